Background: an optimization exercise with open tools, aiming at small area. Do not read the settings as production practice.
Function was checked by simulation only, so behaviour that the tests miss may differ from the original.
Runs are listed by start time; runs that overlapped did not see each other's results, and the first one shown may already differ from the original design.
Some runs may be left out. An edit can pass the tests and still lose a function that they never use.
Power figures rest on the tool's default switching activity, not on a simulated workload.

### flow/design.v
package pipe_pkg;
  localparam int DEF_DATA_W = 32;
  localparam int DEF_ADDR_W = 5;
  localparam int DEF_PEND_W = 2;
  typedef logic [DEF_ADDR_W-1:0] reg_sel_t;
  typedef logic [DEF_DATA_W-1:0] word_t;
endpackage
import pipe_pkg::*;
module wb_scoreboard
#(
  parameter int ADDR_W = DEF_ADDR_W,
  parameter int PEND_W = DEF_PEND_W
) (
  input  logic              clk,
  input  logic              reset,
  input  logic              wb_en,
  input  logic [ADDR_W-1:0] wb_sel,
  input  logic              iss_en,
  input  logic [ADDR_W-1:0] iss_sel,
  input  logic [ADDR_W-1:0] rd_sel_a,
  input  logic [ADDR_W-1:0] rd_sel_b,
  output logic              hazard_a,
  output logic              hazard_b,
  output logic              pend_ovf
);
  localparam int NREG = 2**ADDR_W;
  localparam logic [PEND_W-1:0] PEND_MAX = '1;
  logic [NREG-1:0][PEND_W-1:0] w_pend;
  logic [NREG-1:0]             w_ovf_hit;
  logic                        r_ovf;
  logic [PEND_W-1:0]           w_pend_a, w_pend_b;
  for (genvar g = 0; g < NREG; g++) begin : g_reg
    logic              w_iss, w_wb;
    logic [PEND_W-1:0] r_cnt;
    assign w_iss = iss_en && (iss_sel == ADDR_W'(g)) && (g != 0);
    assign w_wb  = wb_en  && (wb_sel  == ADDR_W'(g)) && (g != 0);
    always_ff @(posedge clk) begin
      if (reset)
        r_cnt <= '0;
      else if (w_iss && !w_wb) begin
        if (r_cnt != PEND_MAX) r_cnt <= r_cnt + 1'b1;
      end else if (w_wb && !w_iss) begin
        if (r_cnt != '0) r_cnt <= r_cnt - 1'b1;
      end
    end
    assign w_pend[g]    = r_cnt;
    assign w_ovf_hit[g] = w_iss && !w_wb && (r_cnt == PEND_MAX);
  end
  always_ff @(posedge clk) begin
    if (reset)           r_ovf <= 1'b0;
    else if (|w_ovf_hit) r_ovf <= 1'b1;
  end
  assign pend_ovf = r_ovf;
  assign w_pend_a = w_pend[rd_sel_a];
  assign w_pend_b = w_pend[rd_sel_b];
  always_comb begin
    hazard_a = (rd_sel_a != '0) && (w_pend_a != '0);
    hazard_b = (rd_sel_b != '0) && (w_pend_b != '0);
  end
endmodule
import pipe_pkg::*;
module wb_regfile
#(
  parameter int DATA_W = DEF_DATA_W,
  parameter int ADDR_W = DEF_ADDR_W,
  parameter int PEND_W = DEF_PEND_W
) (
  input  logic              clk,
  input  logic              reset,
  input  logic              wb_en,
  input  logic [ADDR_W-1:0] wb_sel,
  input  logic [DATA_W-1:0] wb_data,
  input  logic              iss_en,
  input  logic [ADDR_W-1:0] iss_sel,
  input  logic [ADDR_W-1:0] rd_sel_a,
  input  logic [ADDR_W-1:0] rd_sel_b,
  output logic [DATA_W-1:0] rd_data_a,
  output logic [DATA_W-1:0] rd_data_b,
  output logic              hazard_a,
  output logic              hazard_b,
  output logic              pend_ovf
);
  localparam int NREG = 2**ADDR_W;
  logic [DATA_W-1:0] r_regs [NREG];
  logic              w_wr;
  assign w_wr = wb_en && (wb_sel != '0);
  always_ff @(posedge clk) begin
    if (reset) begin
      for (int i = 0; i < NREG; i++) r_regs[i] <= '0;
    end else if (w_wr) begin
      r_regs[wb_sel] <= wb_data;
    end
  end
  always_comb begin
    rd_data_a = (rd_sel_a == '0) ? '0 : r_regs[rd_sel_a];
    rd_data_b = (rd_sel_b == '0) ? '0 : r_regs[rd_sel_b];
  end
  wb_scoreboard #(.ADDR_W(ADDR_W), .PEND_W(PEND_W)) u_sb (
    .clk      (clk),
    .reset    (reset),
    .wb_en    (wb_en),
    .wb_sel   (wb_sel),
    .iss_en   (iss_en),
    .iss_sel  (iss_sel),
    .rd_sel_a (rd_sel_a),
    .rd_sel_b (rd_sel_b),
    .hazard_a (hazard_a),
    .hazard_b (hazard_b),
    .pend_ovf (pend_ovf)
  );
endmodule
### flow/constraint.sdc
create_clock -name core_clock -period 6.0 [get_ports {clk}]
set_input_delay 1.2000 -clock core_clock [delete_from_list [all_inputs] [get_ports {clk}]]
set_output_delay 1.2000 -clock core_clock [all_outputs]
set_load 0.01 [all_outputs]
### flow/config.mk
export PLATFORM = sky130hd
export DESIGN_NAME = wb_regfile
export DESIGN_NICKNAME = wb_regfile
export VERILOG_FILES = /design/flow/design.v
export SDC_FILE = /design/flow/constraint.sdc
export NUM_CORES = 4
export LEC_CHECK = 0
export CAP_MARGIN = 20
export CORE_MARGIN = 2
export CORE_UTILIZATION = 40
export SLEW_MARGIN = 20
### flow/run.sh
#!/bin/bash
# synth_recipe.tcl (not shown) runs the flow's synth.tcl, then flattens the netlist and writes it again
# the make line also repeats each setting of config.mk as NAME=value (left out here)
make -C /OpenROAD-flow-scripts/flow DESIGN_CONFIG=/design/flow/config.mk WORK_HOME=/design/flow/orfs CLKGATE_MAP_FILE= SYNTH_SCRIPT=/design/flow/synth_recipe.tcl finish
==> flow_summary.toml, run 1 <==
[run_status]
outcome = "timing/DRC/antenna clean"

[finish]
nets = 4052
syn_to_final_growth_pct = 12.94
stdcell_area_um2 = 66740
layout-drive-gt1-share = 0.2629
layoutNonFillerInstCount = 6037

[clock_tree]
cts_resized = 0
htree_levels = 3
insertion_delay_ns = 0.76
cts.sinks = 1087
path_clk_slew_ns = 0.07
cts_tree = "done"
cts_setup_buffers = 0
ctsHoldBuffers = 0
clock-root-buffer = "clkbuf_16"
clk_path_buf_depth = 3
numCtsBuffers = 116

[sta]
worst_pin_slew_ns = 1.215
clock_skew_ns = 0.03404
rsz0062_at_grt = "false"
period_share = 0.9145
slew_headroom = 0.1792
finalSetupViolCount = 0
fin_hold_ws_ns = 0.4950
drv_slew = 0
min_period_ns = 5.487
setup_tns_ns = 0
hold_violations = 0
max_freq_mhz = 182.2

[floorplan]
fp-row-count = 141
fp.dieArea_um2 = 150800
start_util = 0.4016
die_y_um = 388.4
pin_count = 123
fp.coreArea_um2 = 147100
dieWidth_um = 388.4

[synth]
synth_edf_count = 1024
yosysWarnings = 2
syn_area_um2 = 59090
yosys_most_used_dff = "edfxtp_1"
ys_seq_area_frac = 0.5417
async_reset_ff_frac = 0
synth.distinct_cells = 57
yosys-top-cells-area = "edfxtp_1 (52%), mux4_2 (25%), and2_1 (11%), dfxtp_1 (2.1%), clkbuf_1 (1.8%)"
yosysTopAreaCellShare = 0.5204
synth_top_area_cell = "edfxtp_1"
synth_seq_cells = 1087
avgSynthCellArea_um2 = 14.89
synthCells = 3968

[worst_setup_path]
critPathRequiredTime_ns = 4.80
crit_path_cell_trace = "clkdlybuf4s50_1, inv_6, buf_4, mux4_2, inv_1, o21ai_1, clkdlybuf4s50_1"
critPathLaunchType = "primary input"
arrival_ns = 4.29
crit_slowest_cell = "clkdlybuf4s50_1"
end_kind = "output port"
worstSetupPathType = "primary input to output port"
crit_family = "buffers and inverters"
rrSetupSlack_ns = 4.47
cp.buffers_inverters = 5
crit_top_cell = "clkdlybuf4s50_1"
cp_max_fo = 31
max_stage_delay_ns = 0.68

[min_path]
hp-class = "flip-flop to flip-flop"

[power_and_ir_drop]
power_frac_clock = 0.394
switching_share = 0.2535
p_comb_frac = 0.130
intPower_mw = 13.95
p_total_mw = 18.69
pwr-share-seq = 0.476
p_sw_mw = 4.738
cellLeakagePower_nw = 22.53
vdd_drop_max_mv = 0.2681
power_density_nw_per_um2 = 280.0

[route]
detail_route.wl_per_cell_um = 32.34
viasPerCell = 6.183
first_pass_iters = 5
ant_nets = 0
num_vias = 37330
drcViolationCount = 0
wirelength_um = 195200
drtIter0Drc = 4672

[grt]
overflow = 0
grt_pass1_wl_um = 275600
track_usage = 0.2574
grt_max_degree = 82
grt_pass1_vias = 36930
grt_antenna_before_repair = 17

[placement]
hpwl_um = 115300
placed_area_um2 = 62920
gp_congestion = 0.8644
dp_cells = 5808
numPortBuffers = 122

[flow_run]
drv_cap = 0
==> state kept, by name (all words and copies together) (netlist names) <==
name,count
r_regs,1024
u_sb.g.r_cnt,62
u_sb.r_ovf,1
==> power groups by stage <==
stage	clock network (mW)	registers (mW)	logic, mW
finish	7.36	8.89	2.43
global route	7.69	8.93	2.52
CTS	7.43	8.89	2.42
detailed placement	0	9.04	2.41
global placement	0	9.02	2.40
floorplan	0	8.96	1.46
==> synth_stat cells (all sizes together), types with 5 or more instances <==
| master | instances |
|---|---|
| a211o | 29 |
| a21o | 8 |
| a21oi | 88 |
| and2 | 1002 |
| buf | 129 |
| clkbuf | 284 |
| dfxtp | 63 |
| edfxtp | 1024 |
| inv | 98 |
| mux4 | 647 |
| nand2 | 159 |
| nand2b | 5 |
| nand3 | 53 |
| nand4b | 5 |
| nor2 | 49 |
| nor3 | 32 |
| o2111ai | 11 |
| o211ai | 35 |
| o21a | 31 |
| o21ai | 139 |
| o21bai | 8 |
| o22ai | 7 |
| or2 | 17 |
==> cells in the final DEF, fill, tap and decap left out, types with 29 or more instances in the layout <==
cell type           n
edfxtp_1         1024
and2_1           1002
mux4_2            647
nand2_1           159
buf_4             143
clkbuf_16         117
clkdlybuf4s50_1   103
inv_1              98
a21oi_1            88
o21ai_1            82
dfxtp_1            63
o21ai_0            57
nand3_1            53
clkinv_1           35
o211ai_1           33
conb_1             32
o21a_1             31
a211o_1            29
buf_12             29
==> layout make-up <==
class                   instances  area, um^2
diodes                         11       27.53
clock buffers                 131        2980
clock inverters                87       849.6
fillers                     12840       80400
inverters                      99       376.6
multi-input cells            2400       25250
flip-flops and latches       1087       32010
well taps                    1930        2415
repair buffers                292        2823
==> per-stage QoR <==
step / setup slack (ns) / utilization
floorplan: 1.921 / -
global placement: 0.6561 / 0.4277
detailed placement: 0.6645 / 0.4276
CTS: 0.6536 / 0.4537
global route: 0.5131 / 0.4534
finish: 0.5129 / 0.4536
==> logic make-up (layout without fill, tap and decap cells) <==
kind of cell / Yosys count / in the layout / synth area share
compound gates: 371 / 371 / 0.03877
buf+inv: 512 / 609 / 0.03862
mux: 648 / 648 / 0.2468
simple gates: 1349 / 1349 / 0.1341
other cells: 1 / 43 / 0.00006346
flops: 1087 / 1087 / 0.5417
==> metal layers <==
metal / GRT usage / vias up / wire length [um]
li1: - / 15250 / -
met1: 0.3583 / 19590 / 77910
met5: 0 / - / 136
met4: 0.07867 / 22 / 6487
met3: 0.06933 / 369 / 21460
met2: 0.3952 / 2102 / 89260
==> path summary, 6_finish.rpt <==
check | start | end | depth (start not counted)
worst min register to register | u_sb.g_reg[3].r_cnt[1]$_SDFFE_PP0P_ | u_sb.g_reg[3].r_cnt[0]$_SDFFE_PP0P_ | 2
worst max-delay path | rd_sel_b[3] | rd_data_b[6] | 7
worst max register to register | u_sb.g_reg[12].r_cnt[0]$_SDFFE_PP0P_ | u_sb.r_ovf$_SDFFE_PP0P_ | 5
worst min-delay path | u_sb.g_reg[3].r_cnt[1]$_SDFFE_PP0P_ | u_sb.g_reg[3].r_cnt[0]$_SDFFE_PP0P_ | 2
==> worst register-to-register path, cell delays in order (launching register included) <==
cell       delay, ns
dfxtp_1         0.37
and2_1          0.19
o2111ai_1       0.07
o2111ai_1       0.26
nor4_1          0.34
a41oi_1         0.15
==> run 2, diff against run 1 <==
==> flow/design.v (replaced) <==
package pipe_pkg;
  localparam int DEF_DATA_W = 32;
  localparam int DEF_ADDR_W = 5;
  localparam int DEF_PEND_W = 2;
  typedef logic [DEF_ADDR_W-1:0] reg_sel_t;
  typedef logic [DEF_DATA_W-1:0] word_t;
endpackage
import pipe_pkg::*;
module wb_scoreboard
#(
  parameter int NREG = 32
) (
  input  logic            clk,
  input  logic            reset,
  input  logic [NREG-1:1] iss,
  input  logic [NREG-1:1] wb,
  output logic [NREG-1:1] pend_nz,
  output logic            pend_ovf
);
  logic [NREG-1:1] w_ovf_hit;
  logic            r_ovf;
  for (genvar g = 1; g < NREG; g++) begin : g_reg
    logic [1:0] r_cnt;
    logic       w_up, w_dn;
    assign w_up = iss[g] & ~wb[g];
    assign w_dn = wb[g] & ~iss[g];
    always_ff @(posedge clk) begin
      if (reset)
        r_cnt <= 2'b00;
      else if (w_up)
        r_cnt <= {r_cnt[1] | r_cnt[0], ~r_cnt[1]};
      else if (w_dn)
        r_cnt <= {r_cnt[1] & ~r_cnt[0], r_cnt[1]};
    end
    assign pend_nz[g]   = r_cnt[1] | r_cnt[0];
    assign w_ovf_hit[g] = w_up & r_cnt[1] & ~r_cnt[0];
  end
  always_ff @(posedge clk) begin
    if (reset)           r_ovf <= 1'b0;
    else if (|w_ovf_hit) r_ovf <= 1'b1;
  end
  assign pend_ovf = r_ovf;
endmodule
import pipe_pkg::*;
module wb_regfile
#(
  parameter int DATA_W = DEF_DATA_W,
  parameter int ADDR_W = DEF_ADDR_W,
  parameter int PEND_W = DEF_PEND_W
) (
  input  logic              clk,
  input  logic              reset,
  input  logic              wb_en,
  input  logic [ADDR_W-1:0] wb_sel,
  input  logic [DATA_W-1:0] wb_data,
  input  logic              iss_en,
  input  logic [ADDR_W-1:0] iss_sel,
  input  logic [ADDR_W-1:0] rd_sel_a,
  input  logic [ADDR_W-1:0] rd_sel_b,
  output logic [DATA_W-1:0] rd_data_a,
  output logic [DATA_W-1:0] rd_data_b,
  output logic              hazard_a,
  output logic              hazard_b,
  output logic              pend_ovf
);
  localparam int NREG = 2**ADDR_W;
  logic [DATA_W-1:0] r_regs [1:NREG-1];
  logic [DATA_W-1:0] w_wdata;
  logic [NREG-1:1]   w_wb, w_iss, w_pend_nz;
  assign w_wdata = wb_data & {DATA_W{~reset}};
  for (genvar g = 1; g < NREG; g++) begin : g_reg
    assign w_wb[g]  = wb_en  && (wb_sel  == ADDR_W'(g));
    assign w_iss[g] = iss_en && (iss_sel == ADDR_W'(g));
    always_ff @(posedge clk) begin
      if (reset | w_wb[g]) r_regs[g] <= w_wdata;
    end
  end
  logic [NREG-1:1] w_dec_a, w_dec_b;
  for (genvar g = 1; g < NREG; g++) begin : g_dec
    assign w_dec_a[g] = (rd_sel_a == ADDR_W'(g));
    assign w_dec_b[g] = (rd_sel_b == ADDR_W'(g));
  end
  for (genvar b = 0; b <= DATA_W; b++) begin : g_col
    logic [NREG-1:1] w_col;
    for (genvar g = 1; g < NREG; g++) begin : g_bit
      if (b < DATA_W) begin : g_d
        assign w_col[g] = r_regs[g][b];
      end else begin : g_p
        assign w_col[g] = w_pend_nz[g];
      end
    end
    logic w_a, w_b;
    wb_rd_col u_a (.sel(w_dec_a), .d(w_col), .y(w_a));
    wb_rd_col u_b (.sel(w_dec_b), .d(w_col), .y(w_b));
    if (b < DATA_W) begin : g_o
      assign rd_data_a[b] = w_a;
      assign rd_data_b[b] = w_b;
    end else begin : g_h
      assign hazard_a = w_a;
      assign hazard_b = w_b;
    end
  end
  wb_scoreboard #(.NREG(NREG)) u_sb (
    .clk      (clk),
    .reset    (reset),
    .iss      (w_iss),
    .wb       (w_wb),
    .pend_nz  (w_pend_nz),
    .pend_ovf (pend_ovf)
  );
endmodule
module wb_rd_col (
  input  logic [31:1] sel,
  input  logic [31:1] d,
  output logic        y
);
  logic [10:0] w_n;
  for (genvar k = 0; k < 10; k++) begin : g_aoi
    wb_aoi222 u_aoi (
      .a0(sel[3*k+1]), .b0(d[3*k+1]),
      .a1(sel[3*k+2]), .b1(d[3*k+2]),
      .a2(sel[3*k+3]), .b2(d[3*k+3]),
      .y (w_n[k])
    );
  end
  assign w_n[10] = ~(sel[31] & d[31]);
  assign y = ~(&w_n[3:0]) | ~(&w_n[7:4]) | ~(&w_n[10:8]);
endmodule
module wb_aoi222 (
  input  logic a0, b0, a1, b1, a2, b2,
  output logic y
);
  assign y = ~((a0 & b0) | (a1 & b1) | (a2 & b2));
endmodule
--- a/flow/config.mk
+++ b/flow/config.mk
@@ -11 +11,2 @@
 export SLEW_MARGIN = 20
+export SYNTH_HIERARCHICAL = 1
==> run 2 against run 1 <==
  * Still clean
  * Hold slack better by 0.017 ns
  * Register-to-register slack better by 0.06 ns
  * Critical path depth grew 2
  * Sequential share of layout area grew 11 points
  * Combinational power down 41%
  * Die area is 26% lower
  * Via count is 11% lower
  * Global-route usage is 4.0 points higher
  * Count of clock-buffer cells in the layout up 3
  * Flip-flop and latch count is 32 lower
  * Utilization is 2.9 points higher
  * Clock skew shrank 0.0096 ns
  * Highest routed layer unchanged
==> flow_summary.toml, run 2 <==
[sta]
drv_slew = 0
worst_pin_slew_ns = 1.280
period_share = 0.9943
hold_violations = 0
finalSetupViolCount = 0
max_freq_mhz = 167.6
rsz0062_at_grt = "false"
setup_tns_ns = 0
clock_skew_ns = 0.02439
slew_headroom = 0.1446
min_period_ns = 5.966

[power_and_ir_drop]
power_density_nw_per_um2 = 327.1
cellLeakagePower_nw = 17.62
vdd_drop_max_mv = 0.2518

[floorplan]
start_util = 0.4031
pin_count = 123
dieWidth_um = 335.0
fp.dieArea_um2 = 112200
fp-row-count = 121
fp.coreArea_um2 = 108700
die_y_um = 335.0

[synth]
yosysWarnings = 9
synth.distinct_cells = 37
yosys-top-cells-area = "edfxtp_1 (68%), a222oi_1 (15%), dfxtp_1 (2.9%), nand4_1 (1.9%), ha_1 (1.8%)"
synth_seq_cells = 1055
yosysTopAreaCellShare = 0.6798
synth.top_cells.by_count = "edfxtp_1 (992), a222oi_1 (660), nor2_1 (164)"
syn_area_um2 = 43820
yosys_most_used_dff = "edfxtp_1"
ys_seq_area_frac = 0.7086
avgSynthCellArea_um2 = 16.60
synthCells = 2639
yosysMostFrequentCell = "edfxtp_1"
synth_top_area_cell = "edfxtp_1"
synth_edf_count = 992
async_reset_ff_frac = 0

[clock_tree]
path_clk_slew_ns = 0.06
clock-root-buffer = "clkbuf_16"
insertion_delay_ns = 0.71
ctsHoldBuffers = 0
cts_setup_buffers = 0
cts_resized = 0
htree_levels = 3
cts_tree = "done"
clk_path_buf_depth = 3
numCtsBuffers = 107
cts.sinks = 1055

[finish]
final_cell_mix = "edfxtp_1 (992), a222oi_1 (660), nand4_1 (134)"
utilization = 0.4822
nets = 3042
reg.largest.list = "r_regs (992), u_sb.g.r_cnt (31), u_sb.r_ovf (1)"
fillers = 9008
antennaDiodeCount = 0
largest_reg_flops = 992
largest_register = "r_regs"
layoutNonFillerInstCount = 4429
syn_to_final_growth_pct = 19.62
layout_commonest_cell = "edfxtp_1"
layout-drive-gt1-share = 0.1559

[worst_setup_path]
critPathLaunch = "rd_sel_a[0]"
cp.buffers_inverters = 4
reg2reg_depth = 5
worstSetupPathType = "primary input to output port"
arrival_ns = 4.77
critPathRequiredTime_ns = 4.80
rr_endpoint = "u_sb.r_ovf$_SDFFE_PP0P_"
critPathLaunchType = "primary input"
endpoint = "rd_data_a[23]"
end_kind = "output port"
crit_family = "buffers and inverters"
path_depth = 9
cp_max_fo = 21
max_stage_delay_ns = 0.94
crit_path_cell_trace = "clkdlybuf4s50_1, buf_4, nand3b_1, nor2_4, buf_4, a222oi_1, nand4_1, a2111o_1, clkdlybuf4s50_1"
crit_slowest_cell = "nor2_4"
rrSetupSlack_ns = 4.53

[route]
detail_route.wl_per_cell_um = 38.80
wirelength_um = 171800
drcViolationCount = 0
drtIter0Drc = 8302
first_pass_iters = 14
num_vias = 33040
ant_nets = 0
viasPerCell = 7.460

[placement]
numPortBuffers = 122
gp_congestion = 0.9244
hpwl_um = 100500
dp_cells = 4227

[grt]
grt_antenna_before_repair = 8
overflow = 0
grt_pass1_wl_um = 236900
grt_pass1_vias = 32300
grt_max_degree = 79
track_usage = 0.2973

[run_status]
outcome = "timing/DRC/antenna clean"

[min_path]
hp-class = "flip-flop to flip-flop"
whs_path_depth = 2

[flow_run]
drv_cap = 0
run 2: where the power goes:
| group | internal [mW] | switching, mW |
|---|---|---|
| sequential | 8.72 | 0.305 |
| clock | 3.81 | 2.87 |
| combinational | 0.487 | 0.951 |
run 2: through the flow:
| stage | setup WS [ns] | hold WS, ns | power, mW | instance area, um^2 |
|---|---|---|---|---|
| 2_1_floorplan | 0.7735 | 0.4658 | 9.766 | 43820 |
| 3_3_place_gp | 0.1422 | 0.4761 | 10.48 | 48720 |
| 3_5_place_dp | 0.1618 | 0.4958 | 10.55 | 48750 |
| 4_1_cts | 0.1496 | 0.5055 | 17.11 | 52270 |
| 5_1_grt | 0.03194 | 0.5538 | 17.55 | 52420 |
| 6_report | 0.03439 | 0.5118 | 17.15 | 52420 |
run 2: cell type report:
type,instances,area [um^2],share of cell area
timing repair buffer,277,2978,0.05681
sequential,1055,31050,0.5924
clock inverter,66,665.6,0.01270
inverter,43,161.4,0.003079
clock buffer,134,2851,0.05440
multi-input combinational,1440,12940,0.2469
tap,1414,1769,0.03375
run 2: worst min-delay path by stage:
stage | start | endpoint | slack, ns
3_5_place_dp | flip-flop | flip-flop | 0.50
3_3_place_gp | flip-flop | flip-flop | 0.48
4_1_cts | flip-flop | flip-flop | 0.51
2_1_floorplan | flip-flop | flip-flop | 0.47
6_report | flip-flop | flip-flop | 0.51
5_1_grt | flip-flop | flip-flop | 0.55
run 2: tightest hold or removal path: cells and delay by family, from the launching register on:
kind           cells  cell delay [ns]
flip-flops         1             0.33
AO/OA/AOI/OAI      2             0.13
run 2: per-module statistics from Yosys, one instance, submodules excluded, excerpt:
module	cells	times used	area, um^2	flops+latches
wb_aoi222	1	660	10.01	0
wb_rd_col	4	66	27.53	0
wb_regfile	1323	1	31700	992
run 2: logic make-up after synthesis:
kind of cell / synth area share
AO/OA/AOI/OAI: 0.1761
adder cells (fa/ha/maj): 0.01770
buffers and inverters: 0.01830
flip-flops: 0.7086
multiplexers: 0.01371
AND/OR/NAND/NOR: 0.06559
run 2: layer usage:
metal	global-route usage	share of wire	vias to the layer above
met3	0.08720	0.16	639
li1	-	-	12880
met4	0.1614	0.060	18
met5	0.008250	0.0012	-
met1	0.3798	0.34	16270
met2	0.4550	0.44	3238
==> run 3, diff against run 2 <==
--- a/flow/design.v
+++ b/flow/design.v
@@ -14,4 +14,4 @@
   input  logic            reset,
-  input  logic [NREG-1:1] iss,
-  input  logic [NREG-1:1] wb,
+  input  logic [NREG-1:1] up,
+  input  logic [NREG-1:1] dn,
   output logic [NREG-1:1] pend_nz,
@@ -23,15 +23,7 @@
     logic [1:0] r_cnt;
-    logic       w_up, w_dn;
-    assign w_up = iss[g] & ~wb[g];
-    assign w_dn = wb[g] & ~iss[g];
-    always_ff @(posedge clk) begin
-      if (reset)
-        r_cnt <= 2'b00;
-      else if (w_up)
-        r_cnt <= {r_cnt[1] | r_cnt[0], ~r_cnt[1]};
-      else if (w_dn)
-        r_cnt <= {r_cnt[1] & ~r_cnt[0], r_cnt[1]};
-    end
+    logic [1:0] w_nxt;
+    wb_pend_next u_nxt (.up(up[g]), .dn(dn[g]), .cnt(r_cnt), .nxt(w_nxt));
+    always_ff @(posedge clk) r_cnt <= w_nxt;
     assign pend_nz[g]   = r_cnt[1] | r_cnt[0];
-    assign w_ovf_hit[g] = w_up & r_cnt[1] & ~r_cnt[0];
+    assign w_ovf_hit[g] = up[g] & r_cnt[1] & ~r_cnt[0];
   end
@@ -42,2 +34,17 @@
   assign pend_ovf = r_ovf;
+endmodule
+module wb_pend_next (
+  input  logic       up,
+  input  logic       dn,
+  input  logic [1:0] cnt,
+  output logic [1:0] nxt
+);
+  always_comb begin
+    case ({up, dn})
+      2'b10:   nxt = {cnt[1] | cnt[0], ~cnt[1]};
+      2'b01:   nxt = {cnt[1] & ~cnt[0], cnt[1]};
+      2'b11:   nxt = 2'b00;
+      default: nxt = cnt;
+    endcase
+  end
 endmodule
@@ -68,9 +75,14 @@
   logic [DATA_W-1:0] w_wdata;
-  logic [NREG-1:1]   w_wb, w_iss, w_pend_nz;
+  logic [NREG-1:1]   w_we, w_up, w_dn, w_pend_nz;
+  logic              w_same, w_iss_g, w_wb_g;
   assign w_wdata = wb_data & {DATA_W{~reset}};
+  assign w_same  = iss_en & wb_en & (iss_sel == wb_sel);
+  assign w_iss_g = iss_en & ~w_same;
+  assign w_wb_g  = wb_en  & ~w_same;
   for (genvar g = 1; g < NREG; g++) begin : g_reg
-    assign w_wb[g]  = wb_en  && (wb_sel  == ADDR_W'(g));
-    assign w_iss[g] = iss_en && (iss_sel == ADDR_W'(g));
+    assign w_we[g] = reset | (wb_en   && (wb_sel  == ADDR_W'(g)));
+    assign w_up[g] = reset | (w_iss_g && (iss_sel == ADDR_W'(g)));
+    assign w_dn[g] = reset | (w_wb_g  && (wb_sel  == ADDR_W'(g)));
     always_ff @(posedge clk) begin
-      if (reset | w_wb[g]) r_regs[g] <= w_wdata;
+      if (w_we[g]) r_regs[g] <= w_wdata;
     end
@@ -105,4 +117,4 @@
     .reset    (reset),
-    .iss      (w_iss),
-    .wb       (w_wb),
+    .up       (w_up),
+    .dn       (w_dn),
     .pend_nz  (w_pend_nz),
==> flow/flow/run.sh (new file) <==
#!/bin/bash
# Standard synthesis and layout, with three changes to how the layout is made:
# plain buf_1 port buffers (the resizer may still size them), clock tree
# synthesis with larger sink clusters and no dummy loads, and power recovery
# (downsizing of non-critical gates) after global routing.
set -euo pipefail
export BUFFER_PORTS_ARGS="-buffer_cell sky130_fd_sc_hd__buf_1"
export CTS_ARGS="-sink_clustering_enable -repair_clock_nets -dont_use_dummy_load -sink_clustering_size 24 -sink_clustering_max_diameter 80"
export RECOVER_POWER=100
bash standard.sh synth > synth.log 2>&1
bash standard.sh finish > layout.log 2>&1
==> flow/standard.sh (new file) <==
#!/bin/bash
# synth_recipe.tcl (not shown) runs the flow's synth.tcl, then flattens the netlist and writes it again
# the make line also repeats each setting of config.mk as NAME=value (left out here)
make -C /OpenROAD-flow-scripts/flow DESIGN_CONFIG=/design/flow/config.mk WORK_HOME=/design/flow/orfs CLKGATE_MAP_FILE= SYNTH_SCRIPT=/design/flow/synth_recipe.tcl "${@:-finish}"
removed: flow/run.sh
==> run 3 against run 2 <==
  * The layout now fails its checks (capacitance limit, slew limit)
  * Final cell count decreased by 4.6%
  * Critical path type unchanged
  * Highest routed layer unchanged
  * Power decreased by 15%
  * Combinational power increased by 12%
  * Wire length increased by 0.79%
==> flow_summary.toml, run 3 <==
[clock_tree]
clk_path_buf_depth = 3
numCtsBuffers = 53
clock-root-buffer = "clkbuf_16"
cts_resized = 0
cts_tree = "done"
cts.sinks = 1055
cts_setup_buffers = 0
ctsHoldBuffers = 0
path_clk_slew_ns = 0.07
htree_levels = 2
insertion_delay_ns = 0.65

[worst_setup_path]
cp_max_fo = 12
worstSetupPathType = "primary input to output port"
critPathLaunchType = "primary input"
rr_endpoint = "u_sb.r_ovf$_SDFFE_PP0P_"
reg2reg_depth = 4
rrSetupSlack_ns = 4.50
critPathLaunch = "rd_sel_a[0]"
critPathRequiredTime_ns = 4.80
reg2reg_from = "u_sb.g_reg[4].r_cnt[0]$_DFF_P_"
end_kind = "output port"
endpoint = "rd_data_a[8]"
arrival_ns = 4.60

[grt]
overflow = 0
grt_antenna_before_repair = 10
track_usage = 0.2999
grt_max_degree = 96
grt_pass1_wl_um = 237400
grt_pass1_vias = 31070

[route]
ant_nets = 0
routed-wl-met3_um = 31430
met1_length_um = 60710
wl_met2_um = 73090
first_pass_iters = 14
num_vias = 33090
detail_route.wl_per_cell_um = 40.97
drcViolationCount = 0
drtIter0Drc = 9281
topRoutingLayerUsed = "met5"
wirelength_um = 173200
viasPerCell = 7.828

[synth]
syn_area_um2 = 43470
synth_seq_cells = 1055
synth_top_area_cell = "edfxtp_1"
yosysTopAreaCellShare = 0.6852
yosysMostFrequentCell = "edfxtp_1"
synth_edf_count = 992
synthCells = 2619
yosysWarnings = 10
yosys-top-cells-area = "edfxtp_1 (69%), a222oi_1 (15%), dfxtp_1 (2.9%), nand4_1 (2.0%), a2111o_1 (1.7%)"
ys_seq_area_frac = 0.7143
avgSynthCellArea_um2 = 16.60
async_reset_ff_frac = 0
synth.distinct_cells = 36
synth.top_cells.by_count = "edfxtp_1 (992), a222oi_1 (660), nand4_1 (137)"
yosys_most_used_dff = "edfxtp_1"

[finish]
syn_to_final_growth_pct = 10.08
final_cell_mix = "edfxtp_1 (992), a222oi_1 (660), nand4_1 (137)"
largest_register = "r_regs"
layout_commonest_cell = "edfxtp_1"
nets = 2879
layout-drive-gt1-share = 0.1042
reg.largest.list = "r_regs (992), u_sb.g.r_cnt (62), u_sb.r_ovf (1)"
largest_reg_flops = 992

[power_and_ir_drop]
vdd_drop_max_mv = 0.2326
cellLeakagePower_nw = 15.31
switching_share = 0.2610
power_frac_clock = 0.261
power_density_nw_per_um2 = 305.9
intPower_mw = 10.82
p_sw_mw = 3.821
p_total_mw = 14.64
pwr-share-seq = 0.629
p_comb_frac = 0.110

[flow_run]
drv_cap = 16

[sta]
setup_tns_ns = 0
slew_headroom = -1.446
finalSetupViolCount = 0
rsz0062_at_grt = "false"
clock_skew_ns = 0.02011
period_share = 0.9661
hold_violations = 0
max_freq_mhz = 172.5
drv_slew = 431
min_period_ns = 5.796
worst_pin_slew_ns = 3.669

[run_status]
so_faults = "capacitance limit, slew limit"
outcome = "complete, but fails checks"

[floorplan]
start_util = 0.4044
dieWidth_um = 333.7
fp-row-count = 120
die_y_um = 333.7
fp.dieArea_um2 = 111300
pin_count = 123
fp.coreArea_um2 = 107500

[placement]
numPortBuffers = 122
gp_congestion = 0.9970
hpwl_um = 105500

[min_path]
hp-class = "flip-flop to flip-flop"
[run 3: cell count changes after synthesis, sizes merged, moves of 29 or more]
cell     change
a21oi       +29
nand2       +32
ha          -62
inv         -42
nor2        -56
o2bb2ai     +31
o31a        +31
mux2i       -29
[run 3: cell families after synthesis]
family / synth area share
and+or+nand+nor: 0.06430
xor gates and xnor gates: 0.001007
muxes: 0.007138
AOI/OAI and AO/OA: 0.1979
buffers and inverters: 0.01543
DFF: 0.7143
[run 3: worst min path at each step]
| stage | slack (ns) | from | end | depth (start not counted) |
|---|---|---|---|---|
| final | 0.52 | u_sb.g_reg[22].r_cnt[1]$_DFF_P_ | u_sb.g_reg[22].r_cnt[1]$_DFF_P_ | 1 |
| after detailed placement | 0.51 | u_sb.g_reg[15].r_cnt[0]$_DFF_P_ | u_sb.g_reg[15].r_cnt[0]$_DFF_P_ | 1 |
| after CTS | 0.52 | u_sb.g_reg[12].r_cnt[1]$_DFF_P_ | u_sb.g_reg[12].r_cnt[1]$_DFF_P_ | 1 |
| after floorplan | 0.48 | u_sb.g_reg[15].r_cnt[0]$_DFF_P_ | u_sb.g_reg[15].r_cnt[0]$_DFF_P_ | 1 |
| after global placement | 0.50 | u_sb.g_reg[27].r_cnt[0]$_DFF_P_ | u_sb.g_reg[27].r_cnt[0]$_DFF_P_ | 1 |
| after global routing | 0.55 | u_sb.g_reg[15].r_cnt[1]$_DFF_P_ | u_sb.g_reg[15].r_cnt[1]$_DFF_P_ | 1 |
[run 3: routing by layer]
layer,GRT usage,vias up
li1,-,12700
met1,0.4026,16390
met2,0.4389,3448
met3,0.1168,544
met4,0.1122,14
met5,0.003474,-
[run 3: cell type report]
class	instances	area (um^2)
timing repair buffer	250	1493
fill	9354	59650
tap	1403	1755
inverter	1	3.754
antenna	3	7.507
sequential	1055	31050
multi-input combinational	1462	12220
clock buffer	53	1326
[run 3: worst max-delay path, cell delays in order]
cell and delay [ns]:
clkbuf_1 0.30, or3_1 0.60, nor2_2 0.89, clkbuf_1 0.57, a222oi_1 0.23, nand4_1 0.37
a2111o_1 0.23, buf_1 0.18
[run 3: power by group through the flow]
| stage | clock network, mW | logic [mW] | registers [mW] |
|---|---|---|---|
| floorplan | 0 | 0.909 | 9.22 |
| global placement | 0 | 1.52 | 9.29 |
| detailed placement | 0 | 1.55 | 9.34 |
| CTS | 3.84 | 1.55 | 9.17 |
| global route | 4.07 | 1.64 | 9.27 |
| finish | 3.82 | 1.61 | 9.20 |
[run 3: modules after synthesis (local to each module, per instance), a selection]
| module | cell area (um^2) | cells | times used |
|---|---|---|---|
| wb_rd_col | 27.53 | 4 | 66 |
| wb_regfile | 32190 | 1398 | 1 |
| wb_aoi222 | 10.01 | 1 | 660 |
| wb_pend_next | 36.28 | 5 | 31 |
[run 3: through the flow]
stage	hold WS [ns]	util	setup WS, ns	std cells	cell area (um^2)
final	0.5225	0.4451	0.2036	4227	47850
after global routing	0.5460	0.4451	0.2255	4224	47840
after CTS	0.5239	0.4470	0.6713	4224	48050
after detailed placement	0.5105	0.4346	0.6918	4171	46720
after global placement	0.5013	0.4344	0.7431	4171	46700
after floorplan	0.4848	-	0.8196	2619	43470
==> run 4, diff against run 3 <==
==> flow/flow/run.sh (replaced) <==
#!/bin/bash
# Standard synthesis and layout, with three changes to how the layout is made:
# plain buf_1 port buffers (the resizer may still size them), clock tree
# synthesis with larger sink clusters and no dummy loads.

set -euo pipefail
export BUFFER_PORTS_ARGS="-buffer_cell sky130_fd_sc_hd__buf_1"
export CTS_ARGS="-sink_clustering_enable -repair_clock_nets -dont_use_dummy_load -sink_clustering_size 24 -sink_clustering_max_diameter 80"
bash standard.sh synth > synth.log 2>&1
bash standard.sh finish > layout.log 2>&1
==> run 4 against run 3 <==
  * The run now finishes clean
  * Power hardly changed
  * Via count is 0.39% higher
  * Sequential power is essentially flat
  * Setup slack gained 0.16 ns
  * Non-clock buffer count is the same
  * Clock power barely moved
  * Highest routed layer unchanged
  * Maximum frequency is 2.8% higher
  * Critical path type unchanged
  * Global-route usage did not move
  * Synthesized area did not move
  * Final cell count about the same
==> flow_summary.toml, run 4 <==
[run_status]
outcome = "timing/DRC/antenna clean"

[worst_setup_path]
crit_slowest_cell = "nor2_4"
reg2reg_from = "u_sb.g_reg[25].r_cnt[0]$_DFF_P_"
arrival_ns = 4.44
critPathLaunch = "rd_sel_a[0]"
cp_max_fo = 18
end_kind = "output port"
crit_top_cell = "buf_1"
critPathRequiredTime_ns = 4.80
cp.buffers_inverters = 3
worstSetupPathType = "primary input to output port"
crit_family = "simple AND/OR/NAND/NOR gates"
crit_path_cell_trace = "buf_1, nand3b_1, nor2_4, buf_4, a222oi_1, nand4_1, a2111o_1, buf_1"
max_stage_delay_ns = 0.87
critPathLaunchType = "primary input"

[grt]
grt_max_degree = 96
grt_pass1_vias = 31070
overflow = 0
track_usage = 0.2999
grt_antenna_before_repair = 10
grt_pass1_wl_um = 237400

[synth]
synth.distinct_cells = 36
synth_top_area_cell = "edfxtp_1"
synth.top_cells.by_count = "edfxtp_1 (992), a222oi_1 (660), nand4_1 (137)"
yosysMostFrequentCell = "edfxtp_1"
yosysWarnings = 10
avgSynthCellArea_um2 = 16.60
yosys-top-cells-area = "edfxtp_1 (69%), a222oi_1 (15%), dfxtp_1 (2.9%), nand4_1 (2.0%), a2111o_1 (1.7%)"
async_reset_ff_frac = 0
syn_area_um2 = 43470
synthCells = 2619
synth_seq_cells = 1055
synth_edf_count = 992
yosys_most_used_dff = "edfxtp_1"
ys_seq_area_frac = 0.7143
yosysTopAreaCellShare = 0.6852

[finish]
syn_to_final_growth_pct = 10.68
utilization = 0.4475
final_cell_mix = "edfxtp_1 (992), a222oi_1 (660), nand4_1 (137)"
largest_reg_flops = 992
nets = 2879
layout_commonest_cell = "edfxtp_1"
layout-drive-gt1-share = 0.1163
reg.largest.list = "r_regs (992), u_sb.g.r_cnt (62), u_sb.r_ovf (1)"
fillers = 9314
largest_register = "r_regs"

[clock_tree]
path_clk_slew_ns = 0.08
cts_setup_buffers = 0
clock-root-buffer = "clkbuf_16"
ctsHoldBuffers = 0
htree_levels = 2
cts_resized = 0
cts_tree = "done"
clk_path_buf_depth = 3
numCtsBuffers = 53
insertion_delay_ns = 0.65
cts.sinks = 1055

[power_and_ir_drop]
vdd_drop_max_mv = 0.2313
power_density_nw_per_um2 = 304.5
p_total_mw = 14.65
cellLeakagePower_nw = 15.44

[floorplan]
fp-row-count = 120
fp.coreArea_um2 = 107500
dieWidth_um = 333.7
pin_count = 123
start_util = 0.4044
die_y_um = 333.7
fp.dieArea_um2 = 111300

[route]
drcViolationCount = 0
first_pass_iters = 13
num_vias = 33220
ant_nets = 0
detail_route.wl_per_cell_um = 41.00
drtIter0Drc = 9578
wirelength_um = 173300
viasPerCell = 7.861

[placement]
gp_congestion = 0.9970
numPortBuffers = 122
hpwl_um = 105500

[flow_run]
drv_cap = 0

[min_path]
hp-class = "flip-flop to flip-flop"
hp-start = "u_sb.g_reg[26].r_cnt[1]$_DFF_P_"

[sta]
clock_skew_ns = 0.01432
rsz0062_at_grt = "false"
slew_headroom = 0.2374
max_freq_mhz = 177.4
min_period_ns = 5.637
setup_tns_ns = 0
worst_pin_slew_ns = 1.138
fin_hold_ws_ns = 0.5258
finalSetupViolCount = 0
drv_slew = 0
hold_violations = 0
period_share = 0.9395
## run 4: changes by cell type in the layout (fill, tap and decap cells not counted), sizes merged
cell	before	now
buf	205	249
clkbuf	98	54
diode	3	2
## run 4: cell type report
cell class / count / area [um^2] / area share
flip-flops and latches: 1055 / 31050 / 0.6454
inverters: 1 / 3.754 / 0.00007802
diodes: 2 / 5.005 / 0.0001040
multi-input cells: 1462 / 12370 / 0.2572
repair buffers: 250 / 1598 / 0.03321
clock buffers: 53 / 1326 / 0.02757
well taps: 1403 / 1755 / 0.03649
## run 4: kinds of logic (layout without fill, tap and decap cells)
family          after synthesis  count (layout)  share of synthesized area
xor+xnor                      5               5                   0.001007
compound gates              891             891                     0.1979
other cells                   0               2                          0
simple gates                535             535                    0.06430
mux                          31              31                   0.007138
buf+inv                     102             304                    0.01543
flops                      1055            1055                     0.7143
## run 4: path summary, 6_finish.rpt
| path | depth (start not counted) | slack, ns | end |
|---|---|---|---|
| max | 8 | 0.36 | rd_data_a[4] |
| min | 1 | 0.53 | u_sb.g_reg[26].r_cnt[1]$_DFF_P_ |
| max reg2reg | 4 | 4.62 | u_sb.r_ovf$_SDFFE_PP0P_ |
| min reg2reg | 1 | 0.53 | u_sb.g_reg[26].r_cnt[1]$_DFF_P_ |
## run 4: modules after synthesis (local to each module, per instance), a selection
module        cell area (um^2)  flip-flops and latches
wb_rd_col                27.53                       0
wb_pend_next             36.28                       0
wb_regfile               32190                     992
wb_aoi222                10.01                       0
## run 4: power by group
part	leakage, nW	internal (mW)	switching (mW)
combinational	4.67	0.464	1.16
sequential	10.1	8.79	0.406
clock	0.653	1.57	2.26
## run 4: metrics by stage
step / instance area [um^2] / cells / setup WS [ns]
global placement: 46700 / 4171 / 0.7431
global route: 48110 / 4224 / 0.4359
detailed placement: 46720 / 4171 / 0.6918
finish: 48110 / 4226 / 0.3629
floorplan: 43470 / 2619 / 0.8196
CTS: 48050 / 4224 / 0.6713
## run 4: routing by layer
layer | part of all wire | vias to the layer above | global-route usage
met4 | 0.046 | 14 | 0.1122
li1 | - | 12700 | -
met2 | 0.42 | 3453 | 0.4389
met5 | 0.00057 | - | 0.003474
met3 | 0.18 | 553 | 0.1168
met1 | 0.35 | 16500 | 0.4026
==> run 5, diff against run 4 <==
--- a/flow/flow/run.sh
+++ b/flow/flow/run.sh
@@ -7,3 +7,3 @@
 export BUFFER_PORTS_ARGS="-buffer_cell sky130_fd_sc_hd__buf_1"
-export CTS_ARGS="-sink_clustering_enable -repair_clock_nets -dont_use_dummy_load -sink_clustering_size 24 -sink_clustering_max_diameter 80"
+export CTS_ARGS="-sink_clustering_enable -repair_clock_nets -dont_use_dummy_load -buf_list sky130_fd_sc_hd__clkbuf_4 -sink_clustering_size 10 -sink_clustering_max_diameter 50"
 bash standard.sh synth > synth.log 2>&1
--- a/flow/config.mk
+++ b/flow/config.mk
@@ -9,3 +9,3 @@
 export CORE_MARGIN = 2
-export CORE_UTILIZATION = 40
+export CORE_UTILIZATION = 55
 export SLEW_MARGIN = 20
==> run 5 against run 4 <==
  * Non-clock buffer count fell by 1
  * Largest cell class unchanged
  * Sequential share of layout area rose by 0.91 points
  * Die area fell by 27%
  * Wire length fell by 3.0%
  * Largest power group unchanged
  * Hold slack improved by 0.0053 ns
  * Synthesized cell count did not move
==> flow_summary.toml, run 5 <==
[synth]
yosys_most_used_dff = "edfxtp_1"
synth_edf_count = 992
synth.top_cells.by_count = "edfxtp_1 (992), a222oi_1 (660), nand4_1 (137)"
syn_area_um2 = 43470
yosysMostFrequentCell = "edfxtp_1"
async_reset_ff_frac = 0
synth_seq_cells = 1055
synth_top_area_cell = "edfxtp_1"
yosys-top-cells-area = "edfxtp_1 (69%), a222oi_1 (15%), dfxtp_1 (2.9%), nand4_1 (2.0%), a2111o_1 (1.7%)"
yosysWarnings = 10
synthCells = 2619
ys_seq_area_frac = 0.7143
synth.distinct_cells = 36
avgSynthCellArea_um2 = 16.60
yosysTopAreaCellShare = 0.6852

[sta]
setup_tns_ns = 0
period_share = 0.9390
setup_ws_ns = 0.3661
rsz0062_at_grt = "false"
max_freq_mhz = 177.5
min_period_ns = 5.634
drv_slew = 0
worst_pin_slew_ns = 1.252
finalSetupViolCount = 0
clock_skew_ns = 0.05637
slew_headroom = 0.1652
hold_violations = 0

[grt]
gr-usage-met1 = 0.5335
grt_antenna_before_repair = 6
grt_pass1_wl_um = 231100
track_usage = 0.4048
grt_pass1_vias = 31580
grt.met3_usage = 0.1355
grt_max_degree = 70
overflow = 0
use_met2 = 0.6114
grt.busiest_layer = "met2"

[placement]
pre_cts_slack_ns = 0.5074
numPortBuffers = 122
hpwl_um = 101500
gp_congestion = 0.9426

[floorplan]
start_util = 0.5530
fp.coreArea_um2 = 78610
pin_count = 123
fp-row-count = 103
dieWidth_um = 285.1
fp.dieArea_um2 = 81300
die_y_um = 285.1

[finish]
reg.largest.list = "r_regs (992), u_sb.g.r_cnt (62), u_sb.r_ovf (1)"
layout-drive-gt1-share = 0.1403
syn_to_final_growth_pct = 9.138
largest_reg_flops = 992
layout_commonest_cell = "edfxtp_1"
largest_register = "r_regs"
fillers = 5970
nets = 2958
final_cell_mix = "edfxtp_1 (992), a222oi_1 (660), nand4_1 (137)"

[route]
ant_nets = 0
drcViolationCount = 0
drtIter0Drc = 8367
detail_route.wl_per_cell_um = 42.45
viasPerCell = 8.376
wirelength_um = 168000
num_vias = 33150
first_pass_iters = 12

[worst_setup_path]
reg2reg_from = "u_sb.g_reg[30].r_cnt[0]$_DFF_P_"
end_kind = "output port"
endpoint = "rd_data_b[16]"
rr_endpoint = "u_sb.r_ovf$_SDFFE_PP0P_"
critPathLaunchType = "primary input"
critPathRequiredTime_ns = 4.80
cp_max_fo = 27
rrSetupSlack_ns = 4.63
reg2reg_depth = 4
critPathLaunch = "rd_sel_b[0]"
arrival_ns = 4.43
worstSetupPathType = "primary input to output port"

[clock_tree]
htree_levels = 4
ctsHoldBuffers = 0
cts.sinks = 1055
clock-root-buffer = "clkbuf_4"
cts_tree = "done"
insertion_delay_ns = 0.99
cts_setup_buffers = 0
path_clk_slew_ns = 0.07
cts_resized = 0
numCtsBuffers = 133
clk_path_buf_depth = 3

[power_and_ir_drop]
cellLeakagePower_nw = 15.44
vdd_drop_max_mv = 0.1687
power_density_nw_per_um2 = 295.3

[flow_run]
drv_cap = 0

[run_status]
outcome = "timing/DRC/antenna clean"

[min_path]
hp-class = "flip-flop to flip-flop"
[run 5: cell counts after synthesis]
Identical to the previous run, type by type.
[run 5: layer usage]
| layer | vias up | routed length (um) |
|---|---|---|
| met4 | 4 | 8827 |
| met5 | - | 27 |
| met2 | 3297 | 74250 |
| li1 | 12900 | - |
| met3 | 576 | 27460 |
| met1 | 16380 | 57460 |
[run 5: cells by family after synthesis]
kind of cell	after synthesis	synth area share
AOI/OAI and AO/OA	891	0.1979
xor gates and xnor gates	5	0.001007
buffers and inverters	102	0.01543
DFF	1055	0.7143
muxes	31	0.007138
and+or+nand+nor	535	0.06430
[run 5: per-stage QoR]
| stage | cells | util | cell area, um^2 | total power, mW | hold WS [ns] |
|---|---|---|---|---|---|
| 2_1_floorplan | 2619 | - | 43470 | 10.13 | 0.4848 |
| 3_3_place_gp | 3816 | 0.5886 | 46270 | 10.72 | 0.4963 |
| 3_5_place_dp | 3817 | 0.5892 | 46320 | 10.80 | 0.5127 |
| 4_1_cts | 3950 | 0.6019 | 47320 | 13.96 | 0.5268 |
| 5_1_grt | 3956 | 0.6035 | 47440 | 14.42 | 0.5483 |
| 6_report | 3958 | 0.6035 | 47440 | 14.01 | 0.5311 |
[run 5: how the worst min path moves through the flow]
stage,endpoint,cells past startpoint,start
after floorplan,u_sb.g_reg[15].r_cnt[0]$_DFF_P_,1,u_sb.g_reg[15].r_cnt[0]$_DFF_P_
after global placement,u_sb.g_reg[23].r_cnt[0]$_DFF_P_,1,u_sb.g_reg[23].r_cnt[0]$_DFF_P_
after detailed placement,u_sb.g_reg[2].r_cnt[1]$_DFF_P_,1,u_sb.g_reg[2].r_cnt[1]$_DFF_P_
after CTS,u_sb.g_reg[5].r_cnt[1]$_DFF_P_,1,u_sb.g_reg[5].r_cnt[1]$_DFF_P_
after global routing,u_sb.g_reg[11].r_cnt[1]$_DFF_P_,1,u_sb.g_reg[11].r_cnt[1]$_DFF_P_
final,u_sb.g_reg[5].r_cnt[1]$_DFF_P_,1,u_sb.g_reg[5].r_cnt[1]$_DFF_P_
[run 5: final cells by class]
class | count | area (um^2) | area share
Clock buffer | 133 | 998.5 | 0.02104
Antenna cell | 8 | 20.02 | 0.0004220
Multi-Input combinational cell | 1462 | 12420 | 0.2618
Inverter | 1 | 3.754 | 0.00007912
Sequential cell | 1055 | 31050 | 0.6544
Timing Repair Buffer | 249 | 1635 | 0.03447
Tap cell | 1050 | 1314 | 0.02769
[run 5: power breakdown]
part / internal [mW] / switching, mW / total, mW
registers: 8.78 / 0.401 / 9.19
logic: 0.463 / 1.07 / 1.53
clock network: 1.02 / 2.27 / 3.29
total: 10.3 / 3.74 / 14.0
[run 5: critical path: stages]
cell and delay [ns]:
buf_1 0.75, nand3b_1 0.47, nor2_4 0.93, buf_4 0.34
a222oi_1 0.09, nand4_1 0.31, a2111o_1 0.18, buf_1 0.16
[run 5: modules after synthesis, one instance, submodules excluded, a selection]
module	cells	cell area (um^2)	flops+latches	times used
wb_aoi222	1	10.01	0	660
wb_pend_next	5	36.28	0	31
wb_rd_col	4	27.53	0	66
wb_regfile	1398	32190	992	1
==> run 6, diff against run 5 <==
--- a/flow/design.v
+++ b/flow/design.v
@@ -74,6 +74,4 @@
   logic [DATA_W-1:0] r_regs [1:NREG-1];
-  logic [DATA_W-1:0] w_wdata;
-  logic [NREG-1:1]   w_we, w_up, w_dn, w_pend_nz;
+  logic [NREG-1:1]   w_we, w_we_n, w_up, w_dn, w_dec_a, w_dec_b, w_pend_nz;
   logic              w_same, w_iss_g, w_wb_g;
-  assign w_wdata = wb_data & {DATA_W{~reset}};
   assign w_same  = iss_en & wb_en & (iss_sel == wb_sel);
@@ -81,14 +79,30 @@
   assign w_wb_g  = wb_en  & ~w_same;
+  logic [3:0] w_lwe_n, w_lup_n, w_ldn_n, w_la_n, w_lb_n;
+  logic [7:0] w_hwb_n, w_hup_n, w_hdn_n, w_ha_n, w_hb_n;
+  for (genvar j = 0; j < 4; j++) begin : g_lo
+    assign w_lwe_n[j] = ~(~reset & wb_en & (wb_sel[1:0] == 2'(j)));
+    assign w_lup_n[j] = ~(reset | (w_iss_g & (iss_sel[1:0] == 2'(j))));
+    assign w_ldn_n[j] = ~(reset | (w_wb_g  & (wb_sel[1:0]  == 2'(j))));
+    assign w_la_n[j]  = ~(rd_sel_a[1:0] == 2'(j));
+    assign w_lb_n[j]  = ~(rd_sel_b[1:0] == 2'(j));
+  end
+  for (genvar k = 0; k < 8; k++) begin : g_hi
+    assign w_hwb_n[k] = ~(wb_sel[4:2] == 3'(k));
+    assign w_hup_n[k] = ~(reset | (iss_sel[4:2] == 3'(k)));
+    assign w_hdn_n[k] = ~(reset | (wb_sel[4:2]  == 3'(k)));
+    assign w_ha_n[k]  = ~(rd_sel_a[4:2] == 3'(k));
+    assign w_hb_n[k]  = ~(rd_sel_b[4:2] == 3'(k));
+  end
   for (genvar g = 1; g < NREG; g++) begin : g_reg
-    assign w_we[g] = reset | (wb_en   && (wb_sel  == ADDR_W'(g)));
-    assign w_up[g] = reset | (w_iss_g && (iss_sel == ADDR_W'(g)));
-    assign w_dn[g] = reset | (w_wb_g  && (wb_sel  == ADDR_W'(g)));
-    always_ff @(posedge clk) begin
-      if (w_we[g]) r_regs[g] <= w_wdata;
+    wb_nor2 u_we  (.a(w_lwe_n[g % 4]), .b(w_hwb_n[g / 4]), .y(w_we[g]));
+    wb_nor2 u_wen (.a(w_we[g]),        .b(reset),          .y(w_we_n[g]));
+    wb_nor2 u_up  (.a(w_lup_n[g % 4]), .b(w_hup_n[g / 4]), .y(w_up[g]));
+    wb_nor2 u_dn  (.a(w_ldn_n[g % 4]), .b(w_hdn_n[g / 4]), .y(w_dn[g]));
+    wb_nor2 u_da  (.a(w_la_n[g % 4]),  .b(w_ha_n[g / 4]),  .y(w_dec_a[g]));
+    wb_nor2 u_db  (.a(w_lb_n[g % 4]),  .b(w_hb_n[g / 4]),  .y(w_dec_b[g]));
+    logic [DATA_W-1:0] w_nxt;
+    for (genvar b = 0; b < DATA_W; b++) begin : g_bit
+      wb_hold u_hold (.we(w_we[g]), .we_n(w_we_n[g]), .d(wb_data[b]), .q(r_regs[g][b]), .y(w_nxt[b]));
     end
-  end
-  logic [NREG-1:1] w_dec_a, w_dec_b;
-  for (genvar g = 1; g < NREG; g++) begin : g_dec
-    assign w_dec_a[g] = (rd_sel_a == ADDR_W'(g));
-    assign w_dec_b[g] = (rd_sel_b == ADDR_W'(g));
+    always_ff @(posedge clk) r_regs[g] <= w_nxt;
   end
@@ -123,2 +137,18 @@
 endmodule
+module wb_nor2 (
+  input  logic a,
+  input  logic b,
+  output logic y
+);
+  assign y = ~(a | b);
+endmodule
+module wb_hold (
+  input  logic we,
+  input  logic we_n,
+  input  logic d,
+  input  logic q,
+  output logic y
+);
+  assign y = (we & d) | (we_n & q);
+endmodule
 module wb_rd_col (
--- a/flow/flow/run.sh
+++ b/flow/flow/run.sh
@@ -1,6 +1,5 @@
 #!/bin/bash
-# Standard synthesis and layout, with three changes to how the layout is made:
-# plain buf_1 port buffers (the resizer may still size them), clock tree
-# synthesis with larger sink clusters and no dummy loads.
-
+# Standard synthesis and layout, with two changes to how the layout is made:
+# plain buf_1 port buffers (the resizer may still size them), and clock tree
+# synthesis with clkbuf_4 buffers, sink clusters of 10 and no dummy loads.
 set -euo pipefail
--- a/flow/config.mk
+++ b/flow/config.mk
@@ -7,6 +7,7 @@
 export LEC_CHECK = 0
-export CAP_MARGIN = 20
+export CAP_MARGIN = 10
 export CORE_MARGIN = 2
 export CORE_UTILIZATION = 55
-export SLEW_MARGIN = 20
+export PLACE_DENSITY = 0.75
+export SLEW_MARGIN = 10
 export SYNTH_HIERARCHICAL = 1
==> run 6 against run 5 <==
  * Hold slack worse by 0.028 ns
  * Register-to-register slack better by 0.03 ns
  * Via count up 26%
  * Final cell count is 22% higher
  * Critical path type unchanged
==> flow_summary.toml, run 6 <==
[min_path]
whs_path_depth = 1
hp-class = "flip-flop to flip-flop"

[floorplan]
fp-row-count = 100
fp.dieArea_um2 = 77730
die_y_um = 278.8
dieWidth_um = 278.8
pin_count = 123
fp.coreArea_um2 = 74570
start_util = 0.5569

[sta]
period_share = 0.9197
hold_violations = 0
rsz0062_at_grt = "false"
finalSetupViolCount = 0
clock_skew_ns = 0.03596
min_period_ns = 5.518
drv_slew = 0
slew_headroom = 0.09080
worst_pin_slew_ns = 1.364
setup_ws_ns = 0.4815
max_freq_mhz = 181.2
setup_tns_ns = 0

[route]
num_vias = 41710
drcViolationCount = 0
detail_route.wl_per_cell_um = 37.97
ant_nets = 0
viasPerCell = 8.651
wirelength_um = 183100
drtIter0Drc = 10420
first_pass_iters = 15

[synth]
yosysTopAreaCellShare = 0.5085
synth_compound_area_frac = 0.4081
syn_area_um2 = 41530
synth_top_area_cell = "dfxtp_1"
synth_comb_area_leader = "compound AO/OA/AOI/OAI gates"
yosysMostFrequentCell = "dfxtp_1"
synth.top_cells.by_count = "dfxtp_1 (1055), a22o_1 (992), a222oi_1 (661)"
synth_edf_count = 0
async_reset_ff_frac = 0
ys_seq_area_frac = 0.5085
synth_seq_cells = 1055
synthCells = 3544
synth-simple-area-share = 0.06290
synthMuxAreaShare = 0.007471
avgSynthCellArea_um2 = 11.72
yosys_most_used_dff = "dfxtp_1"
synth.distinct_cells = 31
yosysWarnings = 11
yosys-top-cells-area = "dfxtp_1 (51%), a22o_1 (21%), a222oi_1 (16%), nand4_1 (2.0%), nor2_1 (2.0%)"
synth-xor-area-share = 0.0004218
synth_fa_ha_area_frac = 0

[grt]
grt_pass1_vias = 38730
grt_max_degree = 39
track_usage = 0.4474
overflow = 0
grt_antenna_before_repair = 18
grt_pass1_wl_um = 259800

[clock_tree]
cts.sinks = 1055
cts_tree = "done"
clock-root-buffer = "clkbuf_4"
clk_path_buf_depth = 3
ctsHoldBuffers = 0
htree_levels = 4
path_clk_slew_ns = 0.10
numCtsBuffers = 130
cts_resized = 0
cts_setup_buffers = 0
insertion_delay_ns = 1.03

[finish]
layoutNonFillerInstCount = 4821
final_cell_mix = "dfxtp_1 (1055), a22o_1 (992), a222oi_1 (661)"
largest_register = "r_regs"
layout_commonest_cell = "dfxtp_1"
reg.largest.list = "r_regs (992), u_sb.g.r_cnt (62), u_sb.r_ovf (1)"
layout-drive-gt1-share = 0.09953
largest_reg_flops = 992
fillers = 6193
syn_to_final_growth_pct = 9.556
nets = 3896

[power_and_ir_drop]
power_frac_clock = 0.276
power_density_nw_per_um2 = 267.3
intPower_mw = 8.646
switching_share = 0.2891
p_comb_frac = 0.106
p_total_mw = 12.16
cellLeakagePower_nw = 16.44
p_sw_mw = 3.517
vdd_drop_max_mv = 0.1881
pwr-share-seq = 0.619

[worst_setup_path]
crit_family = "simple AND/OR/NAND/NOR gates"
critPathRequiredTime_ns = 4.80
worstSetupPathType = "primary input to output port"
cp_max_fo = 23
reg2reg_depth = 4
arrival_ns = 4.32
max_stage_delay_ns = 0.61
path_depth = 8
critPathLaunchType = "primary input"
crit_slowest_cell = "nand2_1"
end_kind = "output port"
crit_path_cell_trace = "buf_1, nand2_1, nor2_4, buf_4, a222oi_1, nand4_1, a2111o_1, buf_1"
crit_top_cell = "buf_1"
cp.buffers_inverters = 3

[placement]
gp_congestion = 0.9610
numPortBuffers = 122
hpwl_um = 104600
dp_cells = 4677
pre_cts_slack_ns = 0.8714

[run_status]
outcome = "timing/DRC/antenna clean"

[flow_run]
drv_cap = 0
[run 6: cell types whose count changed after synthesis, sizes merged, moves of 26 or more]
cell and delta:
a22o +992, nand2b -27, nor2 +117, edfxtp -992, dfxtp +992, a21o -28, nor3 -26, nor2b -30
[run 6: power by group through the flow]
stage | registers, mW | logic (mW) | clock network [mW]
after CTS | 7.51 | 1.22 | 3.32
after global routing | 7.56 | 1.32 | 3.60
after global placement | 7.66 | 1.19 | 0
final | 7.52 | 1.28 | 3.36
after detailed placement | 7.67 | 1.21 | 0
after floorplan | 7.61 | 0.663 | 0
[run 6: cells by family after synthesis]
group,count (synthesis)
AND/OR/NAND/NOR,539
XOR/XNOR,2
multiplexers,31
buffers and inverters,75
AO/OA/AOI/OAI,1842
flip-flops,1055
[run 6: per-module statistics from Yosys (local to each module, per instance), a selection]
module / flip-flops and latches / copies in the design / area, um^2
wb_rd_col: 0 / 66 / 27.53
wb_hold: 0 / 992 / 8.758
wb_regfile: 992 / 1 / 20870
wb_pend_next: 0 / 31 / 36.28
wb_nor2: 0 / 186 / 3.754
wb_aoi222: 0 / 660 / 10.01
[run 6: worst paths after layout]
kind                                  start                       to  slack (ns)
max                             rd_sel_b[1]             rd_data_b[3]        0.48
min                  r_regs[20][17]$_DFF_P_   r_regs[20][17]$_DFF_P_        0.50
max reg2reg  u_sb.g_reg[6].r_cnt[0]$_DFF_P_  u_sb.r_ovf$_SDFFE_PP0P_        4.66
min reg2reg          r_regs[20][17]$_DFF_P_   r_regs[20][17]$_DFF_P_        0.50
[run 6: per-layer routing]
layer | global-route usage | wire, um
met5 | 0.004378 | 168
met3 | 0.1905 | 33030
met2 | 0.6215 | 71880
met4 | 0.2928 | 15080
met1 | 0.5641 | 62900
[run 6: cell type report]
| cell class | instances | area, um^2 | area share |
|---|---|---|---|
| flip-flops and latches | 1055 | 21120 | 0.4642 |
| multi-input cells | 2414 | 20820 | 0.4576 |
| well taps | 969 | 1212 | 0.02665 |
| clock buffers | 130 | 975.9 | 0.02145 |
| diodes | 14 | 35.03 | 0.0007700 |
| repair buffers | 232 | 1310 | 0.02879 |
| inverters | 7 | 26.28 | 0.0005775 |
[run 6: per-stage QoR]
step / hold slack, ns / util / area [um^2]
after global placement: 0.4722 / 0.5966 / 44490
after detailed placement: 0.4749 / 0.5966 / 44490
after floorplan: 0.4599 / - / 41530
after CTS: 0.5020 / 0.6097 / 45470
final: 0.5031 / 0.6102 / 45500
after global routing: 0.5159 / 0.6098 / 45480
==> run 7, diff against run 6 <==
==> flow/flow/run.sh (replaced) <==
#!/bin/bash
# Standard synthesis and layout, with two changes to how the layout is made:
# plain buf_1 port buffers (the resizer may still size them), and clock tree
# synthesis with clkbuf_4 buffers, sink clusters of 10 (at most 40 um across) and no dummy loads.
set -euo pipefail
export BUFFER_PORTS_ARGS="-buffer_cell sky130_fd_sc_hd__buf_1"
export CTS_ARGS="-sink_clustering_enable -repair_clock_nets -dont_use_dummy_load -buf_list sky130_fd_sc_hd__clkbuf_4 -sink_clustering_size 10 -sink_clustering_max_diameter 40"
bash standard.sh synth > synth.log 2>&1
bash standard.sh finish > layout.log 2>&1
==> run 7 against run 6 <==
  * Still clean
  * Register-to-register slack worse by 0.03 ns
  * Synthesized cell count is the same
  * Clock power rose by 3%
  * Sequential share of layout area down 0.092 points
  * Combinational power about the same
  * Non-clock buffer count stayed put
  * Final cell count is 0.21% higher
  * Cell area rose by 0.20%
  * Global-route usage barely moved
  * First-iteration DRC count down 0.61%
==> flow_summary.toml, run 7 <==
[run_status]
outcome = "timing/DRC/antenna clean"

[finish]
final_cell_mix = "dfxtp_1 (1055), a22o_1 (992), a222oi_1 (661)"
layoutNonFillerInstCount = 4831
largest_register = "r_regs"
syn_to_final_growth_pct = 9.773
fillers = 6174
layout-drive-gt1-share = 0.1026
stdcell_area_um2 = 45590
largest_reg_flops = 992
layout_commonest_cell = "dfxtp_1"
reg.largest.list = "r_regs (992), u_sb.g.r_cnt (62), u_sb.r_ovf (1)"
nets = 3909

[synth]
synthCells = 3544
async_reset_ff_frac = 0
yosys-top-cells-area = "dfxtp_1 (51%), a22o_1 (21%), a222oi_1 (16%), nand4_1 (2.0%), nor2_1 (2.0%)"
yosys_most_used_dff = "dfxtp_1"
synth-simple-area-share = 0.06290
synth_seq_cells = 1055
synth_edf_count = 0
synth_compound_area_frac = 0.4081
synth_top_area_cell = "dfxtp_1"
synth.top_cells.by_count = "dfxtp_1 (1055), a22o_1 (992), a222oi_1 (661)"
synth_fa_ha_area_frac = 0
avgSynthCellArea_um2 = 11.72
synth.distinct_cells = 31
synth_comb_area_leader = "compound AO/OA/AOI/OAI gates"
yosysWarnings = 11
yosysMostFrequentCell = "dfxtp_1"
yosysTopAreaCellShare = 0.5085
ys_seq_area_frac = 0.5085
synthMuxAreaShare = 0.007471
syn_area_um2 = 41530
synth-xor-area-share = 0.0004218

[sta]
min_period_ns = 5.597
worst_pin_slew_ns = 1.389
max_freq_mhz = 178.7
finalSetupViolCount = 0
slew_headroom = 0.07201
clock_skew_ns = 0.08242
setup_ws_ns = 0.4029
hold_violations = 0
drv_slew = 0
setup_tns_ns = 0
period_share = 0.9329
rsz0062_at_grt = "false"

[worst_setup_path]
critPathLaunchType = "primary input"
worstSetupPathType = "primary input to output port"
arrival_ns = 4.40
end_kind = "output port"
critPathRequiredTime_ns = 4.80
cp_max_fo = 23

[grt]
grt_antenna_before_repair = 16
overflow = 0
grt_pass1_vias = 38640
track_usage = 0.4475
grt_pass1_wl_um = 259900
grt_max_degree = 39

[route]
detail_route.wl_per_cell_um = 37.79
drcViolationCount = 0
num_vias = 41640
first_pass_iters = 17
ant_nets = 0
viasPerCell = 8.620
drtIter0Drc = 10360
wirelength_um = 182500

[flow_run]
drv_cap = 0

[clock_tree]
cts_resized = 0
path_clk_slew_ns = 0.07
insertion_delay_ns = 1.07
cts_setup_buffers = 0
ctsHoldBuffers = 0
numCtsBuffers = 143
cts.sinks = 1055
cts_tree = "done"
htree_levels = 4
clk_path_buf_depth = 3
clock-root-buffer = "clkbuf_4"

[power_and_ir_drop]
cellLeakagePower_nw = 16.50
power_density_nw_per_um2 = 269.3
vdd_drop_max_mv = 0.1979
p_total_mw = 12.28

[floorplan]
start_util = 0.5569
die_y_um = 278.8
fp.dieArea_um2 = 77730
fp-row-count = 100
fp.coreArea_um2 = 74570
dieWidth_um = 278.8
pin_count = 123

[placement]
gp_congestion = 0.9610
numPortBuffers = 122
hpwl_um = 104600
pre_cts_slack_ns = 0.8714
placed_area_um2 = 44490
dp_cells = 4677

[min_path]
hp-class = "flip-flop to flip-flop"
## run 7: cell counts after synthesis
Identical to the previous run, type by type.
## run 7: final cells by class
cell class / instances / area [um^2] / share of cell area
diodes: 11 / 27.53 / 0.0006038
clock buffers: 143 / 1074 / 0.02355
inverters: 7 / 26.28 / 0.0005763
multi-input cells: 2414 / 20820 / 0.4567
flip-flops and latches: 1055 / 21120 / 0.4633
well taps: 969 / 1212 / 0.02659
repair buffers: 232 / 1310 / 0.02873
## run 7: per-stage QoR
step	hold WS, ns	utilization
6_report	0.4988	0.6114
5_1_grt	0.5134	0.6111
4_1_cts	0.4984	0.6110
3_5_place_dp	0.4749	0.5966
3_3_place_gp	0.4722	0.5966
2_1_floorplan	0.4599	-
## run 7: kinds of logic after synthesis
kind of cell    count (synthesis)
mux                            31
flops                        1055
simple gates                  539
compound gates               1842
xor+xnor                        2
buf+inv                        75
## run 7: critical path, cell delays in order
cell and delay [ns]:
buf_1 0.19, nand2_1 0.62, nor2_4 0.32, buf_4 0.31
a222oi_1 0.44, nand4_1 0.56, a2111o_1 0.58, buf_1 0.15
## run 7: layer usage
layer  part of all wire  GRT usage
met1               0.35     0.5598
met3               0.18     0.1970
met4              0.083     0.3096
met5             0.0014   0.004378
met2               0.39     0.6141
## run 7: worst paths after layout
kind | startpoint | to | slack [ns] | cells after the start
setup / recovery | rd_sel_b[1] | rd_data_b[3] | 0.40 | 8
hold / removal | r_regs[17][26]$_DFF_P_ | r_regs[17][26]$_DFF_P_ | 0.50 | 1
setup reg to reg | u_sb.g_reg[25].r_cnt[0]$_DFF_P_ | u_sb.r_ovf$_SDFFE_PP0P_ | 4.63 | 4
hold reg to reg | r_regs[17][26]$_DFF_P_ | r_regs[17][26]$_DFF_P_ | 0.50 | 1
## run 7: modules after synthesis, one instance, submodules excluded, a selection
module,flops+latches,copies in the design,area [um^2]
wb_aoi222,0,660,10.01
wb_rd_col,0,66,27.53
wb_pend_next,0,31,36.28
wb_regfile,992,1,20870
wb_nor2,0,186,3.754
wb_hold,0,992,8.758
## run 7: power breakdown
part	internal [mW]	switching (mW)	leakage [nW]	total, mW
sequential	7.24	0.280	8.53	7.52
clock	1.10	2.38	0.658	3.47
combinational	0.405	0.877	7.31	1.28
total	8.74	3.54	16.5	12.3
==> run 8, diff against run 7 <==
==> flow/flow/run.sh (replaced) <==
#!/bin/bash
# Standard synthesis and layout, with two changes to how the layout is made:
# plain buf_1 port buffers (the resizer may still size them), and clock tree
# synthesis with clkbuf_4 buffers, sink clusters of 8 (at most 40 um across) and no dummy loads.
set -euo pipefail
export BUFFER_PORTS_ARGS="-buffer_cell sky130_fd_sc_hd__buf_1"
export CTS_ARGS="-sink_clustering_enable -repair_clock_nets -dont_use_dummy_load -buf_list sky130_fd_sc_hd__clkbuf_4 -sink_clustering_size 8 -sink_clustering_max_diameter 40"
bash standard.sh synth > synth.log 2>&1
bash standard.sh finish > layout.log 2>&1
==> run 8 against run 7 <==
  * Cell area increased by 0.32%
  * Synthesized area did not move
  * Maximum frequency up 1.4%
  * Utilization up 0.20 points
  * Hold slack worse by 0.0029 ns
  * Via count is 0.74% higher
  * Largest cell class unchanged
  * Highest routed layer unchanged
==> flow_summary.toml, run 8 <==
[synth]
synthCells = 3544
yosys-top-cells-area = "dfxtp_1 (51%), a22o_1 (21%), a222oi_1 (16%), nand4_1 (2.0%), nor2_1 (2.0%)"
synth_edf_count = 0
syn_area_um2 = 41530
ys_seq_area_frac = 0.5085
synth.top_cells.by_count = "dfxtp_1 (1055), a22o_1 (992), a222oi_1 (661)"
async_reset_ff_frac = 0
yosysTopAreaCellShare = 0.5085
yosysWarnings = 11
yosys_most_used_dff = "dfxtp_1"
yosysMostFrequentCell = "dfxtp_1"
synth_top_area_cell = "dfxtp_1"
synth_seq_cells = 1055
avgSynthCellArea_um2 = 11.72
synth.distinct_cells = 31

[power_and_ir_drop]
p_total_mw = 12.48
cellLeakagePower_nw = 16.59
vdd_drop_max_mv = 0.1542
power_density_nw_per_um2 = 272.9

[clock_tree]
path_clk_slew_ns = 0.07
cts_tree = "done"
htree_levels = 4
cts.sinks = 1055
insertion_delay_ns = 1.05
clock-root-buffer = "clkbuf_4"
cts_setup_buffers = 0
cts_resized = 0
ctsHoldBuffers = 0
numCtsBuffers = 163
clk_path_buf_depth = 3

[placement]
pre_cts_slack_ns = 0.8714
hpwl_um = 104600
numPortBuffers = 122
gp_congestion = 0.9610
placed_area_um2 = 44490
dp_cells = 4677

[worst_setup_path]
arrival_ns = 4.32
end_kind = "output port"
worstSetupPathType = "primary input to output port"
critPathRequiredTime_ns = 4.80
critPathLaunchType = "primary input"
rrSetupSlack_ns = 4.62
cp_max_fo = 23

[sta]
fin_hold_ws_ns = 0.4959
rsz0062_at_grt = "false"
hold_violations = 0
drv_slew = 0
clock_skew_ns = 0.09302
period_share = 0.9198
setup_ws_ns = 0.4811
min_period_ns = 5.519
worst_pin_slew_ns = 1.384
setup_tns_ns = 0
slew_headroom = 0.07484
max_freq_mhz = 181.2
finalSetupViolCount = 0

[finish]
layout_commonest_cell = "dfxtp_1"
utilization = 0.6134
layout-drive-gt1-share = 0.1072
final_cell_mix = "dfxtp_1 (1055), a22o_1 (992), a222oi_1 (661)"
largest_register = "r_regs"
reg.largest.list = "r_regs (992), u_sb.g.r_cnt (62), u_sb.r_ovf (1)"
syn_to_final_growth_pct = 10.13
nets = 3929
stdcell_area_um2 = 45740
largest_reg_flops = 992
layoutNonFillerInstCount = 4850

[route]
drcViolationCount = 0
first_pass_iters = 22
detail_route.wl_per_cell_um = 37.71
ant_nets = 0
drtIter0Drc = 10600
num_vias = 41950
viasPerCell = 8.650
wirelength_um = 182900

[floorplan]
start_util = 0.5569
fp.coreArea_um2 = 74570
fp-row-count = 100
die_y_um = 278.8
dieWidth_um = 278.8
pin_count = 123
fp.dieArea_um2 = 77730

[grt]
grt_pass1_wl_um = 260300
track_usage = 0.4479
overflow = 0
grt_pass1_vias = 38940
grt_max_degree = 39
grt_antenna_before_repair = 14

[min_path]
hp-class = "flip-flop to flip-flop"

[run_status]
outcome = "timing/DRC/antenna clean"

[flow_run]
drv_cap = 0
==> run 8: logic make-up after synthesis <==
group	after synthesis	synth area share
muxes	31	0.007471
buffers and inverters	75	0.01256
DFF	1055	0.5085
and+or+nand+nor	539	0.06290
xor gates and xnor gates	2	0.0004218
AOI/OAI and AO/OA	1842	0.4081
==> run 8: modules after synthesis (local to each module, per instance), excerpt <==
module,flops+latches,cells inside,copies in the design
wb_rd_col,0,4,66
wb_aoi222,0,1,660
wb_nor2,0,1,186
wb_pend_next,0,5,31
wb_regfile,992,1145,1
wb_hold,0,1,992
==> run 8: path summary, 6_finish.rpt <==
path	startpoint	end	depth (start not counted)
max reg2reg	u_sb.g_reg[5].r_cnt[0]$_DFF_P_	u_sb.r_ovf$_SDFFE_PP0P_	4
min	r_regs[20][17]$_DFF_P_	r_regs[20][17]$_DFF_P_	1
max	rd_sel_b[1]	rd_data_b[3]	8
min reg2reg	r_regs[20][17]$_DFF_P_	r_regs[20][17]$_DFF_P_	1
==> run 8: final cells by class <==
cell class                      count  area [um^2]
Clock buffer                      163         1224
Tap cell                          969         1212
Inverter                            7        26.28
Fill cell                        6172        28830
Antenna cell                       10        25.02
Timing Repair Buffer              232         1310
Sequential cell                  1055        21120
Multi-Input combinational cell   2414        20820
==> run 8: worst max-delay path, cell delays in order <==
cell,delay [ns]
buf_1,0.19
nand2_1,0.61
nor2_4,0.32
buf_4,0.31
a222oi_1,0.45
nand4_1,0.52
a2111o_1,0.56
buf_1,0.15
==> run 8: power by group <==
group / switching [mW] / internal, mW / total (mW)
clock network: 2.44 / 1.24 / 3.68
logic: 0.879 / 0.405 / 1.28
registers: 0.281 / 7.24 / 7.52
==> run 8: layer usage <==
metal | part of all wire | GRT usage | wire [um]
met3 | 0.18 | 0.2012 | 32720
met4 | 0.081 | 0.3091 | 14800
met1 | 0.35 | 0.5572 | 63290
met5 | 0.0011 | 0.004378 | 202
met2 | 0.39 | 0.6159 | 71890

==> what the ideal ports hide <==
How much do the figures lean on ideal ports? The routed layouts below were timed once more, with nothing changed but the port constraints. Step 1 (the two cells are an assumption about what drives the block):
set clk [get_ports {clk}]
set_driving_cell -lib_cell sky130_fd_sc_hd__clkbuf_16 $clk
set_driving_cell -lib_cell sky130_fd_sc_hd__buf_2 [delete_from_list [all_inputs] $clk]
Step 2, shift: input delay + t, output delay - t, t = (earliest + latest rising clock arrival at the registers) / 2. This alone moves slack from input paths to output paths. Slacks: no drivers / after step 1 / after step 2; pairs: no drivers / after step 1.
run	t (ns)	setup slack, ns	slew at the worst register clock pin (ns)	pins driven straight from the clock port
run 1	0.813	0.513 / 0.475 / 0.475	0.07 / 0.07	1
run 2	0.764	0.034 / -0.006 / -0.006	0.07 / 0.07	1
run 3	0.728	0.204 / 0.155 / -0.327	0.10 / 0.10	1
run 4	0.732	0.363 / 0.332 / 0.332	0.11 / 0.11	1
run 5	1.024	0.366 / 0.325 / 0.325	0.12 / 0.12	1
run 6	1.098	0.482 / 0.392 / 0.392	0.12 / 0.12	1
run 7	1.121	0.403 / 0.383 / 0.383	0.12 / 0.12	1
run 8	1.097	0.481 / 0.369 / 0.369	0.10 / 0.10	1
The setup slack of run 3, which loses most, moves by -0.049 ns with the drivers and by -0.531 ns with both steps.
